Context: an optimization exercise on an open-source flow, tuned for small area, a short achievable clock period and few clock cycles. The choices shown serve that exercise and are no tape-out recipe. Only simulation tests tie the RTL to the original design; equivalence was not proved. The runs stand in the order in which they began. Some may have run side by side, so a run need not build on the results above it, and the first need not be the original design. Some runs may be left out. An edit can pass the tests and still lose a function that they never use. Power figures rest on the tool's default switching activity, not on a simulated workload.

$ cat design.v
package beam_pkg;
    localparam int DATA_WIDTH    = 16;
    localparam int NUM_CHANNELS  = 8;
    localparam int CHAN_WIDTH    = 3;
    localparam int MAX_DELAY     = 64;
    localparam int DELAY_WIDTH   = 6;
    localparam int SUM_WIDTH     = DATA_WIDTH + CHAN_WIDTH;
    localparam int POS_WIDTH     = 16;
    localparam int ELEMENT_PITCH = 8;
    localparam logic [2:0] CALC_IDLE    = 3'd0;
    localparam logic [2:0] CALC_SQUARE  = 3'd1;
    localparam logic [2:0] CALC_DIVIDE  = 3'd2;
    localparam logic [2:0] CALC_LOAD    = 3'd3;
    localparam logic [2:0] CALC_ACK     = 3'd4;
    localparam logic [2:0] CALC_RELEASE = 3'd5;
    localparam logic [1:0] SUM_IDLE    = 2'd0;
    localparam logic [1:0] SUM_CAPTURE = 2'd1;
    localparam logic [1:0] SUM_SUMMING = 2'd2;
    localparam logic [1:0] SUM_DONE    = 2'd3;
    typedef logic signed [DATA_WIDTH-1:0] sample_t;
    typedef logic signed [SUM_WIDTH-1:0] sum_t;
    typedef logic [DELAY_WIDTH-1:0] delay_t;
    typedef logic [CHAN_WIDTH-1:0] chan_t;
endpackage
`timescale 1ns/100ps
module focus_delay_calc (
    input  logic                           clk,
    input  logic                           reset,
    input  logic                           req,
    input  logic [beam_pkg::POS_WIDTH-1:0] x_f,
    input  logic [beam_pkg::POS_WIDTH-1:0] z_f,
    output logic                           ack,
    output logic                           busy,
    output logic                           load,
    output beam_pkg::chan_t                load_channel,
    output beam_pkg::delay_t               load_delay
);
    logic [2:0]                       state;
    beam_pkg::chan_t                            channel;
    logic [$clog2(2*beam_pkg::POS_WIDTH)-1:0]   bit_cnt;
    logic [beam_pkg::POS_WIDTH-1:0]             x_lat;
    logic [beam_pkg::POS_WIDTH-1:0]             z_lat;
    logic [beam_pkg::POS_WIDTH-1:0]             elem_pos;
    logic [beam_pkg::POS_WIDTH-1:0]             dx;
    logic [beam_pkg::POS_WIDTH:0]               divisor;
    logic [2*beam_pkg::POS_WIDTH-1:0]           quot;
    logic [beam_pkg::POS_WIDTH:0]               rem;
    logic [beam_pkg::POS_WIDTH+1:0]             trial;
    logic [beam_pkg::POS_WIDTH+1:0]             diff;
    logic                             q_bit;
    beam_pkg::delay_t                           delay_clamped;
    assign elem_pos = beam_pkg::POS_WIDTH'(channel) * beam_pkg::POS_WIDTH'(beam_pkg::ELEMENT_PITCH);
    assign dx       = (x_lat >= elem_pos) ? (x_lat - elem_pos) : (elem_pos - x_lat);
    assign divisor  = {z_lat, 1'b0};
    assign trial = {rem, quot[2*beam_pkg::POS_WIDTH-1]};
    assign diff  = trial - {1'b0, divisor};
    assign q_bit = (trial >= {1'b0, divisor});
    assign delay_clamped = (|quot[2*beam_pkg::POS_WIDTH-1:beam_pkg::DELAY_WIDTH]) ?
                           beam_pkg::delay_t'(beam_pkg::MAX_DELAY - 1) : quot[beam_pkg::DELAY_WIDTH-1:0];
    always_ff @(posedge clk) begin
        if (reset) begin
            state   <= beam_pkg::CALC_IDLE;
            channel <= '0;
            bit_cnt <= '0;
            ack     <= 1'b0;
            busy    <= 1'b0;
            load    <= 1'b0;
        end else begin
            load <= 1'b0;
            case (state)
                beam_pkg::CALC_IDLE: begin
                    if (req && !ack) begin
                        busy    <= 1'b1;
                        channel <= '0;
                        state   <= beam_pkg::CALC_SQUARE;
                    end
                end
                beam_pkg::CALC_SQUARE: begin
                    bit_cnt <= '0;
                    state   <= beam_pkg::CALC_DIVIDE;
                end
                beam_pkg::CALC_DIVIDE: begin
                    bit_cnt <= bit_cnt + 1'b1;
                    if (bit_cnt == ($clog2(2*beam_pkg::POS_WIDTH))'(2*beam_pkg::POS_WIDTH - 1)) begin
                        state <= beam_pkg::CALC_LOAD;
                    end
                end
                beam_pkg::CALC_LOAD: begin
                    load <= 1'b1;
                    if (channel == beam_pkg::chan_t'(beam_pkg::NUM_CHANNELS - 1)) begin
                        state <= beam_pkg::CALC_ACK;
                    end else begin
                        channel <= channel + 1'b1;
                        state   <= beam_pkg::CALC_SQUARE;
                    end
                end
                beam_pkg::CALC_ACK: begin
                    ack   <= 1'b1;
                    busy  <= 1'b0;
                    state <= beam_pkg::CALC_RELEASE;
                end
                beam_pkg::CALC_RELEASE: begin
                    if (!req) begin
                        ack   <= 1'b0;
                        state <= beam_pkg::CALC_IDLE;
                    end
                end
                default: begin
                    state <= beam_pkg::CALC_IDLE;
                end
            endcase
        end
    end
    always_ff @(posedge clk) begin
        case (state)
            beam_pkg::CALC_IDLE: begin
                if (req && !ack) begin
                    x_lat <= x_f;
                    z_lat <= z_f;
                end
            end
            beam_pkg::CALC_SQUARE: begin
                quot <= (2*beam_pkg::POS_WIDTH)'(dx) * (2*beam_pkg::POS_WIDTH)'(dx);
                rem  <= '0;
            end
            beam_pkg::CALC_DIVIDE: begin
                quot <= {quot[2*beam_pkg::POS_WIDTH-2:0], q_bit};
                rem  <= q_bit ? diff[beam_pkg::POS_WIDTH:0] : trial[beam_pkg::POS_WIDTH:0];
            end
            beam_pkg::CALC_LOAD: begin
                load_channel <= channel;
                load_delay   <= delay_clamped;
            end
            default: begin
            end
        endcase
    end
endmodule
`timescale 1ns/100ps
module channel_delay_line #(
    parameter beam_pkg::chan_t CHANNEL = '0
) (
    input  logic              clk,
    input  logic              reset,
    input  logic              push,
    input  beam_pkg::sample_t sample_in,
    input  logic              load,
    input  beam_pkg::chan_t   load_channel,
    input  beam_pkg::delay_t  load_delay,
    output beam_pkg::sample_t tap
);
    beam_pkg::sample_t              mem [beam_pkg::MAX_DELAY];
    logic [beam_pkg::MAX_DELAY-1:0] written;
    beam_pkg::delay_t               wr_ptr;
    beam_pkg::delay_t               rd_ptr;
    beam_pkg::delay_t               cur_delay;
    assign rd_ptr = wr_ptr - cur_delay;
    always_ff @(posedge clk) begin
        if (reset) begin
            wr_ptr    <= '0;
            written   <= '0;
            cur_delay <= '0;
        end else begin
            if (load && (load_channel == CHANNEL)) begin
                cur_delay <= load_delay;
            end
            if (push) begin
                written[wr_ptr] <= 1'b1;
                wr_ptr          <= wr_ptr + 1'b1;
            end
        end
    end
    always_ff @(posedge clk) begin
        if (push) begin
            mem[wr_ptr] <= sample_in;
            if (cur_delay == '0) begin
                tap <= sample_in;
            end else if (written[rd_ptr]) begin
                tap <= mem[rd_ptr];
            end else begin
                tap <= '0;
            end
        end
    end
endmodule
`timescale 1ns/100ps
module serial_beam_sum (
    input  logic                                                 clk,
    input  logic                                                 reset,
    input  logic                                                 accept,
    input  logic                                                 busy,
    input  logic [beam_pkg::NUM_CHANNELS*beam_pkg::DATA_WIDTH-1:0] taps,
    output logic                                                 sample_ready,
    output beam_pkg::sum_t                                       beam_out,
    output logic                                                 beam_valid
);
    logic [1:0]                       state;
    logic [1:0]                       next_state;
    beam_pkg::chan_t                            channel;
    logic                             ready_q;
    logic [beam_pkg::NUM_CHANNELS*beam_pkg::DATA_WIDTH-1:0] taps_q;
    beam_pkg::sample_t                          current_sample;
    beam_pkg::sum_t                             acc;
    assign current_sample = beam_pkg::sample_t'(taps_q[channel*beam_pkg::DATA_WIDTH +: beam_pkg::DATA_WIDTH]);
    assign sample_ready = ready_q && !busy;
    always_comb begin
        next_state = state;
        case (state)
            beam_pkg::SUM_IDLE: begin
                if (accept) begin
                    next_state = beam_pkg::SUM_CAPTURE;
                end
            end
            beam_pkg::SUM_CAPTURE: next_state = beam_pkg::SUM_SUMMING;
            beam_pkg::SUM_SUMMING: begin
                if (channel == beam_pkg::chan_t'(beam_pkg::NUM_CHANNELS - 1)) begin
                    next_state = beam_pkg::SUM_DONE;
                end
            end
            beam_pkg::SUM_DONE:    next_state = beam_pkg::SUM_IDLE;
            default:     next_state = beam_pkg::SUM_IDLE;
        endcase
    end
    always_ff @(posedge clk) begin
        if (reset) begin
            state      <= beam_pkg::SUM_IDLE;
            channel    <= '0;
            ready_q    <= 1'b0;
            beam_valid <= 1'b0;
        end else begin
            state      <= next_state;
            ready_q    <= (next_state == beam_pkg::SUM_IDLE);
            beam_valid <= (state == beam_pkg::SUM_DONE);
            if (state == beam_pkg::SUM_SUMMING) begin
                channel <= channel + 1'b1;
            end else begin
                channel <= '0;
            end
        end
    end
    always_ff @(posedge clk) begin
        case (state)
            beam_pkg::SUM_CAPTURE: begin
                taps_q <= taps;
                acc    <= '0;
            end
            beam_pkg::SUM_SUMMING: acc <= acc + beam_pkg::sum_t'(current_sample);
            beam_pkg::SUM_DONE:    beam_out <= acc;
            default: begin
            end
        endcase
    end
endmodule
`timescale 1ns/100ps
module beamformer_top (
    input  logic                                                 clk,
    input  logic                                                 reset,
    input  logic                                                 req,
    input  logic [beam_pkg::POS_WIDTH-1:0]                       x_f,
    input  logic [beam_pkg::POS_WIDTH-1:0]                       z_f,
    input  logic [beam_pkg::NUM_CHANNELS*beam_pkg::DATA_WIDTH-1:0] rf_data,
    input  logic                                                 sample_valid,
    output logic                                                 ack,
    output logic                                                 sample_ready,
    output beam_pkg::sum_t                                       beam_out,
    output logic                                                 beam_valid
);
    logic                               busy;
    logic                               load;
    beam_pkg::chan_t                              load_channel;
    beam_pkg::delay_t                             load_delay;
    logic                               accept;
    logic [beam_pkg::NUM_CHANNELS*beam_pkg::DATA_WIDTH-1:0] taps;
    assign accept = sample_valid && sample_ready;
    focus_delay_calc focus_calc_i (
        .clk          (clk),
        .reset        (reset),
        .req          (req),
        .x_f          (x_f),
        .z_f          (z_f),
        .ack          (ack),
        .busy         (busy),
        .load         (load),
        .load_channel (load_channel),
        .load_delay   (load_delay)
    );
    for (genvar k = 0; k < beam_pkg::NUM_CHANNELS; k++) begin : g_channel
        channel_delay_line #(
            .CHANNEL (beam_pkg::chan_t'(k))
        ) delay_line_i (
            .clk          (clk),
            .reset        (reset),
            .push         (accept),
            .sample_in    (rf_data[k*beam_pkg::DATA_WIDTH +: beam_pkg::DATA_WIDTH]),
            .load         (load),
            .load_channel (load_channel),
            .load_delay   (load_delay),
            .tap          (taps[k*beam_pkg::DATA_WIDTH +: beam_pkg::DATA_WIDTH])
        );
    end
    serial_beam_sum beam_sum_i (
        .clk          (clk),
        .reset        (reset),
        .accept       (accept),
        .busy         (busy),
        .taps         (taps),
        .sample_ready (sample_ready),
        .beam_out     (beam_out),
        .beam_valid   (beam_valid)
    );
endmodule
$ cat run.sh
#!/bin/bash
# synth_recipe.tcl (not shown) runs the flow's synth.tcl, then flattens the netlist and writes it again
# the make line also repeats each setting of config.mk as NAME=value (left out here)
make -C /OpenROAD-flow-scripts/flow DESIGN_CONFIG=/design/flow/config.mk WORK_HOME=/design/flow/orfs CLKGATE_MAP_FILE= SYNTH_SCRIPT=/design/flow/synth_recipe.tcl finish
$ cat config.mk
export PLATFORM = sky130hd
export DESIGN_NAME = beamformer_top
export DESIGN_NICKNAME = beamformer_top
export VERILOG_FILES = /design/flow/design.v
export SDC_FILE = /design/flow/constraint.sdc
export NUM_CORES = 4
export LEC_CHECK = 0
export CAP_MARGIN = 20
export CORE_MARGIN = 2
export CORE_UTILIZATION = 40
export SLEW_MARGIN = 20
$ cat constraint.sdc
create_clock -name core_clock -period 11.0 [get_ports {clk}]
set_input_delay 2.2000 -clock core_clock [delete_from_list [all_inputs] [get_ports {clk}]]
set_output_delay 2.2000 -clock core_clock [all_outputs]
set_load 0.01 [all_outputs]
==> results of run 1 <==
==> sequential cells by signal (all words and copies together), names as in the netlist, 2 cells and up <==
signal,count
g_channel.delay_line_i.mem,8192
g_channel.delay_line_i.written,512
beam_sum_i.taps_q,128
g_channel.delay_line_i.tap,128
g_channel.delay_line_i.cur_delay,48
g_channel.delay_line_i.wr_ptr,48
focus_calc_i.quot,32
beam_sum_i.acc,19
beam_sum_i.beam_out,19
focus_calc_i.rem,17
focus_calc_i.x_lat,16
focus_calc_i.z_lat,16
focus_calc_i.load_delay,6
focus_calc_i.bit_cnt,5
beam_sum_i.channel,3
focus_calc_i.channel,3
focus_calc_i.load_channel,3
focus_calc_i.state,3
beam_sum_i.state,2
==> cells in the final DEF (no fill, tap or decap), types with 111 or more instances in the layout <==
cell | Yosys | final
o211ai_1 | 129 | 129
nand2_1 | 495 | 494
ha_1 | 229 | 220
dfxtp_1 | 629 | 628
fa_1 | 173 | 165
nor2_1 | 1336 | 1027
mux2i_1 | 214 | 211
clkbuf_1 | 584 | 215
a21oi_1 | 505 | 505
clkinv_1 | 2 | 208
nor2_2 | 1 | 264
inv_1 | 335 | 333
edfxtp_1 | 8576 | 8576
mux4_2 | 2752 | 2752
clkbuf_16 | 0 | 911
a31oi_1 | 111 | 111
buf_4 | 0 | 704
clkinv_2 | 0 | 147
mux2_2 | 146 | 146
==> cells by family (layout without fill, tap and decap cells) <==
family	Yosys count	count (layout)	synth area share
flip-flops	9205	9205	0.741
AND/OR/NAND/NOR	2254	2254	0.0261
XOR/XNOR	188	188	0.00455
adder cells (fa/ha/maj)	402	402	0.0174
buffers and inverters	1303	2941	0.0139
AO/OA/AOI/OAI	1058	1058	0.0168
other	0	34	0
multiplexers	3112	3112	0.180
==> final cells by class <==
class	instances	area (um^2)
clock inverter	527	5080
antenna	34	85.1
inverter	344	1300
fill	75700	494000
timing repair buffer	911	7240
tap	12100	15200
sequential	9205	270000
clock buffer	1159	24100
multi-input combinational	7014	91100
==> report_power, final <==
part | total, mW | leakage, nW | internal, mW | switching (mW)
logic | 13.1 | 34.6 | 5.65 | 7.48
clock network | 30.5 | 14.2 | 17.2 | 13.3
registers | 39.1 | 82.2 | 38.9 | 0.207
total | 82.7 | 131 | 61.7 | 21.0
==> worst max-delay path by stage <==
stage	to	slack (ns)	depth (start not counted)
detailed placement	focus_calc_i.quot[31]$_DFFE_PP_	1.26	30
CTS	focus_calc_i.quot[31]$_DFFE_PP_	1.23	30
floorplan	focus_calc_i.quot[31]$_DFFE_PP_	2.40	34
global route	focus_calc_i.quot[31]$_DFFE_PP_	0.53	33
finish	focus_calc_i.quot[31]$_DFFE_PP_	1.20	33
global placement	focus_calc_i.quot[31]$_DFFE_PP_	1.39	30
==> routing by layer <==
| layer | up-vias | GRT usage |
|---|---|---|
| met3 | 1263 | 0.0288 |
| met2 | 6292 | 0.298 |
| met4 | 12 | 0.0467 |
| met5 | - | 0 |
| met1 | 94200 | 0.277 |
| li1 | 73600 | - |
==> per-stage QoR <==
step	power, mW	setup slack, ns	instance area, um^2	util	hold WS [ns]
floorplan	49.2	2.40	365000	-	0.400
global placement	53.0	1.39	385000	0.423	0.389
detailed placement	53.1	1.26	385000	0.424	0.392
CTS	83.5	1.23	414000	0.456	0.401
global route	86.1	0.531	414000	0.456	0.407
finish	82.7	1.20	414000	0.456	0.398
==> summary.txt, run 1 <==
* Largest net degree at the start of global routing at around 220
* Worst setup path category: flop to flop
* Met3 Wirelength at between 60000 and 70000 um
* Pleak at approximately 130 nW
* Initial detailed-routing violation count at around 19000
* Met1 WL at 381000 um
* Crit start category: flop
* Worst-Margin Slew at 1.23 ns
* CP required at about 12 ns
* Clock slew at reported path FFs at roughly 0.070 ns
* Site Rows at 350
* Launching point of the worst reg2reg path: focus_calc_i.x_lat[0]$_DFFE_PP_
* Status: no timing/DRC/antenna violations
* Clock root buffer: clkbuf_16
* Core Box Area at ~0.9 mm^2
* Initial core utilization at 0.401
* Worst setup startpoint: focus_calc_i.x_lat[0]$_DFFE_PP_
* Port Buffers at 185
* Yosys warnings at 10
* DR vias/cell at around 5.6
* Gpl congestion at between 0.8 and 0.9
* Post-route antenna net violation count at 0
* Worst path slowest cell: o31ai_1
* Final min period at between 9 and 10 ns
* Ys async rst share at 0
* Post-CTS setup buffers at 0
* Most frequent CP cell: inv_1
* Synthesized cell area at roughly 0.36 mm^2
* Die height at about 960 um
* Clock latency (worst-skew pair) at roughly 1.2 ns
* Min-delay src: beam_sum_i.channel[0]$_SDFF_PP0_
* Share of cells above drive strength 1 at 0.285
* CP delay by family, top: adder cells
* # placed instances at about 30000
* Synth Flop Type: edfxtp_1
* Synthesis-to-layout area growth at 13.6%
* Non-filler instance count after layout at 31300
* Total negative slack at 0 ns
* Count leader, synth: edfxtp_1
* Area contributors post-synth: edfxtp_1, mux4_2, dfxtp_1
* Io pins at between 150 and 200
* Min-delay worst type: flop to flop
* Slowest stage delay, CP at 0.74 ns
* Fin. Hold Viols at 0
* Hold depth at 1
* Max Slew Vio Count at 0
* Num CTS Buffers at about 900
* Final setup fails at 0
* EDFF count, synth at 8576
* CTS max path bufs at 4
* HPWL Detailed at around 510000 um
* WHS Endpoint: beam_sum_i.channel[0]$_SDFF_PP0_
* Post-Synthesis Cells at between 15000 and 20000
* TritonCTS clock tree: built
* F_max at 102 MHz
* Congestion Overflow GR at 0
* Post-CTS sizing at 0
* Nets@finish at between 15000 and 20000
* Max-cap violation count at 0
* CTS Sinks at roughly 9200
* Total track usage at 0.188
* Pre-antenna DRT Iters at 5
* Synth Register Bits at a little over 9000
* Top post-synthesis cells by count: edfxtp_1, mux4_2, nor2_1, dfxtp_1, clkbuf_1
* Maximum VDD drop at 0.000704 V
* Hold Buf Count CTS at 0
* First-pass GRT wire length at 1280000 um
* Syn Area/Cell at around 21 um^2
* Worst setup EP type: flop
* Rel. slew slack at 0.181
* DR vias at 175000
* Post-route DRC at 0
* Fin crit share at 0.891
* R2R Path End: focus_calc_i.quot[31]$_DFFE_PP_
* Distinct cells, synth at 65
* RSZ-0062 raised after global routing: false
* Initial antenna violation count at slightly below 70
* Met2 WL post-DR at between 400000 and 500000 um
* CP Buf/Inv Count at 8
* Net Count, Synth at ~18000
* Die width at about 960 um
* WL/cell at around 28 um
* Vias in the first global route at between 150k and 200k
* R2R depth at 33
* Crit path DAT at 10.70 ns
* Crit-path max FO at 13
* Clock Skews at roughly 0.075 ns
* Register area share after synthesis at 0.741
* H-Tree Depth at 6
* Post-synth top area share at 0.706
* Largest area contributor in the netlist: edfxtp_1
* Overall routed net length at just under 900000 um
* R2R Setup Slk at roughly 1.2 ns
* Die area at around 0.92 mm^2
* Pwr dens at roughly 200 mW/mm^2
* Top sig layer: met5
Testbench counts, summed over its fixed seeds: cycles 62,016.
==> inputs of run 2 (changes only) <==
==> design.v (replaced) <==
package beam_pkg;
    localparam int DATA_WIDTH    = 16;
    localparam int NUM_CHANNELS  = 8;
    localparam int CHAN_WIDTH    = 3;
    localparam int MAX_DELAY     = 64;
    localparam int DELAY_WIDTH   = 6;
    localparam int SUM_WIDTH     = DATA_WIDTH + CHAN_WIDTH;
    localparam int POS_WIDTH     = 16;
    localparam int ELEMENT_PITCH = 8;
    localparam int REM_WIDTH     = 24;
    typedef logic signed [DATA_WIDTH-1:0] sample_t;
    typedef logic signed [SUM_WIDTH-1:0] sum_t;
    typedef logic [DELAY_WIDTH-1:0] delay_t;
    typedef logic [CHAN_WIDTH-1:0] chan_t;
endpackage
`timescale 1ns/100ps
module focus_delay_calc (
    input  logic                           clk,
    input  logic                           reset,
    input  logic                           req,
    input  logic [beam_pkg::POS_WIDTH-1:0] x_f,
    input  logic [beam_pkg::POS_WIDTH-1:0] z_f,
    output logic                           ack,
    output logic                           ready_next,
    output logic [beam_pkg::NUM_CHANNELS*beam_pkg::DELAY_WIDTH-1:0] delays
);
    localparam int NC = beam_pkg::NUM_CHANNELS;
    localparam int DW = beam_pkg::DELAY_WIDTH;
    localparam int RW = beam_pkg::REM_WIDTH;
    logic [3:0]     step;
    logic           take;
    logic [12:0]    x_lo;
    logic           x_hi;
    logic [RW-1:0]  x_sq;
    logic [RW-3:0]  div_t;       
    logic [RW-1:0]  rem   [NC];
    logic           clamp [NC];
    assign take = req && !ack && (step == 4'd0);
    logic ready;
    always_comb begin
        ready_next = ready;
        if (reset || step == 4'd7) ready_next = 1'b1;
        else if (take)             ready_next = 1'b0;
    end
    always_ff @(posedge clk) begin
        ready <= ready_next;
        if (reset) begin
            step  <= 4'd0;
            ack   <= 1'b0;
        end else begin
            if (take) begin
                step  <= 4'd1;
            end else if (step == 4'd8) begin
                step <= 4'd0;
            end else if (step != 4'd0) begin
                step <= step + 4'd1;
            end
            if (step == 4'd7) begin
                ack   <= 1'b1;
            end else if (ack && !req) begin
                ack <= 1'b0;
            end
        end
    end
    always_ff @(posedge clk) begin
        if (take) begin
            x_lo  <= x_f[12:0];
            x_hi  <= |x_f[15:13];
            div_t <= {z_f, 6'd0};
        end else if (step >= 4'd3) begin
            div_t <= div_t >> 1;
        end
        if (step == 4'd1) begin
            x_sq <= RW'({11'd0, x_lo} * {11'd0, x_lo});
        end
    end
    for (genvar k = 0; k < NC; k++) begin : g_ch
        logic [RW-1:0] sq_k;
        logic [RW:0]   diff;
        logic          ge;
        logic          big;
        logic          over;
        logic          bit_q;
        assign sq_k  = x_sq - RW'({11'd0, x_lo} * RW'(16 * k)) + RW'(64 * k * k);
        assign big   = x_hi || (x_lo >= 13'(4096 + 8 * k));
        assign diff  = {1'b0, rem[k]} - {3'b000, div_t};
        assign ge    = !diff[RW];
        assign over  = clamp[k] || ((step == 4'd3) && (rem[k] >= {1'b0, div_t, 1'b0}));
        assign bit_q = ge || over;
        always_ff @(posedge clk) begin
            if (step == 4'd2) begin
                rem[k]   <= sq_k;
                clamp[k] <= big;
            end else begin
                if (ge) rem[k] <= diff[RW-1:0];
                clamp[k] <= over;
            end
        end
        always_ff @(posedge clk) begin
            if (reset) begin
                delays[k*DW +: DW] <= '0;
            end else if (step >= 4'd3) begin
                delays[k*DW +: DW] <= {delays[k*DW +: DW-1], bit_q};
            end
        end
    end
endmodule
`timescale 1ns/100ps
module channel_delay_line #(
    parameter int INS_STEP = 9
) (
    input  logic              clk,
    input  logic [beam_pkg::MAX_DELAY-2:0] load,    
    input  beam_pkg::sample_t sample_in,
    input  beam_pkg::delay_t  newest,               
    input  beam_pkg::delay_t  delay,
    input  logic              tap_ok,
    output beam_pkg::sample_t tap
);
    localparam int HD = beam_pkg::MAX_DELAY - 1;
    beam_pkg::sample_t ring [HD];
    beam_pkg::sample_t sel;
    logic [6:0]        place_sum;
    beam_pkg::delay_t  place;
    logic [HD-1:0]     hot;
    always_ff @(posedge clk) begin
        for (int p = 0; p < HD; p++) begin
            if ((p % INS_STEP) == 0 && load[p]) ring[p] <= sample_in;
            else                                ring[p] <= ring[(p + HD - 1) % HD];
        end
    end
    assign place_sum = {1'b0, newest} + {1'b0, delay} - 7'd1;
    assign place     = (place_sum >= 7'(HD)) ? beam_pkg::delay_t'(place_sum - 7'(HD))
                                             : place_sum[5:0];
    always_comb begin
        for (int p = 0; p < HD; p++) hot[p] = tap_ok && (delay != '0) && (place == beam_pkg::delay_t'(p));
    end
    always_comb begin
        sel = sample_in & {beam_pkg::DATA_WIDTH{tap_ok && (delay == '0)}};
        for (int p = 0; p < HD; p++) sel = sel | (ring[p] & {beam_pkg::DATA_WIDTH{hot[p]}});
    end
    always_ff @(posedge clk) begin
        tap <= sel;
    end
endmodule
`timescale 1ns/100ps
module serial_beam_sum (
    input  logic                                                   clk,
    input  logic                                                   reset,
    input  logic                                                   valid_in,
    input  logic [beam_pkg::NUM_CHANNELS*beam_pkg::DATA_WIDTH-1:0] taps,
    output beam_pkg::sum_t                                         beam_out,
    output logic                                                   beam_valid
);
    localparam int DW = beam_pkg::DATA_WIDTH;
    localparam int SW = beam_pkg::SUM_WIDTH;
    logic                 valid_half;
    logic signed [SW-2:0] half_lo;
    logic signed [SW-2:0] half_hi;
    logic signed [SW-2:0] t [beam_pkg::NUM_CHANNELS];
    for (genvar k = 0; k < beam_pkg::NUM_CHANNELS; k++) begin : g_ext
        assign t[k] = {{(SW-1-DW){taps[k*DW+DW-1]}}, taps[k*DW +: DW]};
    end
    always_ff @(posedge clk) begin
        if (reset) begin
            valid_half <= 1'b0;
            beam_valid <= 1'b0;
        end else begin
            valid_half <= valid_in;
            beam_valid <= valid_half;
        end
    end
    always_ff @(posedge clk) begin
        half_lo  <= t[0] + t[1] + t[2] + t[3];
        half_hi  <= t[4] + t[5] + t[6] + t[7];
        beam_out <= SW'(half_lo) + SW'(half_hi);
    end
endmodule
`timescale 1ns/100ps
module beamformer_top (
    input  logic                                                 clk,
    input  logic                                                 reset,
    input  logic                                                 req,
    input  logic [beam_pkg::POS_WIDTH-1:0]                       x_f,
    input  logic [beam_pkg::POS_WIDTH-1:0]                       z_f,
    input  logic [beam_pkg::NUM_CHANNELS*beam_pkg::DATA_WIDTH-1:0] rf_data,
    input  logic                                                 sample_valid,
    output logic                                                 ack,
    output logic                                                 sample_ready,
    output beam_pkg::sum_t                                       beam_out,
    output logic                                                 beam_valid
);
    localparam int NC = beam_pkg::NUM_CHANNELS;
    localparam int DW = beam_pkg::DATA_WIDTH;
    localparam int LW = beam_pkg::DELAY_WIDTH;
    logic [NC*DW-1:0] row_q;
    logic             row_valid;
    logic             tap_valid;
    logic [LW-1:0]    filled;        
    logic [NC*LW-1:0] delays;
    logic [NC*DW-1:0] taps;
    logic             ready_next;
    logic [LW-1:0]    newest;        
    logic [LW-1:0]    newest_next;
    logic [LW-1:0]    newest_after;
    logic             valid_next;
    logic [LW-1:0]    filled_next;
    logic [HD-1:0]    load;
    localparam int HD       = beam_pkg::MAX_DELAY - 1;
    localparam int INS_STEP = 9;
    logic [LW-1:0]    newest_inc;
    logic [LW-1:0]    next_inc;
    focus_delay_calc focus_calc_i (
        .clk    (clk),
        .reset  (reset),
        .req    (req),
        .x_f    (x_f),
        .z_f    (z_f),
        .ack    (ack),
        .ready_next (ready_next),
        .delays (delays)
    );
    assign newest_inc  = (newest == LW'(HD - 1)) ? '0 : newest + 1'b1;
    assign next_inc    = (newest_next == LW'(HD - 1)) ? '0 : newest_next + 1'b1;
    assign valid_next  = sample_valid && sample_ready && !reset;
    assign newest_next = reset ? '0 :
                         (row_valid || filled == '0) ? newest : newest_inc;
    assign filled_next = reset ? '0 :
                         (row_valid && (filled != '1)) ? filled + 1'b1 : filled;
    assign newest_after = (valid_next || filled_next == '0) ? newest_next : next_inc;
    always_ff @(posedge clk) begin
        row_q        <= rf_data;
        row_valid    <= valid_next;
        tap_valid    <= row_valid && !reset;
        newest       <= newest_next;
        filled       <= filled_next;
        sample_ready <= ready_next && ((newest_after % LW'(INS_STEP)) == '0);
    end
    always_comb begin
        for (int p = 0; p < HD; p++) load[p] = row_valid && (newest == LW'(p));
    end
    for (genvar k = 0; k < NC; k++) begin : g_channel
        channel_delay_line #(
            .INS_STEP  (INS_STEP)
        ) delay_line_i (
            .clk       (clk),
            .load      (load),
            .sample_in (row_q[k*DW +: DW]),
            .newest    (newest),
            .delay     (delays[k*LW +: LW]),
            .tap_ok    (filled >= delays[k*LW +: LW]),
            .tap       (taps[k*DW +: DW])
        );
    end
    serial_beam_sum beam_sum_i (
        .clk        (clk),
        .reset      (reset),
        .valid_in   (tap_valid),
        .taps       (taps),
        .beam_out   (beam_out),
        .beam_valid (beam_valid)
    );
endmodule
==> run 2 against run 1 <==
Still clean on timing, DRC and antenna. First-iteration DRC count grew 36%. Synthesized cell count grew 24%. Area after synthesis shrank 25%. Die area shrank 25%. Fmax grew 33%. Cell count grew 3.8%. Sequential share of layout area shrank 10 points. Non-clock buffer count grew 170.
==> summary.txt, run 2 <==
* Post-synth top area share at 0.621 (-0.0850)
* Final min period at 7.36 ns (-2.44 ns)
* Top reg by flops: g_channel.delay_line_i.ring
* Launching point of the worst reg2reg path: focus_calc_i.x_lo[6]$_DFFE_PP_
* Io pins at 186 (unchanged)
* Nets@finish at 23900 (+26%)
* Crit path DAT at 8.23 ns (-2.47 ns)
* Core Box Area at 0.680 mm^2 (-25%)
* Clock latency (worst-skew pair) at 1.21 ns (about the same)
* Pwr dens at 269 mW/mm^2 (+35%)
* Logic pwr share at 0.232 (+0.073)
* Pre-antenna DRT Iters at 9 (+4)
* R2R Setup Slk at 3.64 ns (+2.44 ns)
* Initial detailed-routing violation count at 26000 (+36%)
* Min-delay worst type: flop to flop
* Post-route antenna net violation count at 0 (unchanged)
* Gpl congestion at 0.940 (+17%)
* WL/cell at 32.7 um (+16%)
* Clock slew at reported path FFs at 0.06 ns (about the same)
* Synth Register Bits at 8705 (-5.4%)
* Filler instances at 59900 (-21%)
* Overall routed net length at 1060000 um (+21%)
* Commonest non-fill, non-tap cell in the layout: dfxtp_1
* Fin. Hold Viols at 0 (unchanged)
* Max-cap violation count at 0 (unchanged)
* Max reg flops at 8064 (-1.6%)
* Register area at 0.177 mm^2 (-35%)
* Distinct cells, synth at 111 (+71%)
* Clock power frac at 0.342 (-0.026)
* P_sw at 28.0 mW (+33%)
* Commonest non-fill, non-tap cells in the layout: dfxtp_1, a22oi_1, ha_1
* Status: no timing/DRC/antenna violations
* Grt peak-use layer: met2
* Area contributors post-synth: dfxtp_1, a22oi_1, ha_1
* Largest net degree at the start of global routing at 155 (-29%)
* First-pass GRT wire length at 1480000 um (+15%)
* Post-CTS setup buffers at 0 (unchanged)
* Met2 Resource Use GR at 0.447 (+0.149)
* Min-delay src: g_channel[4].delay_line_i.ring[49][3]$_DFF_P_
* Worst setup EP type: flop
* Die height at 829 um (-13%)
* Int Pwr at 58.5 mW (-5.2%)
* Largest area contributor in the netlist: dfxtp_1
* Fin crit share at 0.669 (-0.222)
* Crit-path max FO at 14 (+1)
* Cell Area, Placed at 0.293 mm^2 (-24%)
* EDFF count, synth at 245 (-97%)
* CTS Sinks at 8705 (-5.4%)
* Maximum VDD drop at 0.000328 V (-53%)
* TritonCTS clock tree: built
* Count leader, synth: dfxtp_1
* Largest registers: g_channel.delay_line_i.ring: 8064 flops, focus_calc_i.rem: 192 flops
* Area of the multi-input gates at 0.0941 mm^2 (+3.3%)
* Worst-Margin Slew at 1.45 ns (+0.221 ns)
* Worst setup path category: flop to flop
* RSZ-0062 raised after global routing: false
* Non-filler instance count after layout at 32500 (+3.8%)
* Port Buffers at 185 (unchanged)
* Yosys warnings at 8 (-2)
* Post-Synthesis Cells at 21600 (+24%)
* WHS Endpoint: g_channel[4].delay_line_i.ring[50][3]$_DFF_P_
* Final setup fails at 0 (unchanged)
* Syn Area/Cell at 12.6 um^2 (-39%)
* F_max at 136 MHz (+33%)
* Top post-synthesis cells by count: dfxtp_1, a22oi_1, ha_1, mux2_2, nand2_1
* Initial core utilization at 0.401 (-0.000464)
* Hold Buf Count CTS at 0 (unchanged)
* Register area share after synthesis at 0.648 (-0.0925)
* Die area at 0.688 mm^2 (-25%)
* Rel. slew slack at 0.0328 (-0.148)
* Hold depth at 0 (-1)
* Pleak at 125 nW (-4.4%)
* Site Rows at 303 (-13%)
* HPWL Detailed at 687000 um (+36%)
* Max Slew Vio Count at 0 (unchanged)
* Net Count, Synth at 22900 (+27%)
* R2R Path End: focus_calc_i.x_sq[22]$_DFFE_PN_
* CTS max path bufs at 4 (unchanged)
* Clock root buffer: clkbuf_16
* Ys async rst share at 0 (unchanged)
* Die width at 829 um (-13%)
* Met3 GRT Util at 0.0748 (+0.0460)
* Flop pwr share at 0.427 (-0.046)
* DR vias/cell at 6.12 (+9.3%)
* Finished Cell Area at 0.322 mm^2 (-22%)
* Initial antenna violation count at 90 (+32%)
* CP required at 11.88 ns (-0.03 ns)
* Share of cells above drive strength 1 at 0.164 (-0.121)
* Vias in the first global route at 195000 (+11%)
* Synth Flop Type: dfxtp_1
* Global routing usage on met1 at 0.390 (+0.113)
* Post-route DRC at 0 (unchanged)
* H-Tree Depth at 6 (unchanged)
* Switching Fraction at 0.324 (+0.0700)
* Clock Skews at 0.104 ns (+0.0290 ns)
* Post-CTS sizing at 0 (unchanged)
* Synthesis-to-layout area growth at 18.0%
* Total negative slack at 0 ns (unchanged)
* R2R depth at 22 (-33%)
* Congestion Overflow GR at 0 (unchanged)
* Total track usage at 0.295 (+0.106)
* Num CTS Buffers at 819 (-9.4%)
* # placed instances at 30800 (+4.2%)
* DR vias at 199000 (+13%)
* Synthesized cell area at 0.273 mm^2 (-25%)
* Crit start category: flop
==> run 2: changes by cell type after synthesis, sizes merged, moves of 504 or more <==
cell    change
mux4     -2752
dfxtp    +7831
mux2      +761
a22oi    +1933
edfxtp   -8331
a221oi    +749
nand4     +504
nor2      -857
ha        +679
a22o      +794
==> run 2: area by class of cell <==
cell class	count	area share
inverters	535	0.00624
multi-input cells	11500	0.292
repair buffers	1081	0.0271
clock inverters	339	0.0144
flip-flops and latches	8705	0.550
well taps	8997	0.0350
diodes	158	0.00123
clock buffers	1167	0.0740
==> run 2: cells by family (layout without fill, tap and decap cells) <==
group	after synthesis	in the layout	share of synthesized area
AO/OA/AOI/OAI	5529	5529	0.156
flip-flops	8705	8705	0.648
buffers and inverters	1403	3122	0.0200
other	0	158	0
XOR/XNOR	372	372	0.0123
multiplexers	944	944	0.0389
adder cells (fa/ha/maj)	1103	1103	0.0560
AND/OR/NAND/NOR	3585	3585	0.0688
==> run 2: through the flow <==
| step | total power, mW | setup WS [ns] | hold slack [ns] | util |
|---|---|---|---|---|
| detailed placement | 56.8 | 3.64 | 0.332 | 0.431 |
| global route | 89.6 | 3.27 | 0.291 | 0.473 |
| global placement | 56.6 | 3.61 | 0.328 | 0.430 |
| floorplan | 48.9 | 4.66 | 0.323 | - |
| finish | 86.5 | 3.64 | 0.280 | 0.473 |
| CTS | 86.0 | 3.67 | 0.274 | 0.472 |
==> run 2: per-layer routing <==
layer / vias to the layer above / wire (um)
met5: - / 204
met4: 32 / 65800
met3: 3322 / 126000
met2: 13100 / 454000
met1: 98500 / 416000
li1: 83900 / -
==> run 2: power by group through the flow <==
stage	Sequential [mW]	Combinational, mW	Clock, mW
detailed placement	37.5	19.4	0
global placement	37.5	19.2	0
CTS	36.8	19.5	29.6
global route	37.1	21.6	30.9
finish	36.9	20.0	29.5
floorplan	36.5	12.4	0
==> run 2: critical path, cell delays in order, from the launching register on <==
cell       delay (ns)
edfxtp_1         0.78
clkinv_1         0.66
nor2_1           0.43
fa_1             0.47
fa_1             0.49
fa_1             0.51
inv_1            0.06
fa_1             0.49
fa_1             0.49
inv_1            0.04
ha_1             0.31
inv_1            0.07
o21bai_1         0.08
a21oi_1          0.24
o21bai_1         0.13
a21oi_1          0.25
nor2b_1          0.10
o31ai_1          0.40
a2111oi_0        0.26
o21a_1           0.25
o21a_1           0.19
o41ai_1          0.31
xnor2_1          0.11
==> run 2: how the worst max path moves through the flow <==
stage | slack, ns | startpoint | end
final | 3.64 | focus_calc_i.x_lo[6]$_DFFE_PP_ | focus_calc_i.x_sq[22]$_DFFE_PN_
after global routing | 3.27 | focus_calc_i.x_lo[6]$_DFFE_PP_ | focus_calc_i.x_sq[22]$_DFFE_PN_
after CTS | 3.67 | focus_calc_i.x_lo[6]$_DFFE_PP_ | focus_calc_i.x_sq[22]$_DFFE_PN_
after detailed placement | 3.64 | reset | sample_ready$_DFF_P_
after global placement | 3.61 | focus_calc_i.x_lo[6]$_DFFE_PP_ | focus_calc_i.x_sq[22]$_DFFE_PN_
after floorplan | 4.66 | reset | sample_ready$_DFF_P_
Testbench counts for the RTL of run 2, summed over its fixed seeds: cycles 4,696.
==> inputs of run 3 (changes only) <==
==> design.v (replaced) <==
package beam_pkg;
    localparam int DATA_WIDTH    = 16;
    localparam int NUM_CHANNELS  = 8;
    localparam int CHAN_WIDTH    = 3;
    localparam int MAX_DELAY     = 64;
    localparam int DELAY_WIDTH   = 6;
    localparam int SUM_WIDTH     = DATA_WIDTH + CHAN_WIDTH;
    localparam int POS_WIDTH     = 16;
    localparam int ELEMENT_PITCH = 8;
    localparam int REM_WIDTH     = 24;
    typedef logic signed [DATA_WIDTH-1:0] sample_t;
    typedef logic signed [SUM_WIDTH-1:0] sum_t;
    typedef logic [DELAY_WIDTH-1:0] delay_t;
    typedef logic [CHAN_WIDTH-1:0] chan_t;
endpackage
`timescale 1ns/100ps
module csa3 #(
    parameter int W = 8
) (
    input  logic [W-1:0] a,
    input  logic [W-1:0] b,
    input  logic [W-1:0] c,
    output logic [W-1:0] s,
    output logic [W-1:0] cy
);
    assign s  = a ^ b ^ c;
    assign cy = {(a[W-2:0] & b[W-2:0]) | (a[W-2:0] & c[W-2:0]) | (b[W-2:0] & c[W-2:0]), 1'b0};
endmodule
module focus_delay_calc (
    input  logic                           clk,
    input  logic                           reset,
    input  logic                           req,
    input  logic [beam_pkg::POS_WIDTH-1:0] x_f,
    input  logic [beam_pkg::POS_WIDTH-1:0] z_f,
    output logic                           ack,
    output logic                           ready_next,
    output logic [beam_pkg::NUM_CHANNELS*beam_pkg::DELAY_WIDTH-1:0] delays
);
    localparam int NC = beam_pkg::NUM_CHANNELS;
    localparam int DW = beam_pkg::DELAY_WIDTH;
    localparam int SQ = 23;                  
    localparam int PW = SQ - DW;             
    logic [3:0]     step;
    logic           take;
    logic           ready;
    logic [11:0]    x;
    logic           x_hi;
    logic [PW-1:0]  div;                     
    logic [SQ-1:0]  sq_s;
    logic [SQ-1:0]  sq_c;
    assign take = req && !ack && (step == 4'd0);
    always_comb begin
        ready_next = ready;
        if (reset || step == 4'd6) ready_next = 1'b1;
        else if (take)             ready_next = 1'b0;
    end
    always_ff @(posedge clk) begin
        ready <= ready_next;
        if (reset) begin
            step <= 4'd0;
            ack  <= 1'b0;
        end else begin
            if (take)                step <= 4'd1;
            else if (step == 4'd8)   step <= 4'd0;
            else if (step != 4'd0)   step <= step + 4'd1;
            if (step == 4'd6)        ack <= 1'b1;
            else if (ack && !req)    ack <= 1'b0;
        end
    end
    always_ff @(posedge clk) begin
        if (take) begin
            x    <= x_f[11:0];
            x_hi <= |x_f[15:12];
            div  <= {z_f, 1'b0};
        end
    end
    logic [SQ-1:0] pp [12];
    always_comb begin
        for (int i = 0; i < 12; i++) begin
            pp[i] = '0;
            if (2*i < SQ) pp[i][2*i] = x[i];
            for (int j = i + 1; j < 12; j++) begin
                if (i + j + 1 < SQ) pp[i][i+j+1] = x[i] & x[j];
            end
        end
    end
    logic [SQ-1:0] r0, r1, r2, r3, r4, r5, r6;
    assign r0 = pp[0] | pp[7];
    assign r1 = pp[1] | pp[8];
    assign r2 = pp[2] | pp[9];
    assign r3 = pp[3] | pp[10];
    assign r4 = pp[4] | pp[11];
    assign r5 = pp[5];
    assign r6 = pp[6];
    logic [SQ-1:0] l1s0, l1c0, l1s1, l1c1, l2s, l2c, l3s, l3c, l4s, l4c;
    csa3 #(SQ) c10 (.a(r0),   .b(r1),   .c(r2),   .s(l1s0), .cy(l1c0));
    csa3 #(SQ) c11 (.a(r3),   .b(r4),   .c(r5),   .s(l1s1), .cy(l1c1));
    csa3 #(SQ) c20 (.a(l1s0), .b(l1c0), .c(l1s1), .s(l2s),  .cy(l2c));
    csa3 #(SQ) c30 (.a(l2s),  .b(l2c),  .c(l1c1), .s(l3s),  .cy(l3c));
    csa3 #(SQ) c40 (.a(l3s),  .b(l3c),  .c(r6),   .s(l4s),  .cy(l4c));
    logic [14:0] mul3, mul5, mul7;
    logic [14:0] kx [NC];
    always_ff @(posedge clk) begin
        sq_s <= l4s;
        sq_c <= l4c;
        mul3 <= {3'd0, x} + {2'd0, x, 1'b0};
        mul5 <= {3'd0, x} + {1'd0, x, 2'b0};
        mul7 <= {x, 3'b0} - {3'd0, x};
    end
    assign kx[0] = '0;
    assign kx[1] = {3'd0, x};
    assign kx[2] = {2'd0, x, 1'b0};
    assign kx[3] = mul3;
    assign kx[4] = {1'd0, x, 2'b0};
    assign kx[5] = mul5;
    assign kx[6] = {mul3[13:0], 1'b0};
    assign kx[7] = mul7;
    for (genvar k = 0; k < NC; k++) begin : g_ch
        logic [SQ-1:0] sq_k;
        logic [PW:0]   rem;           
        logic [DW-1:0] d;
        logic          clamp;
        logic          big;
        logic [PW+1:0] trial;
        logic [PW+1:0] addend;
        logic [PW+1:0] next;
        logic          over;
        logic          q_bit;
        logic [SQ-1:0] op_a, op_c;
        logic [SQ-1:0] s1, c1, s2, c2;
        assign op_a = (k == 0) ? '0 : {~{4'd0, kx[k]}, 4'd0};
        assign op_c = SQ'(64 * k * k + ((k == 0) ? 0 : 16));
        csa3 #(SQ) cs1 (.a(sq_s), .b(sq_c), .c(op_a), .s(s1), .cy(c1));
        csa3 #(SQ) cs2 (.a(s1),   .b(c1),   .c(op_c), .s(s2), .cy(c2));
        assign sq_k = s2 + c2;
        assign big  = x_hi || (x >= 12'(2897 + 8 * k));
        assign trial  = {rem, d[DW-1]};
        assign addend = rem[PW] ? {2'b00, div} : ~{2'b00, div};
        assign next   = trial + addend + {{(PW+1){1'b0}}, !rem[PW]};
        assign over   = clamp || ((step == 4'd3) && (rem[PW-1:0] >= div));
        assign q_bit  = !next[PW+1] || over;
        always_ff @(posedge clk) begin
            if (step == 4'd2) begin
                rem   <= {1'b0, sq_k[SQ-1:DW]};
                clamp <= big;
            end else begin
                rem   <= next[PW:0];
                clamp <= over;
            end
        end
        always_ff @(posedge clk) begin
            if (reset) begin
                d <= '0;
            end else if (step == 4'd2) begin
                d <= sq_k[DW-1:0];
            end else if (step >= 4'd3) begin
                d <= {d[DW-2:0], q_bit};
            end
        end
        assign delays[k*DW +: DW] = d;
    end
endmodule
`timescale 1ns/100ps
module channel_delay_line (
    input  logic              clk,
    input  logic [7:0]        load,        
    input  beam_pkg::sample_t sample_in,
    input  logic [7:0]        group,       
    input  beam_pkg::delay_t  delay,
    output beam_pkg::sample_t tap
);
    localparam int HD = beam_pkg::MAX_DELAY;
    localparam int DW = beam_pkg::DATA_WIDTH;
    beam_pkg::sample_t ring [HD];
    beam_pkg::sample_t part [8];
    beam_pkg::sample_t sel;
    logic [7:0]        low;
    always_ff @(posedge clk) begin
        for (int p = 0; p < HD; p++) begin
            if ((p % 8) == 0 && load[p / 8]) ring[p] <= sample_in;
            else                             ring[p] <= ring[(p + HD - 1) % HD];
        end
    end
    always_comb begin
        for (int j = 0; j < 8; j++) low[j] = (delay[2:0] == 3'(j));
    end
    always_comb begin
        for (int i = 0; i < 8; i++) begin
            part[i] = '0;
            for (int j = 0; j < 8; j++) part[i] = part[i] | (ring[8*i + j] & {DW{low[j]}});
        end
        sel = '0;
        for (int i = 0; i < 8; i++) sel = sel | (part[i] & {DW{group[i]}});
    end
    always_ff @(posedge clk) begin
        tap <= sel;
    end
endmodule
`timescale 1ns/100ps
module serial_beam_sum (
    input  logic                                                   clk,
    input  logic                                                   reset,
    input  logic                                                   valid_in,
    input  logic [beam_pkg::NUM_CHANNELS*beam_pkg::DATA_WIDTH-1:0] taps,
    output beam_pkg::sum_t                                         beam_out,
    output logic                                                   beam_valid
);
    localparam int DW = beam_pkg::DATA_WIDTH;
    localparam int SW = beam_pkg::SUM_WIDTH;
    logic          valid_cs;
    beam_pkg::sum_t t [8];
    beam_pkg::sum_t a1s, a1c, b1s, b1c, a2s, a2c, b2s, b2c, a3s, a3c, s4, c4;
    beam_pkg::sum_t sum_s, sum_c;
    for (genvar k = 0; k < 8; k++) begin : g_ext
        assign t[k] = {{(SW-DW){taps[k*DW+DW-1]}}, taps[k*DW +: DW]};
    end
    csa3 #(SW) c1a (.a(t[0]), .b(t[1]), .c(t[2]), .s(a1s), .cy(a1c));
    csa3 #(SW) c1b (.a(t[3]), .b(t[4]), .c(t[5]), .s(b1s), .cy(b1c));
    csa3 #(SW) c2a (.a(a1s),  .b(a1c),  .c(b1s),  .s(a2s), .cy(a2c));
    csa3 #(SW) c2b (.a(b1c),  .b(t[6]), .c(t[7]), .s(b2s), .cy(b2c));
    csa3 #(SW) c3a (.a(a2s),  .b(a2c),  .c(b2s),  .s(a3s), .cy(a3c));
    csa3 #(SW) c4a (.a(a3s),  .b(a3c),  .c(b2c),  .s(s4),  .cy(c4));
    always_ff @(posedge clk) begin
        if (reset) begin
            valid_cs   <= 1'b0;
            beam_valid <= 1'b0;
        end else begin
            valid_cs   <= valid_in;
            beam_valid <= valid_cs;
        end
    end
    always_ff @(posedge clk) begin
        sum_s    <= s4;
        sum_c    <= c4;
        beam_out <= sum_s + sum_c;
    end
endmodule
`timescale 1ns/100ps
module beamformer_top (
    input  logic                                                 clk,
    input  logic                                                 reset,
    input  logic                                                 req,
    input  logic [beam_pkg::POS_WIDTH-1:0]                       x_f,
    input  logic [beam_pkg::POS_WIDTH-1:0]                       z_f,
    input  logic [beam_pkg::NUM_CHANNELS*beam_pkg::DATA_WIDTH-1:0] rf_data,
    input  logic                                                 sample_valid,
    output logic                                                 ack,
    output logic                                                 sample_ready,
    output beam_pkg::sum_t                                       beam_out,
    output logic                                                 beam_valid
);
    localparam int NC = beam_pkg::NUM_CHANNELS;
    localparam int DW = beam_pkg::DATA_WIDTH;
    localparam int LW = beam_pkg::DELAY_WIDTH;
    logic [NC*DW-1:0] row_q;
    logic             row_valid;     
    logic             read_valid;    
    logic             tap_valid;
    logic [LW:0]      filled;        
    logic [LW-1:0]    newest;        
    logic [NC*LW-1:0] delays;
    logic [NC*DW-1:0] taps;
    logic             ready_next;
    logic             valid_next;
    logic [7:0]       load;
    logic             empty_next;
    logic [2:0]       place_next;    
    logic             ok_idle;       
    logic             ok_taken;      
    focus_delay_calc focus_calc_i (
        .clk        (clk),
        .reset      (reset),
        .req        (req),
        .x_f        (x_f),
        .z_f        (z_f),
        .ack        (ack),
        .ready_next (ready_next),
        .delays     (delays)
    );
    assign valid_next = sample_valid && sample_ready && !reset;
    assign empty_next = reset || (filled == '0 && !row_valid);
    assign place_next = (row_valid || filled == '0) ? newest[2:0] : newest[2:0] + 3'd1;
    assign ok_taken   = (place_next == 3'd0);
    assign ok_idle    = empty_next || (place_next == 3'd7);
    always_ff @(posedge clk) begin
        row_q        <= rf_data;
        sample_ready <= ready_next && (valid_next ? ok_taken : ok_idle);
        if (reset) begin
            row_valid  <= 1'b0;
            read_valid <= 1'b0;
            tap_valid  <= 1'b0;
            filled     <= '0;
            newest     <= '0;
        end else begin
            row_valid  <= valid_next;
            read_valid <= row_valid;
            tap_valid  <= read_valid;
            if (row_valid && !filled[LW]) filled <= filled + 1'b1;
            if (!row_valid && filled != '0) newest <= newest + 1'b1;
        end
    end
    always_comb begin
        for (int i = 0; i < 8; i++) load[i] = row_valid && (newest[LW-1:3] == 3'(i));
    end
    for (genvar k = 0; k < NC; k++) begin : g_channel
        logic [LW-1:0] dk;
        logic [2:0]    grp;
        logic          ok;
        logic [7:0]    group;
        assign dk  = delays[k*LW +: LW];
        assign ok  = ({1'b0, dk} < filled);
        assign grp = newest[LW-1:3] + dk[LW-1:3];
        always_comb begin
            for (int i = 0; i < 8; i++) group[i] = ok && (grp == 3'(i));
        end
        channel_delay_line delay_line_i (
            .clk       (clk),
            .load      (load),
            .sample_in (row_q[k*DW +: DW]),
            .group     (group),
            .delay     (dk),
            .tap       (taps[k*DW +: DW])
        );
    end
    serial_beam_sum beam_sum_i (
        .clk        (clk),
        .reset      (reset),
        .valid_in   (tap_valid),
        .taps       (taps),
        .beam_out   (beam_out),
        .beam_valid (beam_valid)
    );
endmodule
==> run 3 against run 2 <==
Sequential power down 4%. Power is 5.8% lower. Via count decreased by 14%. Die area decreased by 0.61%. Routed wire length fell by 27%. Utilization decreased by 1.4 points. Largest power group unchanged. Highest routed layer unchanged.
==> summary.txt, run 3 <==
* Status: no timing/DRC/antenna violations
* Pwr dens at 263 mW/mm^2 (-2.4%)
* DR vias at 172000 (-14%)
* Max reg flops at 8192 (+1.6%)
* Max-cap violation count at 0 (unchanged)
* Gpl congestion at 0.864 (-8.1%)
* Clock slew at reported path FFs at 0.06 ns (about the same)
* CTS max path bufs at 4 (unchanged)
* Synth Flop Type: dfxtp_1
* Vias in the first global route at 174000 (-11%)
* Core Box Area at 0.676 mm^2 (-0.61%)
* Final setup fails at 0 (unchanged)
* WL/cell at 25.0 um (-24%)
* Pleak at 118 nW (-5.8%)
* Post-synth top area share at 0.651 (+0.0293)
* Crit path DAT at 6.35 ns (-1.88 ns)
* TritonCTS clock tree: built
* Net Count, Synth at 22400 (-2.4%)
* Setup WS pre-CTS at 5.75 ns (+2.12 ns)
* Pre-antenna DRT Iters at 12 (+3)
* First-pass GRT wire length at 1140000 um (-22%)
* Area contributors post-synth: dfxtp_1, mux2_2, a22oi_1
* HPWL Detailed at 451000 um (-34%)
* Die area at 0.684 mm^2 (-0.61%)
* Die height at 827 um (-0.30%)
* Largest registers: g_channel.delay_line_i.ring: 8192 flops, focus_calc_i.g_ch.rem: 144 flops
* Cell Area, Placed at 0.282 mm^2 (-3.7%)
* Synthesized cell area at 0.271 mm^2 (-0.61%)
* Share of cells above drive strength 1 at 0.140 (-0.0233)
* CP required at 11.95 ns (+0.07 ns)
* Final min period at 5.40 ns (-1.96 ns)
* Post-route antenna net violation count at 0 (unchanged)
* Overall routed net length at 774000 um (-27%)
* Min-delay worst type: flop to flop
* Post-CTS sizing at 0 (unchanged)
* Largest net degree at the start of global routing at 151 (-2.6%)
* Port Buffers at 185 (unchanged)
* Final Worst Setup Slack at 5.60 ns (+1.96 ns)
* Congestion Overflow GR at 0 (unchanged)
* Post-CTS setup buffers at 0 (unchanged)
* Initial detailed-routing violation count at 13500 (-48%)
* Ys async rst share at 0 (unchanged)
* DR vias/cell at 5.54 (-9.4%)
* Nets@finish at 22400 (-6.5%)
* Layout Utilization at 0.459 (-0.0140)
* Top post-synthesis cells by count: dfxtp_1, a22oi_1, mux2_2, a221oi_1, clkbuf_1
* H-Tree Depth at 6 (unchanged)
* Fin. Hold Viols at 0 (unchanged)
* Count leader, synth: dfxtp_1
* Initial core utilization at 0.401 (about the same)
* Crit start category: flop
* Register area share after synthesis at 0.654 (+0.00553)
* Crit-path max FO at 13 (-1)
* Io pins at 186 (unchanged)
* Synth Register Bits at 8834 (+1.5%)
* Rel. slew slack at 0.218 (+0.185)
* Distinct cells, synth at 87 (-22%)
* EDFF count, synth at 29 (-88%)
* Commonest non-fill, non-tap cell in the layout: dfxtp_1
* Worst setup path category: flop to flop
* CTS Sinks at 8834 (+1.5%)
* Max Slew Vio Count at 0 (unchanged)
* Top reg by flops: g_channel.delay_line_i.ring
* Post-route DRC at 0 (unchanged)
* Maximum VDD drop at 0.000191 V (-42%)
* Num CTS Buffers at 829 (+1.2%)
* F_max at 185 MHz (+36%)
* Clock Skews at 0.142 ns (+0.0384 ns)
* Die width at 827 um (-0.30%)
* Worst setup EP type: flop
* Launching point of the worst reg2reg path: focus_calc_i.x[2]$_DFFE_PP_
* Total negative slack at 0 ns (unchanged)
* Clock root buffer: clkbuf_16
* Total track usage at 0.218 (-0.0770)
* Worst setup startpoint: focus_calc_i.x[2]$_DFFE_PP_
* Site Rows at 302 (-0.33%)
* Hold Buf Count CTS at 0 (unchanged)
* Worst hold margin at 0.228 ns (-0.0523 ns)
* Filler instances at 60500 (+0.95%)
* Yosys warnings at 10 (+2)
* Worst-Margin Slew at 1.17 ns (-0.278 ns)
* RSZ-0062 raised after global routing: false
* Post-Synthesis Cells at 21200 (-1.9%)
* Initial antenna violation count at 52 (-42%)
* Synthesis-to-layout area growth at 14.5%
* Largest area contributor in the netlist: dfxtp_1
* Clock latency (worst-skew pair) at 1.20 ns (about the same)
* Finished Cell Area at 0.310 mm^2 (-3.5%)
* Min-delay src: g_channel[2].delay_line_i.ring[44][9]$_DFF_P_
* Syn Area/Cell at 12.8 um^2 (+1.3%)
* Commonest non-fill, non-tap cells in the layout: dfxtp_1, a22oi_1, mux2_2
* Fin crit share at 0.491 (-0.178)
==> run 3: cell types whose count changed after synthesis, sizes merged, moves of 217 or more <==
cell / before / now
mux2: 907 / 1256
a31oi: 52 / 861
dfxtp: 8460 / 8805
a222oi: 254 / 32
nand4: 537 / 22
nor4: 407 / 190
nand3: 473 / 83
a221oi: 751 / 972
nand2: 795 / 427
==> run 3: cell families (layout without fill, tap and decap cells) <==
family,Yosys count,in the layout,synth area share
compound gates,5979,5979,0.164
xor+xnor,405,405,0.0131
fa+ha+maj,951,951,0.0504
buf+inv,1772,2494,0.0253
flops,8834,8834,0.654
mux,1460,1460,0.0610
other cells,0,64,0
simple gates,1835,1835,0.0324
==> run 3: layout make-up <==
type                            count  area (um^2)  area share
Clock buffer                     1194        24200      0.0781
Multi-Input combinational cell  10600        87300       0.281
Clock inverter                    317         4040      0.0130
Antenna cell                       64          160    0.000516
Tap cell                         8968        11200      0.0362
Sequential cell                  8834       177000       0.571
Inverter                          520         1950     0.00629
Timing Repair Buffer              463         4120      0.0133
==> run 3: per-layer routing <==
metal,GRT usage,vias to the layer above,part of all wire
li1,-,78800,-
met1,0.304,86300,0.46
met2,0.347,5319,0.45
met3,0.0295,1204,0.058
met4,0.0742,14,0.035
met5,0,-,0.00012
==> run 3: power breakdown <==
group | internal (mW) | switching [mW] | total (mW)
Clock | 16.7 | 12.5 | 29.2
Combinational | 6.50 | 10.4 | 16.9
Sequential | 33.9 | 1.42 | 35.3
Total | 57.1 | 24.3 | 81.4
==> run 3: worst paths after layout <==
check,depth (start not counted),slack [ns],endpoint
hold reg to reg,0,0.23,g_channel[2].delay_line_i.ring[45][9]$_DFF_P_
setup reg to reg,15,5.60,focus_calc_i.g_ch[1].rem[15]$_DFF_P_
setup / recovery,15,5.60,focus_calc_i.g_ch[1].rem[15]$_DFF_P_
hold / removal,0,0.23,g_channel[2].delay_line_i.ring[45][9]$_DFF_P_
==> run 3: worst max-delay path: stages (launching register included) <==
cell and delay (ns):
edfxtp_1 0.66, clkinv_1 0.62, fa_1 0.70, inv_1 0.05
ha_1 0.26, inv_1 0.06, fa_1 0.46, a211oi_1 0.31
nor2_1 0.12, o21ai_0 0.32, a211oi_1 0.22, a311oi_1 0.69
o21ai_0 0.19, a31oi_1 0.25, xor2_1 0.18, a21oi_1 0.08
==> run 3: stage by stage <==
step,instances,total power [mW]
global route,31000,85.0
global placement,29400,52.5
detailed placement,29400,52.6
floorplan,21200,47.0
finish,31000,81.4
CTS,30900,81.7
Testbench counts for the RTL of run 3, summed over its fixed seeds: cycles 4,640.
==> inputs of run 4 (changes only) <==
--- a/design.v
+++ b/design.v
@@ -62,5 +62,5 @@
         end else begin
             if (take)                step <= 4'd1;
-            else if (step == 4'd8)   step <= 4'd0;
+            else if (step == 4'd7)   step <= 4'd0;
             else if (step != 4'd0)   step <= step + 4'd1;
             if (step == 4'd6)        ack <= 1'b1;
@@ -69,9 +69,7 @@
     end
     always_ff @(posedge clk) begin
-        if (take) begin
-            x    <= x_f[11:0];
-            x_hi <= |x_f[15:12];
-            div  <= {z_f, 1'b0};
-        end
+        x    <= x_f[11:0];
+        x_hi <= |x_f[15:12];
+        if (take) div <= {z_f, 1'b0};
     end
     logic [SQ-1:0] pp [12];
@@ -79,7 +77,7 @@
         for (int i = 0; i < 12; i++) begin
             pp[i] = '0;
-            if (2*i < SQ) pp[i][2*i] = x[i];
+            if (2*i < SQ) pp[i][2*i] = x_f[i];
             for (int j = i + 1; j < 12; j++) begin
-                if (i + j + 1 < SQ) pp[i][i+j+1] = x[i] & x[j];
+                if (i + j + 1 < SQ) pp[i][i+j+1] = x_f[i] & x_f[j];
             end
         end
@@ -104,7 +102,7 @@
         sq_s <= l4s;
         sq_c <= l4c;
-        mul3 <= {3'd0, x} + {2'd0, x, 1'b0};
-        mul5 <= {3'd0, x} + {1'd0, x, 2'b0};
-        mul7 <= {x, 3'b0} - {3'd0, x};
+        mul3 <= {3'd0, x_f[11:0]} + {2'd0, x_f[11:0], 1'b0};
+        mul5 <= {3'd0, x_f[11:0]} + {1'd0, x_f[11:0], 2'b0};
+        mul7 <= {x_f[11:0], 3'b0} - {3'd0, x_f[11:0]};
     end
     assign kx[0] = '0;
@@ -138,8 +136,8 @@
         assign addend = rem[PW] ? {2'b00, div} : ~{2'b00, div};
         assign next   = trial + addend + {{(PW+1){1'b0}}, !rem[PW]};
-        assign over   = clamp || ((step == 4'd3) && (rem[PW-1:0] >= div));
+        assign over   = clamp || ((step == 4'd2) && (rem[PW-1:0] >= div));
         assign q_bit  = !next[PW+1] || over;
         always_ff @(posedge clk) begin
-            if (step == 4'd2) begin
+            if (step == 4'd1) begin
                 rem   <= {1'b0, sq_k[SQ-1:DW]};
                 clamp <= big;
@@ -152,7 +150,7 @@
             if (reset) begin
                 d <= '0;
-            end else if (step == 4'd2) begin
+            end else if (step == 4'd1) begin
                 d <= sq_k[DW-1:0];
-            end else if (step >= 4'd3) begin
+            end else if (step >= 4'd2) begin
                 d <= {d[DW-2:0], q_bit};
             end
@@ -253,6 +251,4 @@
     localparam int DW = beam_pkg::DATA_WIDTH;
     localparam int LW = beam_pkg::DELAY_WIDTH;
-    logic [NC*DW-1:0] row_q;
-    logic             row_valid;     
     logic             read_valid;    
     logic             tap_valid;
@@ -262,10 +258,7 @@
     logic [NC*DW-1:0] taps;
     logic             ready_next;
-    logic             valid_next;
+    logic             take_row;
     logic [7:0]       load;
-    logic             empty_next;
-    logic [2:0]       place_next;    
-    logic             ok_idle;       
-    logic             ok_taken;      
+    logic             empty;
     focus_delay_calc focus_calc_i (
         .clk        (clk),
@@ -278,14 +271,11 @@
         .delays     (delays)
     );
-    assign valid_next = sample_valid && sample_ready && !reset;
-    assign empty_next = reset || (filled == '0 && !row_valid);
-    assign place_next = (row_valid || filled == '0) ? newest[2:0] : newest[2:0] + 3'd1;
-    assign ok_taken   = (place_next == 3'd0);
-    assign ok_idle    = empty_next || (place_next == 3'd7);
+    assign take_row = sample_valid && sample_ready && !reset;
+    assign empty    = (filled == '0);
     always_ff @(posedge clk) begin
-        row_q        <= rf_data;
-        sample_ready <= ready_next && (valid_next ? ok_taken : ok_idle);
+        if (reset)                  sample_ready <= 1'b1;
+        else if (take_row || empty) sample_ready <= ready_next && (newest[2:0] == 3'd0);
+        else                   sample_ready <= ready_next && (newest[2:0] == 3'd7);
         if (reset) begin
-            row_valid  <= 1'b0;
             read_valid <= 1'b0;
             tap_valid  <= 1'b0;
@@ -293,13 +283,12 @@
             newest     <= '0;
         end else begin
-            row_valid  <= valid_next;
-            read_valid <= row_valid;
+            read_valid <= take_row;
             tap_valid  <= read_valid;
-            if (row_valid && !filled[LW]) filled <= filled + 1'b1;
-            if (!row_valid && filled != '0) newest <= newest + 1'b1;
+            if (take_row && !filled[LW]) filled <= filled + 1'b1;
+            if (!take_row && !empty)     newest <= newest + 1'b1;
         end
     end
     always_comb begin
-        for (int i = 0; i < 8; i++) load[i] = row_valid && (newest[LW-1:3] == 3'(i));
+        for (int i = 0; i < 8; i++) load[i] = sample_valid && sample_ready && (newest[LW-1:3] == 3'(i));
     end
     for (genvar k = 0; k < NC; k++) begin : g_channel
@@ -317,5 +306,5 @@
             .clk       (clk),
             .load      (load),
-            .sample_in (row_q[k*DW +: DW]),
+            .sample_in (rf_data[k*DW +: DW]),
             .group     (group),
             .delay     (dk),
==> flow/run.sh (new file) <==
#!/bin/bash
# Layout: the standard ORFS flow (standard.sh, all steps), run with these
# ORFS settings, which change how the layout is made but not the design, the
# clock or the constraints:
#  - BUFFER_PORTS_ARGS: the ports are buffered with buf_4 rather than the
#    default port buffer, a slow delay cell;
#  - CTS_ARGS: clock tree synthesis without dummy loads, with sink clusters of
#    at most 25 flip-flops within 60 um (the standard clustering options);
set -euo pipefail
export BUFFER_PORTS_ARGS="-buffer_cell sky130_fd_sc_hd__buf_4"
export CTS_ARGS="-sink_clustering_enable -repair_clock_nets -dont_use_dummy_load -sink_clustering_size 25 -sink_clustering_max_diameter 60"
export SETUP_SLACK_MARGIN=7.2
bash standard.sh > flow_standard.log 2>&1
==> standard.sh (new file) <==
#!/bin/bash
# synth_recipe.tcl (not shown) runs the flow's synth.tcl, then flattens the netlist and writes it again
# the make line also repeats each setting of config.mk as NAME=value (left out here)
make -C /OpenROAD-flow-scripts/flow DESIGN_CONFIG=/design/flow/config.mk WORK_HOME=/design/flow/orfs CLKGATE_MAP_FILE= SYNTH_SCRIPT=/design/flow/synth_recipe.tcl "${@:-finish}"
removed: run.sh
==> run 4 against run 3 <==
Still clean. Worst setup slack better by 1.4 ns. Synthesized cell count fell by 0.75%. Area after synthesis shrank 1.3%. Flip-flop and latch count down 131. Clock power fell by 41%. Via count decreased by 0.90%. Largest cell class unchanged. Largest power group unchanged. Highest routed layer unchanged.
==> summary.txt, run 4 <==
* Status: no timing/DRC/antenna violations
* Pwr dens at 257 mW/mm^2 (-1.9%)
* Commonest non-fill, non-tap cells in the layout: dfxtp_1, a22oi_1, mux2_2
* EDFF count, synth at 16 (-45%)
* Worst setup EP type: flop
* CTS Sinks at 8703 (-1.5%)
* Synthesis-to-layout area growth at 9.97%
* Total negative slack at 0 ns (unchanged)
* Count leader, synth: dfxtp_1
* Top post-synthesis cells by count: dfxtp_1, a22oi_1, mux2_2, clkbuf_1, a221oi_1
* Final min period at 4.03 ns (-1.36 ns)
* CTS max path bufs at 4 (unchanged)
* Synth Flop Type: dfxtp_1
* Synthesized cell area at 0.267 mm^2 (-1.3%)
* Area contributors post-synth: dfxtp_1, a22oi_1, mux2_2
* Top reg by flops: g_channel.delay_line_i.ring
* Min-delay worst type: flop to flop
* Synthesized-area fraction occupied by and/or/nand/nor cells at 0.0392 (+0.00679)
* Num CTS Buffers at 473 (-43%)
* Max-cap violation count at 0 (unchanged)
* Share of cells above drive strength 1 at 0.132 (-0.00817)
* Cell Area, Placed at 0.279 mm^2 (-1.0%)
* WL/cell at 26.3 um (+5.2%)
* Clock root buffer: clkbuf_16
* Max Slew Vio Count at 0 (unchanged)
* Fin. Hold Viols at 0 (unchanged)
* Post-synthesis xor/xnor area fraction at 0.0131 (about the same)
* Post-Synthesis Cells at 21100 (-0.75%)
* Yosys warnings at 10 (unchanged)
* Design Power at 75.7 mW (-7.1%)
* Distinct cells, synth at 85 (-2.3%)
* Pre-antenna DRT Iters at 6 (-6)
* H-Tree Depth at 5 (-1)
* Met2 WL post-DR at 347000 um (-0.23%)
* Synth Register Bits at 8703 (-1.5%)
* Mux cell area share after synthesis at 0.0593 (-0.00178)
* RSZ-0062 raised after global routing: true
* Clock latency (worst-skew pair) at 1.08 ns (-0.12 ns)
* Adder-cell area share of the yosys netlist at 0.0507 (+0.000217)
* Vias in the first global route at 171000 (-1.9%)
* Clock slew at reported path FFs at 0.09 ns (+0.03 ns)
* First-pass GRT wire length at 1150000 um (+0.69%)
* DR vias at 170000 (-0.90%)
* Initial antenna violation count at 91 (+75%)
* CP cell instances: buf_4 -> nand2_1 -> nor3_4 -> buf_4 -> buf_4 -> mux2_2
* Io pins at 186 (unchanged)
* Rel. slew slack at 0.212 (-0.00603)
* Met3 Wirelength at 53000 um (+19%)
* Fin crit share at 0.367 (-0.124)
* Crit-path max FO at 21 (+8)
* Initial detailed-routing violation count at 14600 (+8.4%)
* Gpl congestion at 0.857 (-0.76%)
* Hold Buf Count CTS at 0 (unchanged)
* Clock Skews at 0.146 ns (+0.00345 ns)
* Total track usage at 0.223 (+0.00522)
* Post-synth top area share at 0.651 (about the same)
* Area of the multi-input gates at 0.0882 mm^2 (+1.0%)
* Final setup fails at 0 (unchanged)
* Commonest non-fill, non-tap cell in the layout: dfxtp_1
* Nets@finish at 22100 (-1.1%)
* Register area at 0.175 mm^2 (-1.5%)
* Largest registers: g_channel.delay_line_i.ring: 8192 flops, focus_calc_i.g_ch.rem: 144 flops, g_channel.delay_line_i.tap: 128 flops
* Main combinational cell family by area after synthesis: compound AO/OA/AOI/OAI gates
* Top sig layer: met5
* F_max at 248 MHz (+34%)
* Crit start category: primary input
* Net Count, Synth at 22200 (-0.75%)
* Pleak at 112 nW (-4.9%)
* DR vias/cell at 5.67 (+2.4%)
* Worst setup path category: primary input to flop
* Die area at 0.675 mm^2 (-1.3%)
* Post-route antenna net violation count at 0 (unchanged)
* Post-route DRC at 0 (unchanged)
* HPWL Detailed at 478000 um (+6.0%)
* Register area share after synthesis at 0.652 (-0.00166)
* TritonCTS clock tree: built
* Congestion Overflow GR at 0 (unchanged)
* Slowest stage delay, CP at 0.68 ns (-0.02 ns)
* CP required at 11.96 ns (about the same)
* Compound-cell area share of the yosys netlist at 0.161 (-0.00294)
* Worst-Margin Slew at 1.18 ns (+0.0121 ns)
* Crit path DAT at 4.99 ns (-1.36 ns)
* Port Buffers at 185 (unchanged)
* Most frequent CP cell: buf_4
* Worst hold margin at 0.218 ns (-0.00997 ns)
* Finished Cell Area at 0.294 mm^2 (-5.2%)
* Met1 WL at 363000 um (+2.4%)
* Max reg flops at 8192 (unchanged)
* Maximum VDD drop at 0.000208 V (+8.9%)
* Die width at 822 um (-0.65%)
* Die height at 822 um (-0.65%)
* Largest area contributor in the netlist: dfxtp_1
* Ys async rst share at 0 (unchanged)
* Filler instances at 60700 (+0.40%)
* Syn Area/Cell at 12.7 um^2 (-0.56%)
* Overall routed net length at 788000 um (+1.8%)
* Core Box Area at 0.667 mm^2 (-1.3%)
* Site Rows at 300 (-0.66%)
* Worst path slowest cell: buf_4
* Largest net degree at the start of global routing at 115 (-24%)
* Initial core utilization at 0.401 (about the same)
run 4: logic make-up (layout without fill, tap and decap cells):
logic type                 Yosys count  count (layout)
adders and majority gates          942             942
and+or+nand+nor                   2099            2108
buffers and inverters             1725            1677
other                                0              46
DFF                               8703            8703
AOI/OAI and AO/OA                 5801            5801
muxes                             1407            1407
xor gates and xnor gates           400             400
run 4: where the power goes:
| group | switching (mW) | internal [mW] | total [mW] |
|---|---|---|---|
| registers | 2.14 | 34.7 | 36.8 |
| logic | 13.6 | 7.88 | 21.5 |
| clock network | 9.76 | 7.58 | 17.3 |
| total | 25.5 | 50.2 | 75.7 |
run 4: routing by layer:
metal  up-vias  global-route usage
met5         -                   0
met4        34              0.0638
met3      1117              0.0317
met2      5539               0.350
met1     85900               0.320
li1      77500                   -
run 4: final timing paths:
kind / cells past startpoint / from / slack [ns] / endpoint
setup / recovery: 6 / sample_valid / 6.97 / g_channel[0].delay_line_i.ring[32][6]$_DFF_P_
hold / removal: 0 / g_channel[6].delay_line_i.ring[26][10]$_DFF_P_ / 0.22 / g_channel[6].delay_line_i.ring[27][10]$_DFF_P_
setup reg to reg: 11 / newest[4]$_SDFFE_PP0P_ / 7.18 / g_channel[7].delay_line_i.tap[6]$_DFF_P_
hold reg to reg: 0 / g_channel[6].delay_line_i.ring[26][10]$_DFF_P_ / 0.22 / g_channel[6].delay_line_i.ring[27][10]$_DFF_P_
run 4: cell type report:
class	count	area share
sequential	8703	0.594
antenna	46	0.000392
clock buffer	473	0.0403
multi-input combinational	10700	0.300
inverter	536	0.00713
timing repair buffer	668	0.0207
tap	8909	0.0379
run 4: critical path: cells and delay by family:
kind / cells / cell delay [ns]
buf+inv: 3 / 1.41
simple gates: 2 / 0.90
mux: 1 / 0.40
run 4: stage by stage:
step | instances | util | setup slack, ns
6_report | 30000 | 0.441 | 6.97
5_1_grt | 30000 | 0.441 | 7.00
4_1_cts | 29900 | 0.439 | 7.02
3_5_place_dp | 29300 | 0.418 | 5.51
3_3_place_gp | 29300 | 0.418 | 5.57
2_1_floorplan | 21100 | - | 6.56
run 4: timing repair:
action                                  CTS  global route
endpoints found under the hold margin     0             0
setup buffers                            98            49
pin swaps                                59            59
endpoints found under the setup margin  335           175
cloned                                    8             3
gates resized for setup                 241           171
Testbench counts for the RTL of run 4, summed over its fixed seeds: cycles 4,632.
==> inputs of run 5 (changes only) <==
==> flow/run.sh (replaced) <==
#!/bin/bash
# Layout: the standard ORFS flow (standard.sh, all steps) with these
# changes to how the layout is made; the design, the clock and the
# constraints are the standard ones:
#  - synthesis: synth_recipe.tcl with flow/abc_split.tcl in front of it, which
#    maps the tap read multiplexers with ABC's default script (see there);
#  - BUFFER_PORTS_ARGS: the ports are buffered with buf_4 rather than the
#    default port buffer, a slow delay cell;
#  - CTS_ARGS: clock tree synthesis without dummy loads, with sink clusters of
#    at most 25 flip-flops within 60 um (the standard clustering options);
set -euo pipefail
export BUFFER_PORTS_ARGS="-buffer_cell sky130_fd_sc_hd__buf_4"
export CTS_ARGS="-sink_clustering_enable -repair_clock_nets -dont_use_dummy_load -sink_clustering_size 25 -sink_clustering_max_diameter 60"
export SETUP_SLACK_MARGIN=7.2
cat flow/abc_split.tcl synth_recipe.tcl > split_synth.tcl
sed "s#SYNTH_SCRIPT=[^ ]*#SYNTH_SCRIPT=$PWD/split_synth.tcl#" standard.sh > split_standard.sh
grep -q "SYNTH_SCRIPT=$PWD/split_synth.tcl" split_standard.sh
bash split_standard.sh "$@" > flow_standard.log 2>&1
==> flow/abc_split.tcl (new file) <==
# Prepended to the standard flow's synthesis script (synth_recipe.tcl) by run.sh.
# ORFS's synthesis maps all logic with one ABC call using its speed script.
# Here that call is split in two: first the tap read multiplexers (the logic
# that feeds the tap registers, back to the registers it reads) with ABC's
# default script, which maps this wide and-or logic to fewer cells; then
# everything else, unchanged, with the standard call. Registers are mapped
# before ABC runs, so they are the same as in the standard synthesis.
proc abc {args} {
  set i [lsearch -exact $args -script]
  set dargs $args
  if {$i >= 0} { set dargs [lreplace $args $i [expr {$i + 1}]] }
  yosys select -set taps c:*delay_line_i.tap*
  yosys select -set tapd @taps %ci1:+sky130_fd_sc_hd__dfxtp_1\[D\] @taps %d
  yosys select -set readmux @tapd %ci*:-sky130_fd_sc_hd__dfxtp_1:-sky130_fd_sc_hd__edfxtp_1 t:sky130_fd_sc_hd__dfxtp_1 %d t:sky130_fd_sc_hd__edfxtp_1 %d
  yosys abc {*}$dargs @readmux
  yosys abc {*}$args
}
--- a/config.mk
+++ b/config.mk
@@ -8,4 +8,4 @@
 export CAP_MARGIN = 20
 export CORE_MARGIN = 2
-export CORE_UTILIZATION = 40
+export CORE_UTILIZATION = 65
 export SLEW_MARGIN = 20
==> run 5 against run 4 <==
Still clean. Sequential power about the same. Clock power about the same. Cell count decreased by 17%. Global-route usage increased by 10 points. Count of clock-buffer cells in the layout increased by 8. Die area decreased by 40%. Register-to-register slack about the same. Critical endpoint is now focus_calc_i.g_ch[1].rem[16]$_DFF_P_. Largest power group unchanged. Highest routed layer unchanged.
==> summary.txt, run 5 <==
* Hold Buf Count CTS at 0 (unchanged)
* Status: no timing/DRC/antenna violations
* Compound-cell area share of the yosys netlist at 0.150 (-0.0111)
* Mux cell area share after synthesis at 0.0451 (-0.0141)
* # placed instances at 24400 (-17%)
* TritonCTS clock tree: built
* Finished Cell Area at 0.281 mm^2 (-4.6%)
* Non-filler instance count after layout at 25000 (-17%)
* HPWL Detailed at 380000 um (-20%)
* RSZ-0062 raised after global routing: true
* Maximum VDD drop at 0.000248 V (+19%)
* CP cell instances: clkinvlp_4 -> buf_4 -> fa_1 -> ha_1 -> inv_1 -> ha_1 -> a21oi_4 -> nor2_1 -> o31a_1 -> o211ai_1 -> nand4_1 -> a31oi_2 -> xor2_1 -> mux2_4
* Clock root buffer: clkbuf_16
* Final Worst Setup Slack at 7.19 ns (+0.220 ns)
* Rel. slew slack at 0.164 (-0.0484)
* Max-cap violation count at 0 (unchanged)
* Die area at 0.405 mm^2 (-40%)
* WL/cell at 27.4 um (+4.2%)
* Slowest stage delay, CP at 0.45 ns (-0.23 ns)
* Synth Flop Type: dfxtp_1
* Adder-cell area share of the yosys netlist at 0.0520 (+0.00138)
* Cell Area, Placed at 0.267 mm^2 (-4.3%)
* Final min period at 3.81 ns (-0.220 ns)
* Largest registers: g_channel.delay_line_i.ring: 8192 flops, focus_calc_i.g_ch.rem: 144 flops, g_channel.delay_line_i.tap: 128 flops
* Die height at 637 um (-22%)
* Largest net degree at the start of global routing at 129 (+12%)
* Register area share after synthesis at 0.670 (+0.0177)
* Total track usage at 0.326 (+0.103)
* Clock slew at reported path FFs at 0.09 ns (about the same)
* Share of cells above drive strength 1 at 0.120 (-0.0121)
* Filler instances at 28500 (-53%)
* Io pins at 186 (unchanged)
* Post-synthesis xor/xnor area fraction at 0.0138 (+0.000659)
* Layout Utilization at 0.703 (+0.263)
* Post-synth top area share at 0.668 (+0.0177)
* Clock latency (worst-skew pair) at 1.04 ns (-0.04 ns)
* Max reg flops at 8192 (unchanged)
* CTS Sinks at 8703 (unchanged)
* F_max at 262 MHz (+5.8%)
* Max Slew Vio Count at 0 (unchanged)
* Yosys warnings at 10 (unchanged)
* Fin crit share at 0.347 (-0.0200)
* Die width at 637 um (-22%)
* Worst setup path category: flop to flop
* Vias in the first global route at 163000 (-4.9%)
* Most frequent CP cell: ha_1
* Initial antenna violation count at 61 (-33%)
* First-pass GRT wire length at 1020000 um (-11%)
* Crit-path max FO at 4 (-81%)
* Post-route antenna net violation count at 0 (unchanged)
* Worst hold margin at 0.286 ns (+0.0683 ns)
* Crit start category: flop
* Area contributors post-synth: dfxtp_1, a222oi_1, mux2_2
* Syn Area/Cell at 13.1 um^2 (+3.1%)
* Commonest non-fill, non-tap cell in the layout: dfxtp_1
* Top post-synthesis cells by count: dfxtp_1, a222oi_1, clkbuf_1, nand2_1, mux2_2
* Synthesis-to-layout area growth at 7.81%
* Fin. Hold Viols at 0 (unchanged)
* DR vias at 164000 (-3.8%)
* Commonest non-fill, non-tap cells in the layout: dfxtp_1, a222oi_1, nand2_1
* Worst-Margin Slew at 1.25 ns (+0.0738 ns)
* Initial core utilization at 0.653 (+0.252)
* Synth Register Bits at 8703 (unchanged)
* Crit path DAT at 4.67 ns (-0.32 ns)
* Pwr dens at 263 mW/mm^2 (+2.0%)
* Num CTS Buffers at 481 (+1.7%)
* Clock Skews at 0.104 ns (-0.0419 ns)
* Distinct cells, synth at 86 (+1.2%)
* Site Rows at 232 (-23%)
* Pleak at 111 nW (-1.1%)
* CTS max path bufs at 4 (unchanged)
* Congestion Overflow GR at 0 (unchanged)
* Overall routed net length at 684000 um (-13%)
* Worst setup EP type: flop
* EDFF count, synth at 16 (unchanged)
* Nets@finish at 20800 (-6.0%)
* CP required at 11.85 ns (-0.11 ns)
* Top reg by flops: g_channel.delay_line_i.ring
* DR vias/cell at 6.55 (+15%)
* Post-Synthesis Cells at 19900 (-5.6%)
* Setup WS pre-CTS at 5.52 ns (+0.0101 ns)
* Net Count, Synth at 21000 (-5.3%)
* Largest area contributor in the netlist: dfxtp_1
* H-Tree Depth at 5 (unchanged)
* Pre-antenna DRT Iters at 12 (+6)
* Main combinational cell family by area after synthesis: compound AO/OA/AOI/OAI gates
* Count leader, synth: dfxtp_1
* Design Power at 73.7 mW (-2.6%)
* Port Buffers at 185 (unchanged)
* Post-route DRC at 0 (unchanged)
* Synthesized-area fraction occupied by and/or/nand/nor cells at 0.0448 (+0.00560)
* Min-delay worst type: flop to flop
* Ys async rst share at 0 (unchanged)
* Gpl congestion at 0.886 (+3.3%)
* Initial detailed-routing violation count at 20600 (+41%)
* Core Box Area at 0.399 mm^2 (-40%)
* Final setup fails at 0 (unchanged)
* Synthesized cell area at 0.260 mm^2 (-2.6%)
* Total negative slack at 0 ns (unchanged)
* Worst path slowest cell: fa_1
[run 5: worst max-delay path, delay by kind of cell, from the launching register on]
kind,cells,cell delay (ns)
compound gates,4,1.15
mux,1,0.27
buf+inv,3,0.37
xor+xnor,1,0.09
simple gates,2,0.35
flops,1,0.38
fa+ha+maj,3,1.08
[run 5: power by group]
| group | switching (mW) | internal, mW |
|---|---|---|
| clock | 9.53 | 7.71 |
| combinational | 12.2 | 7.54 |
| sequential | 2.08 | 34.6 |
[run 5: repair_timing]
| item | 4_1_cts | 5_1_grt |
|---|---|---|
| gates resized for setup | 111 | 146 |
| pin swaps | 10 | 40 |
| endpoints found under the setup margin | 377 | 121 |
| setup buffers | 33 | 32 |
| cloned | 0 | 3 |
[run 5: cell type report]
class | count | area, um^2 | area share
multi-input combinational | 9517 | 80800 | 0.288
inverter | 512 | 1990 | 0.00709
sequential | 8703 | 174000 | 0.622
antenna | 27 | 67.6 | 0.000241
tap | 5265 | 6590 | 0.0235
timing repair buffer | 492 | 4580 | 0.0163
clock buffer | 481 | 12000 | 0.0429
[run 5: cell families after synthesis]
group | after synthesis
multiplexers | 1045
AND/OR/NAND/NOR | 2472
buffers and inverters | 1688
adder cells (fa/ha/maj) | 942
AO/OA/AOI/OAI | 4647
XOR/XNOR | 409
flip-flops | 8703
[run 5: path summary, 6_finish.rpt]
path / slack, ns / start / to / cells after the start
setup / recovery: 7.19 / focus_calc_i.sq_c[6]$_DFF_P_ / focus_calc_i.g_ch[1].rem[16]$_DFF_P_ / 14
hold / removal: 0.29 / g_channel[0].delay_line_i.ring[12][0]$_DFF_P_ / g_channel[0].delay_line_i.ring[13][0]$_DFF_P_ / 0
setup reg to reg: 7.19 / focus_calc_i.sq_c[6]$_DFF_P_ / focus_calc_i.g_ch[1].rem[16]$_DFF_P_ / 14
hold reg to reg: 0.29 / g_channel[0].delay_line_i.ring[12][0]$_DFF_P_ / g_channel[0].delay_line_i.ring[13][0]$_DFF_P_ / 0
[run 5: per-layer routing]
metal,part of all wire,wire [um],vias up,track usage
met5,0.00036,246,-,0
met4,0.035,23700,38,0.108
met3,0.080,54800,1101,0.0467
met2,0.45,307000,6541,0.515
met1,0.44,298000,81500,0.463
li1,-,-,74400,-
==> inputs of run 6 (changes only) <==
--- a/design.v
+++ b/design.v
@@ -290,5 +290,5 @@
     end
     always_comb begin
-        for (int i = 0; i < 8; i++) load[i] = sample_valid && sample_ready && (newest[LW-1:3] == 3'(i));
+        for (int i = 0; i < 8; i++) load[i] = (newest == LW'(8 * i));
     end
     for (genvar k = 0; k < NC; k++) begin : g_channel
==> run 6 against run 5 <==
Combinational power increased by 18%. Critical path depth decreased by 5. Sequential power increased by 6.3%.
==> summary.txt, run 6 <==
* Synthesis-to-layout area growth at 7.46%
* Synthesized cell area at 0.261 mm^2 (+0.22%)
* Max-cap violation count at 0 (unchanged)
* Share of cells above drive strength 1 at 0.117 (-0.00335)
* Crit path DAT at 4.71 ns (+0.04 ns)
* Overall routed net length at 689000 um (+0.69%)
* First-pass GRT wire length at 1030000 um (+0.50%)
* Fin. Hold Viols at 0 (unchanged)
* Total track usage at 0.328 (+0.00185)
* Ys async rst share at 0 (unchanged)
* Hold Buf Count CTS at 0 (unchanged)
* Top post-synthesis cells by count: dfxtp_1, a222oi_1, nand2_1, clkbuf_1, mux2_2
* Initial antenna violation count at 53 (-13%)
* WL/cell at 27.6 um (+0.73%)
* DR vias at 164000 (-0.013%)
* Switching Fraction at 0.330 (+0.00692)
* Rel. slew slack at 0.147 (-0.0166)
* Int Pwr at 53.3 mW (+6.8%)
* Clock slew at reported path FFs at 0.09 ns (about the same)
* Post-route DRC at 0 (unchanged)
* Pleak at 112 nW (+1.2%)
* Worst hold margin at 0.250 ns (-0.0357 ns)
* Post-synth top area share at 0.667 (-0.00144)
* Die area at 0.406 mm^2 (+0.21%)
* Final setup fails at 0 (unchanged)
* Clock power frac at 0.217 (-0.017)
* Vias in the first global route at 162000 (-0.55%)
* Status: no timing/DRC/antenna violations
* Commonest non-fill, non-tap cell in the layout: dfxtp_1
* Crit-path max FO at 45 (+41)
* Largest area contributor in the netlist: dfxtp_1
* Die width at 637 um (+0.11%)
* DR vias/cell at 6.55 (about the same)
* Clock latency (worst-skew pair) at 1.06 ns (+0.02 ns)
* Total negative slack at 0 ns (unchanged)
* Min-delay worst type: flop to flop
* Worst setup EP type: flop
* Max Slew Vio Count at 0 (unchanged)
* Worst-Margin Slew at 1.28 ns (+0.0249 ns)
* Register area share after synthesis at 0.669 (-0.00144)
* Worst setup path category: flop to flop
* Die height at 637 um (+0.11%)
* Pre-antenna DRT Iters at 11 (-1)
* Net Count, Synth at 21000 (+0.095%)
* Site Rows at 232 (unchanged)
* Post-Synthesis Cells at 19900 (+0.13%)
* Initial detailed-routing violation count at 21400 (+3.8%)
* Top reg by flops: g_channel.delay_line_i.ring
* Logic pwr share at 0.293 (+0.025)
* H-Tree Depth at 5 (unchanged)
* Synth Flop Type: dfxtp_1
* Area contributors post-synth: dfxtp_1, a222oi_1, mux2_2
* Maximum VDD drop at 0.000359 V (+45%)
* Io pins at 186 (unchanged)
* Post-route antenna net violation count at 0 (unchanged)
* Flop pwr share at 0.490 (-0.008)
* Pwr dens at 284 mW/mm^2 (+8.1%)
* Core Box Area at 0.399 mm^2 (+0.15%)
* Distinct cells, synth at 96 (+12%)
* CTS max path bufs at 4 (unchanged)
* Syn Area/Cell at 13.1 um^2 (about the same)
* Congestion Overflow GR at 0 (unchanged)
* EDFF count, synth at 16 (unchanged)
* Yosys warnings at 10 (unchanged)
* Commonest non-fill, non-tap cells in the layout: dfxtp_1, a222oi_1, nand2_1
* Port Buffers at 185 (unchanged)
* Num CTS Buffers at 482 (+0.21%)
* Count leader, synth: dfxtp_1
* Fin crit share at 0.343 (-0.00348)
* Clock Skews at 0.126 ns (+0.0218 ns)
* Gpl congestion at 0.901 (+1.7%)
* Nets@finish at 20800 (-0.15%)
* Final min period at 3.78 ns (-0.0383 ns)
* Synth Register Bits at 8703 (unchanged)
* CP required at 11.93 ns (+0.08 ns)
* Initial core utilization at 0.653 (about the same)
* Largest net degree at the start of global routing at 129 (unchanged)
* Largest registers: g_channel.delay_line_i.ring: 8192 flops, focus_calc_i.g_ch.rem: 144 flops, g_channel.delay_line_i.tap: 128 flops
* Clock root buffer: clkbuf_16
* HPWL Detailed at 387000 um (+1.9%)
* Crit start category: flop
* CTS Sinks at 8703 (unchanged)
* RSZ-0062 raised after global routing: true
* R2R Setup Slk at 7.22 ns (+0.04 ns)
* Max reg flops at 8192 (unchanged)
* TritonCTS clock tree: built
* F_max at 265 MHz (+1.0%)
* P_sw at 26.3 mW (+10%)
* Design Power at 79.6 mW (+7.9%)
==> run 6: layout make-up <==
cell class / count / area [um^2]
Inverter: 502 / 1960
Tap cell: 5265 / 6590
Timing Repair Buffer: 446 / 4100
Multi-Input combinational cell: 9546 / 81000
Sequential cell: 8703 / 174000
Antenna cell: 44 / 110
Fill cell: 28500 / 119000
Clock buffer: 482 / 12100
==> run 6: cell families after synthesis <==
| kind of cell | after synthesis | synth area share |
|---|---|---|
| DFF | 8703 | 0.669 |
| AOI/OAI and AO/OA | 4637 | 0.151 |
| and+or+nand+nor | 2529 | 0.0458 |
| buffers and inverters | 1686 | 0.0250 |
| muxes | 1043 | 0.0449 |
| adders and majority gates | 937 | 0.0516 |
| xor gates and xnor gates | 396 | 0.0133 |
==> run 6: path summary, 6_finish.rpt <==
| kind | from | endpoint | depth (start not counted) |
|---|---|---|---|
| worst min-delay path | g_channel[3].delay_line_i.ring[38][2]$_DFF_P_ | g_channel[3].delay_line_i.ring[39][2]$_DFF_P_ | 0 |
| worst min register to register | g_channel[3].delay_line_i.ring[38][2]$_DFF_P_ | g_channel[3].delay_line_i.ring[39][2]$_DFF_P_ | 0 |
| worst max-delay path | focus_calc_i.g_ch[7].d[0]$_SDFFE_PP0P_ | g_channel[7].delay_line_i.tap[5]$_DFF_P_ | 9 |
| worst max register to register | focus_calc_i.g_ch[7].d[0]$_SDFFE_PP0P_ | g_channel[7].delay_line_i.tap[5]$_DFF_P_ | 9 |
==> run 6: power by group through the flow <==
| stage | logic [mW] | clock network, mW | registers [mW] |
|---|---|---|---|
| 6_report | 23.3 | 17.2 | 39.0 |
| 5_1_grt | 25.4 | 18.6 | 39.4 |
| 4_1_cts | 22.8 | 17.4 | 38.9 |
| 3_5_place_dp | 22.5 | 0 | 39.5 |
| 3_3_place_gp | 22.3 | 0 | 39.5 |
| 2_1_floorplan | 16.1 | 0 | 38.3 |
==> run 6: critical path, stage by stage (launching register included) <==
cell and delay (ns):
dfxtp_1 0.76, nor3b_2 0.27, buf_4 0.58, buf_6 0.51
buf_4 0.62, a222oi_1 0.23, nand2_1 0.12, a221oi_1 0.05
o22ai_1 0.28, or4_1 0.28
==> run 6: repair_timing <==
action,CTS,global route
pin swaps,8,14
setup buffers,14,29
gates resized for setup,72,99
setup endpoints to repair,315,92
gates cloned,2,2
==> run 6: per-layer routing <==
metal,vias to the layer above,share of wire,GRT usage,wire length [um]
met4,24,0.036,0.113,25100
met5,-,0.00022,0,151
met2,6626,0.45,0.518,310000
li1,74400,-,-,-
met3,1097,0.078,0.0435,53600
met1,81400,0.44,0.466,301000
==> run 6: stage by stage <==
step / std cells / util / cell area [um^2] / setup slack (ns)
2_1_floorplan: 19900 / - / 261000 / 6.50
3_3_place_gp: 24400 / 0.668 / 267000 / 6.10
3_5_place_dp: 24400 / 0.668 / 267000 / 6.08
4_1_cts: 24900 / 0.700 / 279000 / 7.20
5_1_grt: 25000 / 0.702 / 280000 / 7.12
6_report: 25000 / 0.702 / 280000 / 7.22
Testbench counts for the RTL of run 6, summed over its fixed seeds: cycles 4,632.
==> inputs of run 7 (changes only) <==
--- a/flow/run.sh
+++ b/flow/run.sh
@@ -8,9 +8,9 @@
 #    default port buffer, a slow delay cell;
 #  - CTS_ARGS: clock tree synthesis without dummy loads, with sink clusters of
-#    at most 25 flip-flops within 60 um (the standard clustering options);
+#    at most 25 flip-flops within 80 um (the standard clustering options);
 set -euo pipefail
 export BUFFER_PORTS_ARGS="-buffer_cell sky130_fd_sc_hd__buf_4"
-export CTS_ARGS="-sink_clustering_enable -repair_clock_nets -dont_use_dummy_load -sink_clustering_size 25 -sink_clustering_max_diameter 60"
-export SETUP_SLACK_MARGIN=7.2
+export CTS_ARGS="-sink_clustering_enable -repair_clock_nets -dont_use_dummy_load -sink_clustering_size 25 -sink_clustering_max_diameter 80"
+export SETUP_SLACK_MARGIN=7.3
 cat flow/abc_split.tcl synth_recipe.tcl > split_synth.tcl
 sed "s#SYNTH_SCRIPT=[^ ]*#SYNTH_SCRIPT=$PWD/split_synth.tcl#" standard.sh > split_standard.sh
==> run 7 against run 6 <==
Cell area down 0.22%. Area after synthesis unchanged. Via count down 0.12%. Combinational power up 2%. Hold slack better by 0.052 ns. Count of clock-buffer cells in the layout down 87. Sequential power about the same. Cell count about the same. Flip-flop and latch count unchanged. First-iteration DRC count down 1.1%. Critical path type is now flop to output port.
==> summary.txt, run 7 <==
* Status: no timing/DRC/antenna violations
* Worst-Margin Slew at 1.23 ns (-0.0505 ns)
* DR vias/cell at 6.54 (about the same)
* TritonCTS clock tree: built
* F_max at 266 MHz (+0.53%)
* Crit path DAT at 1.56 ns (-3.15 ns)
* Syn Area/Cell at 13.1 um^2 (unchanged)
* Core Box Area at 0.399 mm^2 (unchanged)
* Worst hold margin at 0.302 ns (+0.0521 ns)
* HPWL Detailed at 387000 um (-0.12%)
* Clock root buffer: clkbuf_16
* Distinct cells, synth at 96 (unchanged)
* Pleak at 112 nW (-0.40%)
* Top post-synthesis cells by count: dfxtp_1, a222oi_1, nand2_1, clkbuf_1, mux2_2
* Pre-antenna DRT Iters at 14 (+3)
* Overall routed net length at 688000 um (-0.14%)
* Finished Cell Area at 0.280 mm^2 (-0.22%)
* Initial detailed-routing violation count at 21100 (-1.1%)
* Io pins at 186 (unchanged)
* Clock slew at reported path FFs at 0.10 ns (about the same)
* Cell Area, Placed at 0.267 mm^2 (about the same)
* First-pass GRT wire length at 1030000 um (-0.11%)
* Worst setup EP type: output port
* Max Slew Vio Count at 0 (unchanged)
* Logic pwr share at 0.303 (+0.010)
* Largest area contributor in the netlist: dfxtp_1
* Num CTS Buffers at 395 (-18%)
* Crit start category: flop
* Synth Register Bits at 8703 (unchanged)
* Gpl congestion at 0.888 (-1.4%)
* Filler instances at 28600 (+0.36%)
* Die height at 637 um (unchanged)
* Rel. slew slack at 0.181 (+0.0337)
* Fin. Hold Viols at 0 (unchanged)
* Post-route antenna net violation count at 0 (unchanged)
* Crit-path max FO at 1 (-98%)
* Nets@finish at 20800 (-0.0048%)
* Net Count, Synth at 21000 (unchanged)
* Final min period at 3.76 ns (-0.0200 ns)
* Flop pwr share at 0.497 (+0.007)
* Maximum VDD drop at 0.000299 V (-17%)
* Synth Flop Type: dfxtp_1
* CTS max path bufs at 4 (unchanged)
* H-Tree Depth at 5 (unchanged)
* Max reg flops at 8192 (unchanged)
* Count leader, synth: dfxtp_1
* Post-synth top area share at 0.667 (unchanged)
* Share of cells above drive strength 1 at 0.121 (+0.00387)
* Largest registers: g_channel.delay_line_i.ring: 8192 flops, focus_calc_i.g_ch.rem: 144 flops, g_channel.delay_line_i.tap: 128 flops
* Clock Skews at 0.119 ns (-0.00724 ns)
* Hold Buf Count CTS at 0 (unchanged)
* Die area at 0.406 mm^2 (unchanged)
* CP cell instances: buf_6
* Initial core utilization at 0.653 (unchanged)
* Worst path slowest cell: dfxtp_4
* Commonest non-fill, non-tap cells in the layout: dfxtp_1, a222oi_1, nand2_1
* Congestion Overflow GR at 0 (unchanged)
* Total track usage at 0.327 (-0.000640)
* Switching Fraction at 0.333 (+0.00290)
* Max-cap violation count at 0 (unchanged)
* Worst setup path category: flop to output port
* Commonest non-fill, non-tap cell in the layout: dfxtp_1
* RSZ-0062 raised after global routing: true
* CP required at 8.80 ns (-3.13 ns)
* Area contributors post-synth: dfxtp_1, a222oi_1, mux2_2
* Post-route DRC at 0 (unchanged)
* Port Buffers at 185 (unchanged)
* Min-delay worst type: flop to flop
* Initial antenna violation count at 52 (-1.9%)
* Pwr dens at 281 mW/mm^2 (-1.1%)
* Largest net degree at the start of global routing at 129 (unchanged)
* Clock power frac at 0.200 (-0.017)
* Fin crit share at 0.342 (-0.00182)
* Final setup fails at 0 (unchanged)
* Vias in the first global route at 162000 (+0.016%)
* Post-Synthesis Cells at 19900 (unchanged)
* Slowest stage delay, CP at 0.41 ns (-0.35 ns)
* CP Buf/Inv Count at 1 (-2)
* Int Pwr at 52.4 mW (-1.8%)
* Total negative slack at 0 ns (unchanged)
* Yosys warnings at 10 (unchanged)
* Site Rows at 232 (unchanged)
* Clock latency (worst-skew pair) at 1.04 ns (-0.02 ns)
* Register area share after synthesis at 0.669 (unchanged)
* EDFF count, synth at 16 (unchanged)
* CP delay by family, top: flip-flops
* WL/cell at 27.6 um (about the same)
* Die width at 637 um (unchanged)
* Synthesis-to-layout area growth at 7.22%
* P_sw at 26.2 mW (-0.47%)
* DR vias at 163000 (-0.12%)
* Ys async rst share at 0 (unchanged)
* CTS Sinks at 8703 (unchanged)
* Top reg by flops: g_channel.delay_line_i.ring
* Synthesized cell area at 0.261 mm^2 (unchanged)
## run 7: cell counts after synthesis
Identical to the previous run, type by type.
## run 7: cell families after synthesis
| logic type | Yosys count | synth area share |
|---|---|---|
| flip-flops | 8703 | 0.669 |
| AND/OR/NAND/NOR | 2529 | 0.0458 |
| adder cells (fa/ha/maj) | 937 | 0.0516 |
| buffers and inverters | 1686 | 0.0250 |
| XOR/XNOR | 396 | 0.0133 |
| multiplexers | 1043 | 0.0449 |
| AO/OA/AOI/OAI | 4637 | 0.151 |
## run 7: worst paths after layout
kind,start,endpoint,slack [ns],cells after the start
setup reg to reg,focus_calc_i.sq_c[6]$_DFF_P_,focus_calc_i.g_ch[2].rem[15]$_DFF_P_,7.29,14
setup / recovery,beam_sum_i.beam_out[12]$_DFF_P_,beam_out[12],7.24,1
hold reg to reg,g_channel[7].delay_line_i.ring[26][3]$_DFF_P_,g_channel[7].delay_line_i.ring[27][3]$_DFF_P_,0.30,0
hold / removal,g_channel[7].delay_line_i.ring[26][3]$_DFF_P_,g_channel[7].delay_line_i.ring[27][3]$_DFF_P_,0.30,0
## run 7: repair_timing
item	CTS	global route
pin swaps	23	45
resized for setup	158	160
setup endpoints to repair	370	133
hold endpoints to repair	0	0
setup buffers	64	74
gates cloned	2	3
## run 7: routing by layer
layer	wire length, um	GRT usage	vias to the layer above	share of wire
met5	97	0	-	0.00014
met4	22700	0.100	16	0.033
met3	54500	0.0473	1008	0.079
met2	310000	0.519	6557	0.45
met1	301000	0.465	81400	0.44
li1	-	-	74500	-
## run 7: area by class of cell
type / count / area [um^2] / share of cell area
clock buffer: 395 / 9880 / 0.0353
sequential: 8703 / 175000 / 0.624
multi-input combinational: 9546 / 81400 / 0.291
timing repair buffer: 532 / 5190 / 0.0186
tap: 5265 / 6590 / 0.0236
antenna: 26 / 65.1 / 0.000233
inverter: 502 / 1970 / 0.00706
## run 7: power by group through the flow
| stage | clock [mW] | combinational, mW | sequential, mW |
|---|---|---|---|
| 6_report | 15.7 | 23.8 | 39.0 |
| 4_1_cts | 15.9 | 23.0 | 38.9 |
| 3_3_place_gp | 0 | 22.2 | 39.5 |
| 2_1_floorplan | 0 | 16.1 | 38.3 |
| 3_5_place_dp | 0 | 22.4 | 39.6 |
| 5_1_grt | 17.0 | 25.9 | 39.4 |
## run 7: stage by stage
step            util  cells  power [mW]  setup slack (ns)
2_1_floorplan      -  19900        54.4              6.50
3_3_place_gp   0.668  24400        61.7              6.07
3_5_place_dp   0.668  24400        62.0              6.07
4_1_cts        0.696  24900        77.8              7.18
5_1_grt        0.700  25000        82.4              7.18
6_report       0.700  25000        78.5              7.24
==> inputs of run 8 (changes only) <==
--- a/config.mk
+++ b/config.mk
@@ -8,4 +8,4 @@
 export CAP_MARGIN = 20
 export CORE_MARGIN = 2
-export CORE_UTILIZATION = 65
+export CORE_UTILIZATION = 70
 export SLEW_MARGIN = 20
==> run 8 against run 7 <==
Still clean on timing, DRC and antenna. Power is 0.13% lower. Fmax is 1.0% lower. Flip-flop and latch count stayed put. First-iteration DRC count is 8.1% higher. Critical path type is now primary input to flop.
==> summary.txt, run 8 <==
* Worst-Margin Slew at 1.20 ns (-0.0296 ns)
* Area contributors post-synth: dfxtp_1, a222oi_1, mux2_2
* Maximum VDD drop at 0.000351 V (+18%)
* Register area share after synthesis at 0.669 (unchanged)
* RSZ-0062 raised after global routing: true
* Distinct cells, synth at 96 (unchanged)
* Share of cells above drive strength 1 at 0.120 (-0.000569)
* Io pins at 186 (unchanged)
* Final min period at 3.79 ns (+0.0380 ns)
* Die width at 614 um (-3.6%)
* Clock slew at reported path FFs at 0.09 ns (about the same)
* Slowest stage delay, CP at 0.54 ns (+0.13 ns)
* Worst setup path category: primary input to flop
* Count leader, synth: dfxtp_1
* DR vias/cell at 6.66 (+1.8%)
* Ys async rst share at 0 (unchanged)
* Site Rows at 224 (-3.4%)
* Synth Flop Type: dfxtp_1
* Max reg flops at 8192 (unchanged)
* Clock latency (worst-skew pair) at 1.01 ns (-0.03 ns)
* Min-delay worst type: flop to flop
* R2R Setup Slk at 7.25 ns (-0.04 ns)
* CP delay by family, top: adder cells
* Largest area contributor in the netlist: dfxtp_1
* Crit path DAT at 4.59 ns (+3.03 ns)
* Max-cap violation count at 0 (unchanged)
* Post-Synthesis Cells at 19900 (unchanged)
* Port Buffers at 185 (unchanged)
* Top reg by flops: g_channel.delay_line_i.ring
* First-pass GRT wire length at 1010000 um (-1.3%)
* Flop pwr share at 0.497 (about the same)
* TritonCTS clock tree: built
* HPWL Detailed at 384000 um (-0.73%)
* Pwr dens at 281 mW/mm^2 (+0.18%)
* CP Buf/Inv Count at 3 (+2)
* Post-route antenna net violation count at 0 (unchanged)
* Synthesis-to-layout area growth at 6.89%
* Post-route DRC at 0 (unchanged)
* Setup WS pre-CTS at 6.08 ns (+0.0105 ns)
* Commonest non-fill, non-tap cells in the layout: dfxtp_1, a222oi_1, nand2_1
* Logic pwr share at 0.304 (about the same)
* Core Box Area at 0.372 mm^2 (-7.0%)
* Pre-antenna DRT Iters at 15 (+1)
* Initial antenna violation count at 58 (+12%)
* Worst setup EP type: flop
* Max Slew Vio Count at 0 (unchanged)
* Largest net degree at the start of global routing at 129 (unchanged)
* Synth Register Bits at 8703 (unchanged)
* CP cell instances: buf_12 -> clkinvlp_4 -> buf_4 -> nor2_4 -> fa_1 -> fa_1 -> fa_1 -> fa_2
* F_max at 264 MHz (-1.0%)
* Switching Fraction at 0.334 (+0.000444)
* P_sw at 26.2 mW (about the same)
* Largest registers: g_channel.delay_line_i.ring: 8192 flops, focus_calc_i.g_ch.rem: 144 flops, g_channel.delay_line_i.tap: 128 flops
* CTS max path bufs at 4 (unchanged)
* Most frequent CP cell: fa_1
* Overall routed net length at 676000 um (-1.7%)
* Yosys warnings at 10 (unchanged)
* Clock Skews at 0.106 ns (-0.0126 ns)
* Final Worst Setup Slack at 7.21 ns (-0.0380 ns)
* Pleak at 112 nW (-0.17%)
* Crit start category: primary input
* Initial core utilization at 0.702 (+0.0488)
* Synthesized cell area at 0.261 mm^2 (unchanged)
* Top post-synthesis cells by count: dfxtp_1, a222oi_1, nand2_1, clkbuf_1, mux2_2
* Commonest non-fill, non-tap cell in the layout: dfxtp_1
* Die height at 614 um (-3.6%)
* WL/cell at 27.4 um (-0.54%)
* DR vias at 164000 (+0.58%)
* Total track usage at 0.345 (+0.0177)
* Fin crit share at 0.345 (+0.00346)
* EDFF count, synth at 16 (unchanged)
* Vias in the first global route at 163000 (+0.59%)
* Gpl congestion at 0.902 (+1.5%)
* Congestion Overflow GR at 0 (unchanged)
* CP required at 11.79 ns (+2.99 ns)
* Total negative slack at 0 ns (unchanged)
* Initial detailed-routing violation count at 22800 (+8.1%)
* Status: no timing/DRC/antenna violations
* Fin. Hold Viols at 0 (unchanged)
* Clock power frac at 0.199 (about the same)
* Rel. slew slack at 0.197 (+0.0159)
* Crit-path max FO at 6 (+5)
* Design Power at 78.4 mW (-0.13%)
* H-Tree Depth at 5 (unchanged)
* CTS Sinks at 8703 (unchanged)
* Final setup fails at 0 (unchanged)
* Worst path slowest cell: fa_1
* Layout Utilization at 0.750 (+0.0500)
* Syn Area/Cell at 13.1 um^2 (unchanged)
* Clock root buffer: clkbuf_16
* Nets@finish at 20800 (-0.072%)
* Die area at 0.377 mm^2 (-7.1%)
* Post-synth top area share at 0.667 (unchanged)
* Num CTS Buffers at 395 (unchanged)
* Int Pwr at 52.3 mW (-0.19%)
* Net Count, Synth at 21000 (unchanged)
==> run 8: cell counts after synthesis <==
Identical to the previous run, type by type.
==> run 8: timing repair <==
| item | CTS | global route |
|---|---|---|
| cloned | 1 | 1 |
| pin swaps | 22 | 70 |
| setup buffers | 53 | 62 |
| setup endpoints to repair | 332 | 114 |
| gates resized for setup | 157 | 161 |
| hold buffers | 0 | 0 |
| hold endpoints to repair | 0 | 0 |
==> run 8: layout make-up <==
class | count | area [um^2]
Timing Repair Buffer | 520 | 4790
Antenna cell | 31 | 77.6
Multi-Input combinational cell | 9543 | 81300
Clock buffer | 395 | 9880
Inverter | 502 | 1990
Sequential cell | 8703 | 174000
Tap cell | 4972 | 6220
Fill cell | 24600 | 92900
==> run 8: power groups by stage <==
stage	Sequential (mW)	Combinational (mW)	Clock [mW]
detailed placement	39.5	22.5	0
floorplan	38.3	16.1	0
CTS	38.9	23.0	15.7
global route	39.4	25.9	16.8
global placement	39.4	22.2	0
finish	38.9	23.9	15.6
==> run 8: through the flow <==
stage               cell area [um^2]  hold WS, ns  std cells
CTS                           277000        0.290      24600
global route                  279000        0.295      24700
finish                        279000        0.294      24700
floorplan                     261000        0.310      19900
detailed placement            266000        0.312      24100
global placement              266000        0.311      24100
==> run 8: metal layers <==
| layer | part of all wire | vias to the layer above | track usage |
|---|---|---|---|
| li1 | - | 74400 | - |
| met1 | 0.43 | 81300 | 0.486 |
| met2 | 0.45 | 7413 | 0.543 |
| met3 | 0.084 | 1184 | 0.0490 |
| met4 | 0.040 | 30 | 0.132 |
| met5 | 0.00029 | - | 0 |
==> run 8: worst paths after layout <==
kind / start / end / cells past startpoint
hold reg to reg: g_channel[5].delay_line_i.ring[53][7]$_DFF_P_ / g_channel[5].delay_line_i.ring[54][7]$_DFF_P_ / 0
setup reg to reg: focus_calc_i.div[14]$_DFFE_PP_ / focus_calc_i.g_ch[0].d[0]$_SDFFE_PP0P_ / 8
hold / removal: g_channel[5].delay_line_i.ring[53][7]$_DFF_P_ / g_channel[5].delay_line_i.ring[54][7]$_DFF_P_ / 0
setup / recovery: x_f[1] / focus_calc_i.sq_s[12]$_DFF_P_ / 8
==> run 8: cell families (layout without fill, tap and decap cells) <==
family	after synthesis	in the layout	synth area share
flip-flops	8703	8703	0.669
AO/OA/AOI/OAI	4637	4637	0.151
AND/OR/NAND/NOR	2529	2530	0.0458
buffers and inverters	1686	1417	0.0250
multiplexers	1043	1043	0.0449
adder cells (fa/ha/maj)	937	937	0.0516
XOR/XNOR	396	396	0.0133
other	0	31	0

[what the ideal ports hide]
How much do the figures lean on ideal ports? The routed layouts below were timed once more, with nothing changed but the port constraints. Step 1: set_driving_cell puts a clkbuf_16 on clk and a buf_2 on each other input, an assumption about the parent block. Step 2 adds t to the input delays and takes it off the output delays; t is the mean of the earliest and latest rising clock arrival at the registers after step 1. Input paths then give back, and output paths get back, about the clock's delay inside the block. Three values: no drivers, after step 1, after step 2; two values: the first two.
run	shift t [ns]	setup slack, ns	worst slew at a driven data input, ns	cell pins on the clock port's net
run 1	1.317	1.203 / 1.203 / 1.203	0.30	1
run 2	1.284	3.642 / 3.642 / 3.427	0.17	1
run 3	1.254	5.601 / 5.601 / 5.601	0.24	1
run 4	1.166	6.965 / 6.857 / 5.691	0.32	1
run 5	1.115	7.185 / 7.102 / 6.163	0.27	1
run 6	1.112	7.223 / 7.142 / 6.190	0.34	1
run 7	1.098	7.243 / 7.120 / 6.239	0.27	1
run 8	1.079	7.205 / 7.184 / 6.190	0.28	1
After both steps every run listed still meets setup and hold. For run 4, which loses most, drivers alone change the setup slack by -0.108 ns; drivers and shift together by -1.274 ns.
